This is an optimization exercise on Yosys and OpenROAD, whose aim is small area, not a production implementation. At most, simulation tests tie the RTL to the original design; equivalence was not proved. Runs are listed by start time; runs that overlapped did not see each other's results, and the first one shown may already differ from the original design. The series may have gaps, and a smaller design here may also do less where the tests do not look. The RTL of runs 7 and 8 was laid out without a check of its function. No driver is modelled on the clock port, so clocking that relies on it looks cheaper here than on a real chip.

File: flow/config.mk
export PLATFORM = sky130hd
export DESIGN_NAME = stereo_cap_top
export DESIGN_NICKNAME = stereo_cap_top
export VERILOG_FILES = /design/flow/design.v
export SDC_FILE = /design/flow/constraint.sdc
export NUM_CORES = 4
export LEC_CHECK = 0
export CAP_MARGIN = 20
export CORE_MARGIN = 2
export CORE_UTILIZATION = 45
export SLEW_MARGIN = 20
export SYNTH_MEMORY_MAX_BITS = 8192
File: flow/constraint.sdc
create_clock -name core_clock -period 10.0 [get_ports {clk_50_4m}]
set_input_delay 2.0000 -clock core_clock [delete_from_list [all_inputs] [get_ports {clk_50_4m}]]
set_output_delay 2.0000 -clock core_clock [all_outputs]
set_load 0.01 [all_outputs]
File: flow/design.v
package video_pkg;
    typedef struct packed {
        logic [8-1:0] r;
        logic [8-1:0] g;
        logic [8-1:0] b;
    } rgb888_t;
    typedef struct packed {
        logic [4:0] r;
        logic [5:0] g;
        logic [4:0] b;
    } rgb565_t;
    typedef union packed {
        logic [1:0][7:0] bytes;     
        rgb565_t         rgb;
    } cam_word_u;
    typedef logic [$clog2(24)-1:0] coord_x_t;
    typedef logic [$clog2(12)-1:0] coord_y_t;
endpackage
package ctrl_pkg;
    typedef logic bank_t;                                   
    typedef logic [$clog2((16 * 8))-1:0] fb_addr_t;
    typedef enum logic [1:0] {
        CAP_WAIT    = 2'd0,     
        CAP_WRITE   = 2'd1,
        CAP_PENDING = 2'd2,     
        CAP_SKIP    = 2'd3      
    } cap_state_t;
endpackage
`timescale 1ns/10ps
module cam_capture (
    input  logic               clk_50_4m,
    input  logic               rst,
    input  logic               cam_vsync,
    input  logic               cam_href,
    input  logic               cam_byte_valid,
    input  logic [7:0]         cam_data,
    output logic               pix_valid,
    output logic [15:0]        pix,
    output logic               cam_frame_start
);
    logic      byte_phase;     
    logic      vsync_q;
    always_ff @(posedge clk_50_4m) begin
        if (rst) begin
            byte_phase      <= 1'b0;
            pix_valid       <= 1'b0;
            vsync_q         <= 1'b0;
            cam_frame_start <= 1'b0;
        end else begin
            vsync_q         <= cam_vsync;
            cam_frame_start <= vsync_q & ~cam_vsync;
            pix_valid       <= cam_href & cam_byte_valid & byte_phase;
            if (!cam_href) begin
                byte_phase <= 1'b0;     
            end else if (cam_byte_valid) begin
                byte_phase <= ~byte_phase;
            end
        end
    end
    always_ff @(posedge clk_50_4m) begin
        if (cam_href && cam_byte_valid) begin
            if (byte_phase) begin
                pix[7:0] <= cam_data;
            end else begin
                pix[15:8] <= cam_data;
            end
        end
    end
endmodule
`timescale 1ns/10ps
module video_timing (
    input  logic       clk_50_4m,
    input  logic       rst,
    output logic       vt_de,
    output logic [2:0] vt_row,         
    output logic       vt_frame_start,
    output logic [3:0] vt_phase,       
    output logic       vid_hs,
    output logic       vid_vs,
    output logic       vid_de
);
    localparam int H_SYNC_START = 16 + 2;
    localparam int V_ACT_START  = 2 + 1;
    video_pkg::coord_x_t h_cnt;
    video_pkg::coord_y_t v_cnt;
    logic     hs;
    logic     vs;
    logic     de;
    always_ff @(posedge clk_50_4m) begin
        if (rst) begin
            h_cnt <= '0;
            v_cnt <= '0;
        end else if (h_cnt == video_pkg::coord_x_t'(24 - 1)) begin
            h_cnt <= '0;
            if (v_cnt == video_pkg::coord_y_t'(12 - 1)) begin
                v_cnt <= '0;
            end else begin
                v_cnt <= v_cnt + 1'b1;
            end
        end else begin
            h_cnt <= h_cnt + 1'b1;
        end
    end
    assign hs = (h_cnt >= video_pkg::coord_x_t'(H_SYNC_START)) &&
                (h_cnt <  video_pkg::coord_x_t'(H_SYNC_START + 3));
    assign vs = v_cnt < video_pkg::coord_y_t'(2);
    assign de = (h_cnt <  video_pkg::coord_x_t'(16)) &&
                (v_cnt >= video_pkg::coord_y_t'(V_ACT_START)) &&
                (v_cnt <  video_pkg::coord_y_t'(V_ACT_START + 8));
    assign vt_de          = de;
    assign vt_row         = 3'(v_cnt - video_pkg::coord_y_t'(V_ACT_START));
    assign vt_frame_start = (h_cnt == '0) && (v_cnt == '0);
    assign vt_phase       = {h_cnt[3] ^ v_cnt[0] ^ 1'b1, h_cnt[2:0]};
    always_ff @(posedge clk_50_4m) begin
        if (rst) begin
            vid_hs <= 1'b0;
            vid_vs <= 1'b0;
            vid_de <= 1'b0;
        end else begin
            vid_hs <= hs;
            vid_vs <= vs;
            vid_de <= de;
        end
    end
endmodule
`timescale 1ns/10ps
module frame_buf_mem (
    input  logic                clk_50_4m,
    input  logic                rst,
    input  logic [3:0]          vt_phase,
    input  logic [2:0]          vt_row,
    input  logic                mem_wr_en,
    input  logic                mem_wr_restart,
    input  ctrl_pkg::bank_t     mem_wr_bank,
    input  ctrl_pkg::fb_addr_t  mem_wr_addr,
    input  logic [15:0]         mem_wr_data,
    input  logic                mem_rd_en,
    input  ctrl_pkg::bank_t     mem_rd_bank,
    output logic [15:0]         mem_rd_data     
);
    localparam int NQ = 8;
    logic [15:0]        q_mem [NQ];
    logic [2:0]         q_rd;
    logic [3:0]         q_cnt;
    ctrl_pkg::fb_addr_t q_addr;     
    ctrl_pkg::bank_t    q_bank;
    logic               q_deq;
    logic [3:0]         q_left;
    ctrl_pkg::fb_addr_t q_addr_n;
    ctrl_pkg::bank_t    q_bank_n;
    logic [15:0]        q_head;
    assign q_deq  = (q_cnt != 4'd0) && (q_addr[3:0] == vt_phase);
    assign q_left = q_cnt - 4'(q_deq);
    assign q_head = q_mem[q_rd];
    always_comb begin
        q_addr_n = q_addr;
        q_bank_n = q_bank;
        if (mem_wr_en && q_left == 4'd0) begin
            q_addr_n = mem_wr_addr;
            q_bank_n = mem_wr_bank;
        end else if (q_deq) begin
            q_addr_n = q_addr + 1'b1;
            q_bank_n = q_bank ^ (&q_addr);
        end
    end
    always_ff @(posedge clk_50_4m) begin
        if (mem_wr_en) begin
            q_mem[3'(q_rd + q_cnt[2:0])] <= mem_wr_data;
        end
    end
    always_ff @(posedge clk_50_4m) begin
        q_addr <= q_addr_n;
        q_bank <= q_bank_n;
        if (rst) begin
            q_rd  <= '0;
            q_cnt <= '0;
        end else begin
            q_rd <= q_rd + 3'(q_deq);
            if (mem_wr_restart) begin
                q_cnt <= (q_left != 4'd0 && q_bank_n != mem_wr_bank) ?
                         4'd8 - 4'(q_addr_n[2:0]) : 4'd0;
            end else begin
                q_cnt <= q_left + 4'(mem_wr_en);
            end
        end
    end
    logic [15:0] tap [2][8];
    for (genvar b = 0; b < 2; b++) begin : g_bank
        for (genvar y = 0; y < 8; y++) begin : g_row
            logic [16*16-1:0] lp;
            logic             ld;
            assign ld = q_deq && (q_bank == b) && (q_addr[6:4] == y);
            always_ff @(posedge clk_50_4m) begin
                lp <= {lp[15*16-1:0], ld ? q_head : lp[16*16-1 -: 16]};
            end
            assign tap[b][y] = lp[16*((y % 2 == 0) ? 15 : 7) +: 16];
        end
    end
    always_ff @(posedge clk_50_4m) begin
        if (mem_rd_en) begin
            mem_rd_data <= tap[mem_rd_bank][vt_row];
        end else begin
            mem_rd_data <= '0;
        end
    end
endmodule
`timescale 1ns/10ps
module img_cap_ctrl (
    input  logic               clk_50_4m,
    input  logic               rst,
    input  logic               pix_valid,
    input  logic [15:0]        pix,
    input  logic               cam_frame_start,
    input  logic               vt_de,
    input  logic               vt_frame_start,
    output logic               fb_wr_en,
    output ctrl_pkg::bank_t    fb_wr_bank,
    output ctrl_pkg::fb_addr_t fb_wr_addr,
    output logic [15:0]        fb_wr_data,
    output logic               fb_wr_restart,
    output logic               fb_rd_en,
    output ctrl_pkg::bank_t    fb_rd_bank,
    output logic [8-1:0] frames_stored,
    output logic [8-1:0] frames_dropped
);
    localparam ctrl_pkg::fb_addr_t LAST_ADDR = ctrl_pkg::fb_addr_t'((16 * 8) - 1);
    ctrl_pkg::cap_state_t state;
    ctrl_pkg::fb_addr_t   wr_addr;
    ctrl_pkg::bank_t      wr_bank;
    ctrl_pkg::bank_t      rd_bank;
    logic       rd_valid;         
    logic       stored_pulse;
    logic       swap;
    assign swap = vt_frame_start && ((state == ctrl_pkg::CAP_PENDING) || (state == ctrl_pkg::CAP_SKIP));
    always_ff @(posedge clk_50_4m) begin
        if (rst) begin
            state          <= ctrl_pkg::CAP_WAIT;
            wr_addr        <= '0;
            wr_bank        <= 1'b0;
            rd_bank        <= 1'b0;
            rd_valid       <= 1'b0;
            stored_pulse   <= 1'b0;
            frames_stored  <= '0;
            frames_dropped <= '0;
        end else begin
            stored_pulse <= 1'b0;
            if (stored_pulse) begin
                frames_stored <= frames_stored + 1'b1;
            end
            case (state)
                ctrl_pkg::CAP_WAIT: begin
                    if (cam_frame_start) begin
                        state   <= ctrl_pkg::CAP_WRITE;
                        wr_addr <= '0;
                    end
                end
                ctrl_pkg::CAP_WRITE: begin
                    if (cam_frame_start) begin
                        wr_addr <= '0;                   
                    end else if (pix_valid) begin
                        wr_addr <= wr_addr + 1'b1;
                        if (wr_addr == LAST_ADDR) begin
                            state        <= ctrl_pkg::CAP_PENDING;
                            stored_pulse <= 1'b1;
                        end
                    end
                end
                ctrl_pkg::CAP_PENDING, ctrl_pkg::CAP_SKIP: begin
                    if (swap) begin
                        rd_bank  <= wr_bank;
                        rd_valid <= 1'b1;
                        wr_bank  <= ~wr_bank;
                        state    <= cam_frame_start ? ctrl_pkg::CAP_WRITE : ctrl_pkg::CAP_WAIT;
                        wr_addr  <= '0;
                    end else if (cam_frame_start) begin
                        state          <= ctrl_pkg::CAP_SKIP;
                        frames_dropped <= frames_dropped + 1'b1;
                    end
                end
                default: state <= ctrl_pkg::CAP_WAIT;
            endcase
        end
    end
    assign fb_wr_en   = (state == ctrl_pkg::CAP_WRITE) && pix_valid && !cam_frame_start;
    assign fb_wr_bank = wr_bank;
    assign fb_wr_addr = wr_addr;
    assign fb_wr_data = pix;
    assign fb_wr_restart = (state == ctrl_pkg::CAP_WRITE) && cam_frame_start;
    assign fb_rd_en   = vt_de && rd_valid;
    assign fb_rd_bank = rd_bank;
endmodule
`timescale 1ns/10ps
module stereo_cap_top (
    input  logic               clk_50_4m,
    input  logic               rst,
    input  logic               cam_vsync,
    input  logic               cam_href,
    input  logic               cam_byte_valid,
    input  logic [7:0]         cam_data,
    output logic               vid_hs,
    output logic               vid_vs,
    output logic               vid_de,
    output logic [23:0]        vid_rgb,     
    output logic [8-1:0] frames_stored,
    output logic [8-1:0] frames_dropped
);
    logic                pix_valid;
    logic [15:0]         pix;
    logic                cam_frame_start;
    logic                mem_wr_en;
    ctrl_pkg::bank_t     mem_wr_bank;
    ctrl_pkg::fb_addr_t  mem_wr_addr;
    logic [15:0]         mem_wr_data;
    logic                mem_wr_restart;
    logic                mem_rd_en;
    ctrl_pkg::bank_t     mem_rd_bank;
    logic [15:0]         mem_rd_data;     
    logic                vt_de;
    logic [2:0]          vt_row;
    logic                vt_frame_start;
    logic [3:0]          vt_phase;
    cam_capture cam_capture0 (
        .clk_50_4m       (clk_50_4m),
        .rst             (rst),
        .cam_vsync       (cam_vsync),
        .cam_href        (cam_href),
        .cam_byte_valid  (cam_byte_valid),
        .cam_data        (cam_data),
        .pix_valid       (pix_valid),
        .pix             (pix),
        .cam_frame_start (cam_frame_start)
    );
    img_cap_ctrl img_cap_ctrl0 (
        .clk_50_4m       (clk_50_4m),
        .rst             (rst),
        .pix_valid       (pix_valid),
        .pix             (pix),
        .cam_frame_start (cam_frame_start),
        .vt_de           (vt_de),
        .vt_frame_start  (vt_frame_start),
        .fb_wr_en        (mem_wr_en),
        .fb_wr_bank      (mem_wr_bank),
        .fb_wr_addr      (mem_wr_addr),
        .fb_wr_data      (mem_wr_data),
        .fb_wr_restart   (mem_wr_restart),
        .fb_rd_en        (mem_rd_en),
        .fb_rd_bank      (mem_rd_bank),
        .frames_stored   (frames_stored),
        .frames_dropped  (frames_dropped)
    );
    frame_buf_mem frame_buf_mem0 (
        .clk_50_4m (clk_50_4m),
        .rst         (rst),
        .vt_phase    (vt_phase),
        .vt_row      (vt_row),
        .mem_wr_en   (mem_wr_en),
        .mem_wr_restart (mem_wr_restart),
        .mem_wr_bank (mem_wr_bank),
        .mem_wr_addr (mem_wr_addr),
        .mem_wr_data (mem_wr_data),
        .mem_rd_en   (mem_rd_en),
        .mem_rd_bank (mem_rd_bank),
        .mem_rd_data (mem_rd_data)
    );
    video_timing video_timing0 (
        .clk_50_4m (clk_50_4m),
        .rst       (rst),
        .vt_de          (vt_de),
        .vt_row         (vt_row),
        .vt_frame_start (vt_frame_start),
        .vt_phase       (vt_phase),
        .vid_hs    (vid_hs),
        .vid_vs    (vid_vs),
        .vid_de    (vid_de)
    );
    assign vid_rgb = {mem_rd_data[15:11], mem_rd_data[15:13],
                      mem_rd_data[10:5],  mem_rd_data[10:9],
                      mem_rd_data[4:0],   mem_rd_data[4:2]};
endmodule
File: flow/run.sh
#!/bin/bash
# synth_recipe.tcl (not shown) runs the flow's synth.tcl, then flattens the netlist and writes it again
# the make line also repeats each setting of config.mk as NAME=value (left out here)
make -C /OpenROAD-flow-scripts/flow DESIGN_CONFIG=/design/flow/config.mk WORK_HOME=/design/flow/orfs CLKGATE_MAP_FILE= SYNTH_SCRIPT=/design/flow/synth_recipe.tcl finish
==> flow_summary.json, run 1 <==
{
  "finalCriticalPeriod_ns": 4.17,
  "antenna_found_initial": 4,
  "rows": 169,
  "coreArea_um2": 212000,
  "yosysMostFrequentCell": "dfxtp_1",
  "ff2ff_path_depth": 13,
  "synth_cell_types": 64,
  "vias": 38300,
  "cts_setup_buffers": 0,
  "grt_pass1_vias": 37800,
  "die_y_um": 466,
  "grt_setup_unrepaired": "false",
  "grt_max_degree": 51,
  "netlist.area_leader.share_pct": 87.1,
  "tritoncts": "built",
  "status": "complete, no violations",
  "cts_inserted_buffers": 395,
  "r2r_slack_ns": 5.83,
  "synth_cells": 5472,
  "h-tree-depth": 5,
  "fmax_mhz": 240,
  "grt_overflow": 0,
  "nNetsFinal": 5886,
  "synth_common_cells": "4168 x dfxtp_1, 202 x nand2_1, 162 x o21ai_0",
  "fin_skew_ns": 0.0901,
  "cts_root_buffer": "clkbuf_16",
  "ys_ff_latch": 4316,
  "drive_gt1_share_pct": 14.2,
  "start_util_pct": 45.2,
  "yosysTopAreaCell": "dfxtp_1",
  "cap_violations": 0,
  "finalSetupViolations": 0,
  "seq_area_frac_synth_pct": 91.7,
  "critPathLaunchType": "flip-flop",
  "tightest_slew_ns": 1.11,
  "clock-sinks": 4316,
  "clkTransAtPathRegs_ns": 0.07,
  "grt_pass1_wl_um": 234000,
  "min-delay-start": "frame_buf_mem0.g_bank[1].g_row[4].lp[207]$_DFF_P_",
  "drc": 0,
  "cp-end-kind": "flip-flop",
  "fin_crit_sh_pct": 41.7,
  "synthArstFlopShare_pct": 0,
  "netlist_area_um2": 95800,
  "ctsResizeCount": 0,
  "rr_startpoint": "frame_buf_mem0.q_cnt[2]$_SDFF_PP0_",
  "holdPathEnd": "frame_buf_mem0.g_bank[1].g_row[4].lp[223]$_DFF_P_",
  "syn_nets": 5505,
  "wl_um": 159000,
  "portBuffers": 55,
  "first_pass_iters": 6,
  "criticalPathCategory": "reg2reg",
  "drv_slew": 0,
  "cts_max_path_buffers": 4,
  "min_path_cells": 0,
  "io_pins": 56,
  "synth_top_cells_by_area": "dfxtp_1 87%, edfxtp_1 4.6%, mux2_2 1.8%",
  "yosys_warnings": 5,
  "slew_headroom_pct": 25.5,
  "setup_tns_ns": 0,
  "final-hold-violation-count": 0,
  "cts_hold_buf": 0,
  "cp.required_ns": 10.86,
  "routedWlPerCell_um": 17.7,
  "clock_latency_ns": 0.95,
  "critical_path_arrival_ns": 5.03,
  "avgViaCountPerCell": 4.27,
  "die_area_um2": 217000,
  "die_x_um": 466,
  "area_growth_syn_to_layout_pct": 17.6,
  "synth_ff_type": "dfxtp_1",
  "drt-initial-drc-count": 2625,
  "critPathMaxFanout": 16,
  "synth-edff-count": 148,
  "hold_class": "reg2reg",
  "gp_congestion": 0.847,
  "grt_use_total_pct": 14.6,
  "dp_hpwl_um": 94200,
  "syn-mean-instance-area_um2": 17.5,
  "rr_endpoint": "frame_buf_mem0.q_cnt[2]$_SDFF_PP0_",
  "ant_nets": 0
}
-- layer usage --
metal | GRT usage [%] | up-vias | share of wire (%)
li1 | - | 18600 | -
met1 | 21.2 | 18400 | 50
met2 | 20.7 | 904 | 41
met3 | 3.82 | 349 | 6.1
met4 | 5.87 | 0 | 3.3
met5 | 0 | - | 0
-- state kept, by name (all words and copies together), names as in the netlist, 2 cells and up --
register and count:
frame_buf_mem0.mem_rd_data 16, frame_buf_mem0.q_addr 7, cam_capture0.pix 16, video_timing0.v_cnt 4
img_cap_ctrl0.frames_stored 8, img_cap_ctrl0.frames_dropped 8, frame_buf_mem0.q_mem 128, frame_buf_mem0.q_cnt 4
frame_buf_mem0.g_bank.g_row.lp 4096, video_timing0.h_cnt 5, frame_buf_mem0.q_rd 3, img_cap_ctrl0.wr_addr 7
img_cap_ctrl0.state 2
-- cell usage in the layout (no fill, tap or decap), drive strengths merged, types with 35 or more instances in the layout --
master	netlist	routed
a21oi	48	48
buf	37	37
clkbuf	70	558
clkdlybuf4s50	0	54
clkinv	0	85
dfxtp	4168	4168
edfxtp	148	148
mux2	153	153
mux2i	37	37
mux4	35	35
nand2	208	208
nand3	43	43
nor2	80	80
o21ai	162	162
-- worst max-delay path, stage by stage, from the launching register on --
cell and delay (ns):
dfxtp_1 0.52, nor4_1 0.13, or2_2 0.38, nor3_4 0.60, ha_1 0.31, or4b_2 0.62, o2bb2ai_1 0.41, nand2_1 0.13
a21oi_1 0.35, inv_1 0.08, ha_1 0.21, inv_1 0.07, a21oi_1 0.04, o31ai_1 0.22
-- cell type report --
class	instances	area, um^2
Fill cell	16600	99200
Sequential cell	4316	87900
Clock buffer	558	11400
Multi-Input combinational cell	1028	7490
Tap cell	2821	3530
Clock inverter	135	1460
Timing Repair Buffer	91	816
Inverter	21	78.8
Antenna cell	6	15.0
-- cells by family (layout without fill, tap and decap cells) --
group	Yosys count	after routing	synth area share [%]
buffers and inverters	128	805	0.590
flip-flops	4316	4316	91.7
adder cells (fa/ha/maj)	20	20	0.269
XOR/XNOR	36	36	0.359
other	0	6	0
multiplexers	225	225	3.01
AND/OR/NAND/NOR	431	431	2.08
AO/OA/AOI/OAI	316	316	1.99
-- worst max path at each step --
stage	start	endpoint	slack [ns]	cells after the start
2_1_floorplan	frame_buf_mem0.q_cnt[1]$_SDFF_PP0_	frame_buf_mem0.q_cnt[1]$_SDFF_PP0_	6.49	13
3_3_place_gp	frame_buf_mem0.q_cnt[2]$_SDFF_PP0_	frame_buf_mem0.q_cnt[2]$_SDFF_PP0_	5.96	13
3_5_place_dp	video_timing0.v_cnt[0]$_SDFFE_PP0P_	frame_buf_mem0.q_cnt[2]$_SDFF_PP0_	5.94	12
4_1_cts	frame_buf_mem0.mem_rd_data[12]$_SDFF_PN0_	vid_rgb[20]	5.84	1
5_1_grt	frame_buf_mem0.q_cnt[2]$_SDFF_PP0_	frame_buf_mem0.q_cnt[2]$_SDFF_PP0_	5.46	13
6_report	frame_buf_mem0.q_cnt[2]$_SDFF_PP0_	frame_buf_mem0.q_cnt[2]$_SDFF_PP0_	5.83	13
-- through the flow --
step           cells  cell area [um^2]  hold WS [ns]  worst slack [ns]  util [%]
4_1_cts         8970            113000         0.264              5.84      53.2
5_1_grt         8971            113000         0.275              5.46      53.2
3_3_place_gp    8277             99800         0.310              5.96      47.1
6_report        8976            113000         0.264              5.83      53.2
3_5_place_dp    8277             99800         0.312              5.94      47.1
2_1_floorplan   5472             95800         0.310              6.49         -
Power of run 1 is not shown: the default activity estimate is doubtful for this run.
==> run 2: changes to the inputs <==
--- a/flow/config.mk
+++ b/flow/config.mk
@@ -9,3 +9,5 @@
 export CORE_MARGIN = 2
-export CORE_UTILIZATION = 45
+export CORE_UTILIZATION = 60
+export CTS_BUF_LIST = sky130_fd_sc_hd__clkbuf_8
+export CTS_CLUSTER_SIZE = 40
 export SLEW_MARGIN = 20
==> run 2 against run 1 <==
Still clean. Area after synthesis is the same. Utilization up 17 points. First-iteration DRC count shrank 10%. Cell count shrank 4.1%. Final area down 1.5%. Register-to-register slack got worse by 0.19 ns. Sequential cell count did not move. Critical path depth shrank 1. Routed wire length up 1.9%. Critical path type unchanged. Highest routed layer unchanged.
==> flow_summary.json, run 2 <==
{
  "synth_top_cells_by_area": "dfxtp_1 87%, edfxtp_1 4.6%, mux2_2 1.8%",
  "crit_path_top_delay_cell": "nor3_4",
  "start_util_pct": 60.4,
  "largest_register_ffs": 4096,
  "cts_max_path_buffers": 4,
  "nNetsFinal": 6130,
  "worst_path_largest_cell_delay_ns": 0.64,
  "synth_cell_types": 64,
  "clock-sinks": 4316,
  "clkTransAtPathRegs_ns": 0.06,
  "ctsResizeCount": 0,
  "final_common_cell": "dfxtp_1",
  "cts_root_buffer": "clkbuf_8",
  "yosysTopAreaCell": "dfxtp_1",
  "drc": 0,
  "fin_area_um2": 111000,
  "fin_crit_sh_pct": 43.6,
  "drv_slew": 0,
  "finalCriticalPeriod_ns": 4.36,
  "tritoncts": "built",
  "first_pass_iters": 6,
  "grt_use_total_pct": 20.0,
  "synth-edff-count": 148,
  "ant_nets": 0,
  "rows": 146,
  "path_cells": "xnor3_2 > nor3_4 > ha_1 > or4b_2 > o2bb2ai_1 > nand2_1 > a21oi_1 > inv_1 > ha_1 > inv_1 > and3_1 > o31ai_1",
  "grt_setup_unrepaired": "false",
  "wl_um": 162000,
  "vias": 39400,
  "status": "complete, no violations",
  "cap_violations": 0,
  "dp_hpwl_um": 97100,
  "fin_skew_ns": 0.0450,
  "cts_inserted_buffers": 618,
  "h-tree-depth": 6,
  "gp_congestion": 0.853,
  "synth_common_cells": "4168 x dfxtp_1, 202 x nand2_1, 162 x o21ai_0",
  "netlist_area_um2": 95800,
  "grt_pass1_vias": 38900,
  "die_x_um": 404,
  "r2r_slack_ns": 5.64,
  "drt-initial-drc-count": 2361,
  "area_growth_syn_to_layout_pct": 15.8,
  "tightest_slew_ns": 1.11,
  "syn_nets": 5505,
  "hold_class": "reg2reg",
  "critPathLaunchType": "flip-flop",
  "final-hold-violation-count": 0,
  "fin_hold_ws_ns": 0.293,
  "drive_gt1_share_pct": 17.2,
  "synth_cells": 5472,
  "cp-end-kind": "flip-flop",
  "place_inst": 7548,
  "portBuffers": 55,
  "coreArea_um2": 159000,
  "io_pins": 56,
  "largest_register": "frame_buf_mem0.g_bank.g_row.lp",
  "syn-mean-instance-area_um2": 17.5,
  "setup_tns_ns": 0,
  "critical_path_arrival_ns": 5.27,
  "cp.required_ns": 10.91,
  "routedWlPerCell_um": 18.8,
  "avgViaCountPerCell": 4.58,
  "slew_headroom_pct": 23.7,
  "cts_hold_buf": 0,
  "yosysMostFrequentCell": "dfxtp_1",
  "cts_setup_buffers": 0,
  "critPathTopFamily": "simple AND/OR/NAND/NOR gates",
  "grt_overflow": 0,
  "path_buf_inv": 2,
  "seq_area_frac_synth_pct": 91.7,
  "finalSetupViolations": 0,
  "fmax_mhz": 229,
  "clock_latency_ns": 1.06,
  "synth_ff_type": "dfxtp_1",
  "grt_max_degree": 51,
  "ys_ff_latch": 4316,
  "synthArstFlopShare_pct": 0,
  "placed_area_um2": 99100,
  "yosys_warnings": 5,
  "die_area_um2": 163000,
  "criticalPathCategory": "reg2reg",
  "antenna_found_initial": 8,
  "die_y_um": 404,
  "final_cell_mix": "4165 x dfxtp_1, 775 x clkbuf_8, 223 x inv_1",
  "critPathMaxFanout": 16,
  "grt_pass1_wl_um": 238000,
  "final_cell_count_no_fill": 8605,
  "netlist.area_leader.share_pct": 87.1
}
[run 2: cell counts after synthesis]
No cell type changed its count.
[run 2: layout make-up]
type,count,area [um^2]
timing repair buffer,112,1000
inverter,21,78.8
clock buffer,775,10700
fill,10500,47600
clock inverter,273,1220
multi-input combinational,1028,7530
antenna,8,20.0
tap,2072,2590
sequential,4316,87900
[run 2: cells by family (layout without fill, tap and decap cells)]
| group | Yosys count | count (layout) | synth area share (%) |
|---|---|---|---|
| AND/OR/NAND/NOR | 431 | 431 | 2.08 |
| adder cells (fa/ha/maj) | 20 | 20 | 0.269 |
| flip-flops | 4316 | 4316 | 91.7 |
| AO/OA/AOI/OAI | 316 | 316 | 1.99 |
| multiplexers | 225 | 225 | 3.01 |
| XOR/XNOR | 36 | 36 | 0.359 |
| other | 0 | 8 | 0 |
| buffers and inverters | 128 | 1181 | 0.590 |
[run 2: worst reg2reg max path, stage by stage (launching register included)]
cell	delay, ns
dfxtp_1	0.47
xnor3_2	0.57
nor3_4	0.64
ha_1	0.32
or4b_2	0.64
o2bb2ai_1	0.44
nand2_1	0.15
a21oi_1	0.40
inv_1	0.11
ha_1	0.22
inv_1	0.07
and3_1	0.15
o31ai_1	0.07
[run 2: metal layers]
metal / global-route usage (%) / share of wire, %
met4: 7.91 / 2.8
met2: 28.8 / 42
met5: 0 / 0
met3: 5.21 / 5.5
met1: 29.2 / 49
[run 2: worst paths after layout]
path	from	to	cells past startpoint
setup / recovery	video_timing0.v_cnt[0]$_SDFFE_PP0P_	frame_buf_mem0.q_cnt[2]$_SDFF_PP0_	12
hold / removal	frame_buf_mem0.g_bank[0].g_row[0].lp[208]$_DFF_P_	frame_buf_mem0.g_bank[0].g_row[0].lp[224]$_DFF_P_	0
setup reg to reg	video_timing0.v_cnt[0]$_SDFFE_PP0P_	frame_buf_mem0.q_cnt[2]$_SDFF_PP0_	12
hold reg to reg	frame_buf_mem0.g_bank[0].g_row[0].lp[208]$_DFF_P_	frame_buf_mem0.g_bank[0].g_row[0].lp[224]$_DFF_P_	0
[run 2: through the flow]
| stage | setup slack, ns | util, % |
|---|---|---|
| after global placement | 5.84 | 62.5 |
| final | 5.64 | 70.0 |
| after detailed placement | 5.79 | 62.5 |
| after floorplan | 6.49 | - |
| after CTS | 5.68 | 70.0 |
| after global routing | 5.48 | 70.0 |
Power of run 2 is not shown: the default activity estimate is doubtful for this run.
==> run 3: changes to the inputs <==
--- a/flow/config.mk
+++ b/flow/config.mk
@@ -10,4 +10,4 @@
 export CORE_UTILIZATION = 60
-export CTS_BUF_LIST = sky130_fd_sc_hd__clkbuf_8
-export CTS_CLUSTER_SIZE = 40
+export CTS_CLUSTER_DIAMETER = 100
+export CTS_CLUSTER_SIZE = 30
 export SLEW_MARGIN = 20
==> run 3 against run 2 <==
First-iteration DRC count rose by 17%. Area after synthesis did not move. Utilization fell by 4.7 points. Highest routed layer unchanged. Still clean. Critical path type unchanged. Worst setup slack got worse by 0.0057 ns. Via count fell by 8.2%. Clock skew fell by 0.025 ns.
==> flow_summary.json, run 3 <==
{
  "synth-adder-area-share_pct": 0.269,
  "area_growth_syn_to_layout_pct": 7.96,
  "synth_cell_types": 64,
  "final-hold-violation-count": 0,
  "critPathMaxFanout": 16,
  "cts_hold_buf": 0,
  "yosysTopAreaCell": "dfxtp_1",
  "min-delay-start": "frame_buf_mem0.g_bank[0].g_row[2].lp[184]$_DFF_P_",
  "cts_setup_buffers": 0,
  "grt_use_total_pct": 18.9,
  "cts_inserted_buffers": 161,
  "clock_latency_ns": 0.83,
  "finalSetupViolations": 0,
  "crit_path_top_delay_cell": "nor3_4",
  "start_util_pct": 60.4,
  "synth_compound_area_share_pct": 1.99,
  "final_cell_mix": "4165 x dfxtp_1, 202 x nand2_1, 167 x clkbuf_16",
  "netlist.area_leader.share_pct": 87.1,
  "path_buf_inv": 2,
  "grt_pass1_wl_um": 222000,
  "avgViaCountPerCell": 4.67,
  "critPathLaunch": "video_timing0.v_cnt[0]$_SDFFE_PP0P_",
  "yosysMostFrequentCell": "dfxtp_1",
  "h-tree-depth": 4,
  "synth_common_cells": "4168 x dfxtp_1, 202 x nand2_1, 162 x o21ai_0",
  "synthArstFlopShare_pct": 0,
  "first_pass_iters": 5,
  "drv_slew": 0,
  "finalCriticalPeriod_ns": 4.37,
  "fill_cells": 11200,
  "critPathLaunchType": "flip-flop",
  "drive_gt1_share_pct": 8.14,
  "fin_area_um2": 103000,
  "ant_nets": 0,
  "rr_startpoint": "video_timing0.v_cnt[0]$_SDFFE_PP0P_",
  "cp-end-kind": "flip-flop",
  "cts_root_buffer": "clkbuf_16",
  "cap_violations": 0,
  "cp.required_ns": 10.73,
  "vias": 36200,
  "ctsResizeCount": 0,
  "drt-initial-drc-count": 2762,
  "wl_um": 153000,
  "path_cells": "xnor3_2 > nor3_4 > ha_1 > or4b_2 > o2bb2ai_1 > nand2_1 > a21oi_1 > inv_1 > ha_1 > inv_1 > a21oi_1 > o31ai_1",
  "grt_overflow": 0,
  "netlist_area_um2": 95800,
  "setup_tns_ns": 0,
  "muxShareOfSynthArea_pct": 3.01,
  "syn-mean-instance-area_um2": 17.5,
  "synthXorXnorAreaFrac_pct": 0.359,
  "die_x_um": 404,
  "slew_headroom_pct": 31.8,
  "fin_crit_sh_pct": 43.7,
  "portBuffers": 55,
  "routedWlPerCell_um": 19.8,
  "rows": 146,
  "final_common_cell": "dfxtp_1",
  "coreArea_um2": 159000,
  "yosys_warnings": 5,
  "die_y_um": 404,
  "placed_area_um2": 99100,
  "synth_cells": 5472,
  "largest_register": "frame_buf_mem0.g_bank.g_row.lp",
  "fmax_mhz": 229,
  "largest_register_ffs": 4096,
  "clock-sinks": 4316,
  "die_area_um2": 163000,
  "critPathTopFamily": "simple AND/OR/NAND/NOR gates",
  "synth-edff-count": 148,
  "status": "complete, no violations",
  "multi_input_area_um2": 7530,
  "nNetsFinal": 5673,
  "gp_congestion": 0.853,
  "synth_ff_type": "dfxtp_1",
  "dp_hpwl_um": 97100,
  "syn_nets": 5505,
  "tightest_slew_ns": 0.994,
  "tritoncts": "built",
  "criticalPathCategory": "reg2reg",
  "seq_area_frac_synth_pct": 91.7,
  "io_pins": 56,
  "grt_max_degree": 51,
  "synth-simple-area-share_pct": 2.08,
  "worst_path_largest_cell_delay_ns": 0.64,
  "antenna_found_initial": 7,
  "grt_pass1_vias": 34100,
  "clkTransAtPathRegs_ns": 0.12,
  "drc": 0,
  "hold_class": "reg2reg",
  "critical_path_arrival_ns": 5.10,
  "grt_setup_unrepaired": "false",
  "ys_ff_latch": 4316,
  "synth_comb_area_leader": "multiplexers",
  "fin_skew_ns": 0.0204,
  "cts_max_path_buffers": 3,
  "synth_top_cells_by_area": "dfxtp_1 87%, edfxtp_1 4.6%, mux2_2 1.8%",
  "area.sequential_um2": 87900
}
==> run 3: cell counts after synthesis <==
No cell type changed its count.
==> run 3: metal layers <==
layer	track usage (%)	part of all wire, %
met1	29.1	52
met2	27.6	42
met3	3.35	4.2
met4	5.16	2.3
met5	0	0
==> run 3: area by class of cell <==
type	count	area share, %
diodes	3	0.00726
clock buffers	178	4.08
clock inverters	10	0.146
inverters	21	0.0762
multi-input cells	1028	7.27
flip-flops and latches	4316	84.9
well taps	2072	2.51
repair buffers	112	0.967
==> run 3: cells by family (layout without fill, tap and decap cells) <==
family,Yosys count,in the layout
AO/OA/AOI/OAI,316,316
XOR/XNOR,36,36
adder cells (fa/ha/maj),20,20
buffers and inverters,128,321
flip-flops,4316,4316
multiplexers,225,225
other,0,3
AND/OR/NAND/NOR,431,431
==> run 3: through the flow <==
step                      util, %  hold slack, ns  cells  worst slack [ns]
after floorplan                 -           0.310   5472              6.49
after global placement       62.5           0.309   7547              5.84
after detailed placement     62.5           0.312   7548              5.79
after CTS                    65.2           0.317   7736              5.73
after global routing         65.2           0.326   7737              5.46
final                        65.3           0.324   7740              5.63
==> run 3: final timing paths <==
kind | cells after the start | slack, ns | to
worst max-delay path | 12 | 5.63 | frame_buf_mem0.q_cnt[2]$_SDFF_PP0_
worst min-delay path | 0 | 0.32 | frame_buf_mem0.g_bank[0].g_row[2].lp[200]$_DFF_P_
worst max register to register | 12 | 5.63 | frame_buf_mem0.q_cnt[2]$_SDFF_PP0_
worst min register to register | 0 | 0.32 | frame_buf_mem0.g_bank[0].g_row[2].lp[200]$_DFF_P_
Power of run 3 is not shown: the default activity estimate is doubtful for this run.
==> run 4: changes to the inputs <==
--- a/flow/config.mk
+++ b/flow/config.mk
@@ -9,5 +9,5 @@
 export CORE_MARGIN = 2
-export CORE_UTILIZATION = 60
+export CORE_UTILIZATION = 70
 export CTS_CLUSTER_DIAMETER = 100
-export CTS_CLUSTER_SIZE = 30
+export CTS_CLUSTER_SIZE = 26
 export SLEW_MARGIN = 20
==> run 4 against run 3 <==
Utilization up 11 points. Still clean on timing, DRC and antenna. Synthesized cell count unchanged. Final area about the same. Worst setup slack better by 0.099 ns. Critical path type unchanged. Critical endpoint unchanged.
==> flow_summary.json, run 4 <==
{
  "final-hold-violation-count": 0,
  "yosysMostFrequentCell": "dfxtp_1",
  "fmax_mhz": 234,
  "status": "complete, no violations",
  "synth_ff_type": "dfxtp_1",
  "final_common_cell": "dfxtp_1",
  "fin_crit_sh_pct": 42.7,
  "tritoncts": "built",
  "grt_pass1_vias": 36000,
  "place_inst": 7244,
  "critPathLaunchType": "flip-flop",
  "final_cell_mix": "4165 x dfxtp_1, 202 x nand2_1, 187 x clkbuf_16",
  "yosysTopAreaCell": "dfxtp_1",
  "syn_nets": 5505,
  "finalSetupViolations": 0,
  "yosys_warnings": 5,
  "synth-edff-count": 148,
  "coreArea_um2": 136000,
  "gp_congestion": 0.851,
  "syn-mean-instance-area_um2": 17.5,
  "seq_area_frac_synth_pct": 91.7,
  "criticalPathCategory": "reg2reg",
  "hold_class": "reg2reg",
  "die_x_um": 374,
  "clock-sinks": 4316,
  "largest_register_ffs": 4096,
  "wl_um": 156000,
  "area.sequential_um2": 87900,
  "dp_slack_ns": 5.82,
  "avgViaCountPerCell": 4.97,
  "io_pins": 56,
  "finalCriticalPeriod_ns": 4.27,
  "ctsResizeCount": 0,
  "drv_slew": 0,
  "synthArstFlopShare_pct": 0,
  "grt_pass1_wl_um": 230000,
  "cts_hold_buf": 0,
  "vias": 37100,
  "netlist_area_um2": 95800,
  "tightest_slew_ns": 1.15,
  "synth_common_cells": "4168 x dfxtp_1, 202 x nand2_1, 162 x o21ai_0",
  "drc": 0,
  "antenna_found_initial": 8,
  "setup_ws_ns": 5.73,
  "cp-end-kind": "flip-flop",
  "clock_latency_ns": 0.83,
  "fin_skew_ns": 0.0407,
  "netlist.area_leader.share_pct": 87.1,
  "rows": 135,
  "cp.required_ns": 10.73,
  "routedWlPerCell_um": 21.0,
  "cts_root_buffer": "clkbuf_16",
  "start_util_pct": 70.7,
  "nNetsFinal": 5681,
  "cap_violations": 0,
  "cts_inserted_buffers": 183,
  "cts_max_path_buffers": 3,
  "drt-initial-drc-count": 2853,
  "grt_max_degree": 51,
  "die_area_um2": 140000,
  "synth_cells": 5472,
  "ant_nets": 0,
  "final_cell_count_no_fill": 7453,
  "synth_cell_types": 64,
  "portBuffers": 55,
  "grt_overflow": 0,
  "synth_top_cells_by_area": "dfxtp_1 87%, edfxtp_1 4.6%, mux2_2 1.8%",
  "cts_setup_buffers": 0,
  "critPathMaxFanout": 16,
  "die_y_um": 374,
  "clkTransAtPathRegs_ns": 0.10,
  "setup_tns_ns": 0,
  "first_pass_iters": 6,
  "final_util_pct": 76.3,
  "h-tree-depth": 4,
  "area_growth_syn_to_layout_pct": 7.91,
  "critical_path_arrival_ns": 5.00,
  "dp_hpwl_um": 94900,
  "drive_gt1_share_pct": 8.20,
  "slew_headroom_pct": 21.5,
  "grt_use_total_pct": 22.6,
  "multi_input_area_um2": 7520,
  "largest_register": "frame_buf_mem0.g_bank.g_row.lp",
  "ys_ff_latch": 4316,
  "grt_setup_unrepaired": "false",
  "fill_cells": 7854
}
-- run 4: cell types whose count changed in the layout (fill, tap and decap cells not counted), moves of 2 or more --
cell / delta
buf_4: -12
clkbuf_16: +20
nand3_1: +2
diode_2: -2
mux2i_2: +3
nand3_2: -2
mux2i_1: -2
clkbuf_1: +2
-- run 4: stage by stage --
stage / hold WS [ns] / instance area, um^2
2_1_floorplan: 0.310 / 95800
3_3_place_gp: 0.310 / 98600
3_5_place_dp: 0.312 / 98600
4_1_cts: 0.308 / 103000
5_1_grt: 0.321 / 103000
6_report: 0.301 / 103000
-- run 4: worst paths after layout --
path              slack, ns                                                 to  cells past startpoint                                         startpoint
setup reg to reg       5.73                 frame_buf_mem0.q_cnt[2]$_SDFF_PP0_                     12                video_timing0.v_cnt[0]$_SDFFE_PP0P_
hold / removal         0.30  frame_buf_mem0.g_bank[1].g_row[3].lp[233]$_DFF_P_                      0  frame_buf_mem0.g_bank[1].g_row[3].lp[217]$_DFF_P_
hold reg to reg        0.30  frame_buf_mem0.g_bank[1].g_row[3].lp[233]$_DFF_P_                      0  frame_buf_mem0.g_bank[1].g_row[3].lp[217]$_DFF_P_
setup / recovery       5.73                 frame_buf_mem0.q_cnt[2]$_SDFF_PP0_                     12                video_timing0.v_cnt[0]$_SDFFE_PP0P_
-- run 4: kinds of logic after synthesis --
logic type / share of synthesized area, %
compound gates: 1.99
xor+xnor: 0.359
fa+ha+maj: 0.269
buf+inv: 0.590
flops: 91.7
mux: 3.01
simple gates: 2.08
-- run 4: area by class of cell --
cell class                 instances  share of cell area (%)
clock buffer                     200                    4.57
multi-input combinational       1028                    7.27
clock inverter                     8                   0.104
sequential                      4316                    85.0
tap                             1781                    2.15
inverter                          21                  0.0762
timing repair buffer              98                   0.840
antenna                            1                 0.00242
-- run 4: layer usage --
layer / vias up / global-route usage, % / share of wire (%)
met5: - / 0 / 0.020
met4: 4 / 5.96 / 2.2
met3: 244 / 3.86 / 4.9
met2: 780 / 33.5 / 43
met1: 18100 / 34.7 / 50
li1: 17900 / - / -
-- run 4: critical path, stage by stage, from the launching register on --
cell	delay (ns)
dfxtp_1	0.50
xnor3_2	0.57
nor3_4	0.61
ha_1	0.30
or4b_2	0.63
o2bb2ai_1	0.41
nand2_1	0.13
a21oi_1	0.39
inv_1	0.10
ha_1	0.22
inv_1	0.06
a21oi_1	0.04
o31ai_1	0.20
Power of run 4 is not shown: the default activity estimate is doubtful for this run.
==> run 5: changes to the inputs <==
--- a/flow/design.v
+++ b/flow/design.v
@@ -193,14 +193,16 @@
             always_ff @(posedge clk_50_4m) begin
-                lp <= {lp[15*16-1:0], ld ? q_head : lp[16*16-1 -: 16]};
+                lp <= {lp[15*16-1:0], (q_head & {16{ld}}) | (lp[16*16-1 -: 16] & ~{16{ld}})};
             end
-            assign tap[b][y] = lp[16*((y % 2 == 0) ? 15 : 7) +: 16];
+            assign tap[b][y] = lp[16*((y % 2 == 0) ? 0 : 8) +: 16];
         end
     end
+    logic       rd_en_q;
+    logic       rd_bank_q;
+    logic [2:0] rd_row_q;
     always_ff @(posedge clk_50_4m) begin
-        if (mem_rd_en) begin
-            mem_rd_data <= tap[mem_rd_bank][vt_row];
-        end else begin
-            mem_rd_data <= '0;
-        end
+        rd_en_q   <= mem_rd_en;
+        rd_bank_q <= mem_rd_bank;
+        rd_row_q  <= vt_row;
     end
+    assign mem_rd_data = rd_en_q ? tap[rd_bank_q][rd_row_q] : '0;
 endmodule
==> run 5 against run 4 <==
Still clean. Global-route usage about the same. Non-clock buffer count up 1. First-iteration DRC count down 3.0%. Utilization down 0.21 points. Worst setup slack worse by 2.2 ns. Cell count up 0.56%. Critical path depth down 5. Die area down 0.57%. Register-to-register slack better by 0.35 ns. Via count about the same. Synthesized cell count up 1.1%.
==> flow_summary.json, run 5 <==
{
  "final-hold-violation-count": 0,
  "coreArea_um2": 135000,
  "synth_common_cells": "4157 x dfxtp_1, 309 x nor2_1, 260 x a21oi_1",
  "netlist.area_leader.share_pct": 87.3,
  "finalCriticalPeriod_ns": 6.52,
  "antenna_found_initial": 22,
  "criticalPathCategory": "reg2out",
  "syn_nets": 5563,
  "cp-end-kind": "primary output",
  "finalSetupViolations": 0,
  "first_pass_iters": 6,
  "grt_max_degree": 55,
  "drc": 0,
  "cap_violations": 0,
  "synth_top_cells_by_area": "dfxtp_1 87%, edfxtp_1 4.7%, a21oi_1 1.4%",
  "critPathMaxFanout": 28,
  "drive_gt1_share_pct": 6.09,
  "area_growth_syn_to_layout_pct": 7.96,
  "die_y_um": 373,
  "path_buf_inv": 1,
  "path_cells": "nand2_1 > nor2_2 > a221oi_1 > nand3_1 > nor3_1 > nor2_1 > clkdlybuf4s50_1",
  "avgViaCountPerCell": 4.94,
  "critPathLaunchType": "flip-flop",
  "placed_area_um2": 98000,
  "yosys_warnings": 5,
  "crit_path_top_delay_cell": "nor2_2",
  "drt-initial-drc-count": 2766,
  "die_area_um2": 139000,
  "synthArstFlopShare_pct": 0,
  "vias": 37100,
  "yosysTopAreaCell": "dfxtp_1",
  "cp.required_ns": 8.00,
  "die_x_um": 373,
  "fill_cells": 7973,
  "syn-mean-instance-area_um2": 17.2,
  "grt_use_total_pct": 22.6,
  "synth_cells": 5532,
  "dp_hpwl_um": 96500,
  "ctsResizeCount": 0,
  "final_cell_mix": "4154 x dfxtp_1, 299 x nor2_1, 260 x a21oi_1",
  "routedWlPerCell_um": 20.9,
  "setup_tns_ns": 0,
  "critical_path_cell_count": 7,
  "grt_setup_unrepaired": "false",
  "nNetsFinal": 5722,
  "clock-sinks": 4305,
  "portBuffers": 55,
  "seq_area_frac_synth_pct": 92.0,
  "final_cell_count_no_fill": 7495,
  "clock_latency_ns": 0.83,
  "drv_slew": 0,
  "largest_register": "frame_buf_mem0.g_bank.g_row.lp",
  "grt_overflow": 0,
  "wl_um": 156000,
  "cts_root_buffer": "clkbuf_16",
  "start_util_pct": 70.4,
  "worst_path_largest_cell_delay_ns": 0.84,
  "final_common_cell": "dfxtp_1",
  "synth-edff-count": 148,
  "grt_pass1_wl_um": 226000,
  "cts_hold_buf": 0,
  "tritoncts": "built",
  "critical_path_arrival_ns": 4.52,
  "clkTransAtPathRegs_ns": 0.09,
  "slew_headroom_pct": 28.1,
  "largest_register_ffs": 4096,
  "synth_cell_types": 73,
  "fin_skew_ns": 0.0333,
  "status": "complete, no violations",
  "ant_nets": 0,
  "io_pins": 56,
  "fin_area_um2": 103000,
  "grt_pass1_vias": 35100,
  "ff2ff_path_depth": 14,
  "critPathTopFamily": "simple AND/OR/NAND/NOR gates",
  "netlist_area_um2": 95300,
  "rows": 135,
  "place_inst": 7286,
  "cts_inserted_buffers": 183,
  "fin_crit_sh_pct": 65.2,
  "h-tree-depth": 4,
  "hold_class": "reg2reg",
  "tightest_slew_ns": 1.06,
  "min_path_cells": 0,
  "yosysMostFrequentCell": "dfxtp_1",
  "cts_max_path_buffers": 3,
  "synth_ff_type": "dfxtp_1",
  "cts_setup_buffers": 0,
  "gp_congestion": 0.866,
  "ys_ff_latch": 4305,
  "fmax_mhz": 153
}
[run 5: cell count changes after synthesis, moves of 13 or more]
cell | previous run | this run
nor2_1 | 80 | 309
a21oi_1 | 48 | 260
nand2_1 | 202 | 40
mux2_2 | 153 | 5
o21ai_0 | 162 | 20
buf_2 | 20 | 53
a22oi_1 | 31 | 58
clkbuf_1 | 70 | 47
nand3_1 | 43 | 30
[run 5: area by class of cell]
| cell class | count | area, um^2 | share of cell area [%] |
|---|---|---|---|
| multi-input cells | 1070 | 7100 | 6.90 |
| flip-flops and latches | 4305 | 87700 | 85.2 |
| repair buffers | 99 | 876 | 0.851 |
| inverters | 32 | 120 | 0.117 |
| well taps | 1781 | 2230 | 2.17 |
| clock buffers | 198 | 4760 | 4.63 |
| clock inverters | 7 | 118 | 0.114 |
| diodes | 3 | 7.51 | 0.00730 |
[run 5: metrics by stage]
step | hold WS, ns | setup WS [ns] | utilization (%)
final | 0.317 | 3.48 | 76.0
after global routing | 0.315 | 3.35 | 76.0
after CTS | 0.317 | 3.35 | 76.0
after detailed placement | 0.312 | 4.28 | 72.4
after global placement | 0.310 | 4.49 | 72.4
after floorplan | 0.310 | 5.93 | -
[run 5: final timing paths]
path / to / start / slack (ns)
min reg2reg: frame_buf_mem0.g_bank[0].g_row[3].lp[194]$_DFF_P_ / frame_buf_mem0.g_bank[0].g_row[3].lp[178]$_DFF_P_ / 0.32
min: frame_buf_mem0.g_bank[0].g_row[3].lp[194]$_DFF_P_ / frame_buf_mem0.g_bank[0].g_row[3].lp[178]$_DFF_P_ / 0.32
max reg2reg: frame_buf_mem0.q_cnt[2]$_SDFF_PP0_ / frame_buf_mem0.q_cnt[1]$_SDFF_PP0_ / 6.08
max: vid_rgb[7] / frame_buf_mem0.rd_row_q[1]$_DFF_P_ / 3.48
[run 5: cell families after synthesis]
group	count (synthesis)	share of synthesized area, %
AOI/OAI and AO/OA	435	2.80
xor gates and xnor gates	38	0.379
adders and majority gates	18	0.244
buffers and inverters	157	0.802
DFF	4305	92.0
muxes	78	1.25
and+or+nand+nor	501	2.53
[run 5: metal layers]
metal / GRT usage [%] / up-vias / routed length, um
li1: - / 18000 / -
met1: 35.5 / 18000 / 79700
met2: 32.2 / 750 / 64800
met3: 3.81 / 244 / 7370
met4: 7.21 / 0 / 4470
met5: 0 / - / 0
[run 5: worst register-to-register path, cell delays in order, from the launching register on]
cell and delay [ns]:
dfxtp_1 0.38, or4_1 0.58, and4_4 0.23, nand2b_4 0.40, inv_1 0.19, ha_1 0.25, ha_1 0.23, xor2_1 0.17
nor3_1 0.26, nand3_2 0.25, a21oi_1 0.29, inv_1 0.07, ha_1 0.19, xnor2_1 0.13, o31ai_1 0.23
Power of run 5 is not shown: the default activity estimate is doubtful for this run.
==> run 6: changes to the inputs <==
==> flow/flow/run.sh (new file) <==
#!/bin/bash
# The standard layout (standard.sh), with two changes to how it is made:
#  - clock tree: sink clusters of up to 26 flops within 100 um, and no
#    dummy loads (they only pad leaf buffers for balance)
#  - port buffers: the smallest buffer, buf_1, instead of the default pick
# Everything else (synthesis, floorplan, power grid, taps, placement,
# routing) is the standard flow. make's full output goes to
# standard.log in this folder; ORFS's per-step logs stay under orfs/logs.
set -euo pipefail
export CTS_ARGS="-sink_clustering_enable -repair_clock_nets -sink_clustering_size 26 -sink_clustering_max_diameter 100 -dont_use_dummy_load"
export BUFFER_PORTS_ARGS="-buffer_cell sky130_fd_sc_hd__buf_1"
bash standard.sh finish > standard.log 2>&1
==> flow/standard.sh (new file) <==
#!/bin/bash
# synth_recipe.tcl (not shown) runs the flow's synth.tcl, then flattens the netlist and writes it again
# the make line also repeats each setting of config.mk as NAME=value (left out here)
make -C /OpenROAD-flow-scripts/flow DESIGN_CONFIG=/design/flow/config.mk WORK_HOME=/design/flow/orfs CLKGATE_MAP_FILE= SYNTH_SCRIPT=/design/flow/synth_recipe.tcl "${@:-finish}"
removed: flow/run.sh
==> run 6 against run 5 <==
Utilization shrank 0.48 points. Worst setup slack improved by 0.53 ns. Via count is 0.57% lower. Global-route usage up 0.20 points. Sequential cell count is the same. Area after synthesis is the same. Sequential share of layout area increased by 0.55 points. Register-to-register slack got worse by 0.05 ns. Critical endpoint unchanged. First-iteration DRC count grew 4.6%. Non-clock buffer count down 1.
==> flow_summary.json, run 6 <==
{
  "critical_path_arrival_ns": 3.98,
  "critPathLaunchType": "flip-flop",
  "crit_path_top_delay_cell": "nor2_2",
  "yosysTopAreaCell": "dfxtp_1",
  "cts_max_path_buffers": 3,
  "area_growth_syn_to_layout_pct": 7.27,
  "grt_setup_unrepaired": "false",
  "grt_max_degree": 53,
  "criticalPathCategory": "reg2out",
  "clkTransAtPathRegs_ns": 0.10,
  "die_area_um2": 139000,
  "hold_class": "reg2reg",
  "tightest_slew_ns": 1.20,
  "grt_pass1_vias": 35500,
  "slew_headroom_pct": 20.0,
  "synth_ff_type": "dfxtp_1",
  "syn-mean-instance-area_um2": 17.2,
  "final_common_cell": "dfxtp_1",
  "gp_congestion": 0.856,
  "critPathMaxFanout": 28,
  "drc": 0,
  "cp.required_ns": 8.00,
  "avgViaCountPerCell": 4.93,
  "fin_crit_sh_pct": 59.8,
  "cts_hold_buf": 0,
  "grt_overflow": 0,
  "clock-sinks": 4305,
  "path_buf_inv": 1,
  "final_util_pct": 75.6,
  "clock_latency_ns": 0.83,
  "yosys_warnings": 5,
  "synth_cell_types": 73,
  "rows": 135,
  "drv_slew": 0,
  "largest_register_ffs": 4096,
  "worst_path_largest_cell_delay_ns": 0.90,
  "drt-initial-drc-count": 2892,
  "h-tree-depth": 4,
  "coreArea_um2": 135000,
  "seq_area_frac_synth_pct": 92.0,
  "grt_pass1_wl_um": 229000,
  "synth_top_cells_by_area": "dfxtp_1 87%, edfxtp_1 4.7%, a21oi_1 1.4%",
  "cap_violations": 0,
  "cts_setup_buffers": 0,
  "start_util_pct": 70.4,
  "largest_register": "frame_buf_mem0.g_bank.g_row.lp",
  "nNetsFinal": 5721,
  "dp_hpwl_um": 98000,
  "status": "complete, no violations",
  "synth_common_cells": "4157 x dfxtp_1, 309 x nor2_1, 260 x a21oi_1",
  "netlist_area_um2": 95300,
  "critPathTopFamily": "simple AND/OR/NAND/NOR gates",
  "setup_tns_ns": 0,
  "final_cell_mix": "4154 x dfxtp_1, 297 x nor2_1, 260 x a21oi_1",
  "finalCriticalPeriod_ns": 5.98,
  "wl_um": 158000,
  "final-hold-violation-count": 0,
  "fin_skew_ns": 0.0664,
  "path_cells": "nand2_1 > nor2_2 > a221oi_1 > nand3_1 > nor3_1 > nor2_1 > buf_1",
  "ff2ff_path_depth": 14,
  "routedWlPerCell_um": 21.1,
  "cts_root_buffer": "clkbuf_16",
  "io_pins": 56,
  "first_pass_iters": 5,
  "critical_path_cell_count": 7,
  "antenna_found_initial": 15,
  "fmax_mhz": 167,
  "fill_cells": 7955,
  "ant_nets": 0,
  "finalSetupViolations": 0,
  "ctsResizeCount": 0,
  "netlist.area_leader.share_pct": 87.3,
  "ys_ff_latch": 4305,
  "grt_use_total_pct": 22.8,
  "tritoncts": "built",
  "portBuffers": 55,
  "synth_cells": 5532,
  "syn_nets": 5563,
  "synthArstFlopShare_pct": 0,
  "die_y_um": 373,
  "min_path_cells": 0,
  "synth-edff-count": 148,
  "yosysMostFrequentCell": "dfxtp_1",
  "cts_inserted_buffers": 183,
  "cp-end-kind": "primary output",
  "drive_gt1_share_pct": 5.91,
  "die_x_um": 373,
  "vias": 36800
}
## run 6: area by class of cell
type                            count  area (um^2)  share of cell area (%)
Sequential cell                  4305        87700                    85.8
Timing Repair Buffer               98          534                   0.523
Clock buffer                      183         4580                    4.48
Tap cell                         1781         2230                    2.18
Antenna cell                        5         12.5                  0.0122
Inverter                           32          120                   0.118
Multi-Input combinational cell   1070         7080                    6.93
## run 6: cells by family (layout without fill, tap and decap cells)
logic type | count (synthesis) | after routing | synth area share [%]
buf+inv | 157 | 313 | 0.802
mux | 78 | 78 | 1.25
compound gates | 435 | 435 | 2.80
other cells | 0 | 5 | 0
xor+xnor | 38 | 38 | 0.379
flops | 4305 | 4305 | 92.0
simple gates | 501 | 501 | 2.53
fa+ha+maj | 18 | 18 | 0.244
## run 6: per-layer routing
| metal | track usage, % | share of wire, % |
|---|---|---|
| met4 | 5.99 | 2.3 |
| met2 | 33.8 | 43 |
| met1 | 35.7 | 51 |
| met3 | 3.05 | 3.4 |
| met5 | 0 | 0 |
## run 6: worst paths after layout
check / startpoint / endpoint / slack [ns]
max reg2reg: frame_buf_mem0.q_cnt[1]$_SDFF_PP0_ / frame_buf_mem0.q_cnt[2]$_SDFF_PP0_ / 6.03
min reg2reg: frame_buf_mem0.g_bank[1].g_row[2].lp[237]$_DFF_P_ / frame_buf_mem0.g_bank[1].g_row[2].lp[253]$_DFF_P_ / 0.28
max: frame_buf_mem0.rd_row_q[1]$_DFF_P_ / vid_rgb[7] / 4.02
min: frame_buf_mem0.g_bank[1].g_row[2].lp[237]$_DFF_P_ / frame_buf_mem0.g_bank[1].g_row[2].lp[253]$_DFF_P_ / 0.28
## run 6: stage by stage
stage,std cells,setup slack [ns],area [um^2],hold slack (ns)
6_report,7474,4.02,102000,0.280
5_1_grt,7469,3.89,102000,0.290
4_1_cts,7469,3.88,102000,0.277
3_5_place_dp,7286,4.74,97600,0.312
3_3_place_gp,7285,4.79,97600,0.310
2_1_floorplan,5532,5.93,95300,0.310
Power of run 6 is not shown: the default activity estimate is doubtful for this run.
==> run 7: changes to the inputs <==
--- a/flow/design.v
+++ b/flow/design.v
@@ -142,3 +142,2 @@
     logic [15:0]        q_mem [NQ];
-    logic [2:0]         q_rd;
     logic [3:0]         q_cnt;
@@ -153,3 +152,3 @@
     assign q_left = q_cnt - 4'(q_deq);
-    assign q_head = q_mem[q_rd];
+    assign q_head = q_mem[vt_phase[2:0]];
     always_comb begin
@@ -167,3 +166,3 @@
         if (mem_wr_en) begin
-            q_mem[3'(q_rd + q_cnt[2:0])] <= mem_wr_data;
+            q_mem[mem_wr_addr[2:0]] <= mem_wr_data;
         end
@@ -174,6 +173,4 @@
         if (rst) begin
-            q_rd  <= '0;
             q_cnt <= '0;
         end else begin
-            q_rd <= q_rd + 3'(q_deq);
             if (mem_wr_restart) begin
==> flow/flow/run.sh (replaced) <==
#!/bin/bash
# The standard layout (standard.sh) with three changes to how it is made:
#  - synthesis: the standard flow's synthesis script unchanged, except that its ABC
#    technology mapping uses an area-oriented script (flow/abc_map.script)
#    in place of ORFS's speed script. Flip-flops are mapped before ABC
#    runs, so the registers are those of the standard synthesis.
#  - clock tree: sink clusters of up to 26 flops within 100 um, and no
#    dummy loads (they only pad leaf buffers for balance)
#  - port buffers: the smallest buffer, buf_1, instead of the default pick
# Floorplan, power grid, taps, placement and routing are the standard
# flow. make's full output goes to standard.log in this folder; ORFS's
# per-step logs stay under orfs/logs.
set -euo pipefail
W=$PWD
cat > "$W/area_synth.tcl" <<EOF
proc abc {args} {
  set i [lsearch \$args -script]
  if {\$i >= 0} { lset args [expr {\$i + 1}] $W/flow/abc_map.script }
  yosys abc {*}\$args
}
source $W/synth_recipe.tcl
EOF
export CTS_ARGS="-sink_clustering_enable -repair_clock_nets -sink_clustering_size 26 -sink_clustering_max_diameter 100 -dont_use_dummy_load"
export BUFFER_PORTS_ARGS="-buffer_cell sky130_fd_sc_hd__buf_1"
bash standard.sh finish "SYNTH_SCRIPT=$W/area_synth.tcl" > standard.log 2>&1
==> flow/flow/abc_map.script (new file) <==
strash
dch
amap
topo
stime -c
==> run 7 against run 6 <==
Still clean. Sequential share of layout area up 0.64 points. Die area down 1.6%. Routed wire length shrank 3.5%. Via count increased by 0.47%.
==> flow_summary.json, run 7 <==
{
  "dp_hpwl_um": 92600,
  "netlist.area_leader.share_pct": 88.7,
  "ys_ff_latch": 4302,
  "path_buf_inv": 3,
  "die_area_um2": 137000,
  "clock-sinks": 4302,
  "synth_cells": 5432,
  "synth_common_cells": "4154 x dfxtp_1, 348 x nor2_1, 286 x a21oi_1",
  "portBuffers": 55,
  "crit_path_top_delay_cell": "nor4_2",
  "largest_register_ffs": 4096,
  "first_pass_iters": 6,
  "cts_hold_buf": 0,
  "synth_cell_types": 41,
  "hold_class": "reg2reg",
  "cts_inserted_buffers": 183,
  "rows": 134,
  "slew_headroom_pct": 21.1,
  "cp.required_ns": 8.00,
  "setup_tns_ns": 0,
  "synth-edff-count": 148,
  "start_util_pct": 70.4,
  "grt_pass1_vias": 36200,
  "die_x_um": 370,
  "holdPathEnd": "frame_buf_mem0.g_bank[1].g_row[2].lp[64]$_DFF_P_",
  "cts_max_path_buffers": 3,
  "antenna_found_initial": 11,
  "final-hold-violation-count": 0,
  "area_growth_syn_to_layout_pct": 8.10,
  "routedWlPerCell_um": 20.4,
  "drt-initial-drc-count": 2883,
  "final_cell_mix": "4153 x dfxtp_1, 327 x nor2_1, 286 x a21oi_1",
  "criticalPathCategory": "reg2out",
  "syn-mean-instance-area_um2": 17.3,
  "cts_root_buffer": "clkbuf_16",
  "clkTransAtPathRegs_ns": 0.10,
  "ff2ff_path_depth": 20,
  "grt_setup_unrepaired": "false",
  "grtUsageMet1_pct": 33.4,
  "tritoncts": "built",
  "finalCriticalPeriod_ns": 6.44,
  "final_common_cell": "dfxtp_1",
  "r2r_slack_ns": 4.70,
  "avgViaCountPerCell": 4.95,
  "fill_cells": 7759,
  "ctsResizeCount": 0,
  "grt_pass1_wl_um": 225000,
  "clock_latency_ns": 0.81,
  "finalSetupViolations": 0,
  "fin_skew_ns": 0.0518,
  "io_pins": 56,
  "cp-end-kind": "primary output",
  "drive_gt1_share_pct": 4.80,
  "drv_slew": 0,
  "seq_area_frac_synth_pct": 93.4,
  "synth_ff_type": "dfxtp_1",
  "grt_overflow": 0,
  "status": "complete, no violations",
  "tightest_slew_ns": 1.17,
  "fmax_mhz": 155,
  "critPathMaxFanout": 11,
  "rr_startpoint": "video_timing0.h_cnt[0]$_SDFF_PP0_",
  "cap_violations": 0,
  "critical_path_arrival_ns": 4.44,
  "yosys_warnings": 5,
  "synth_top_cells_by_area": "dfxtp_1 89%, edfxtp_1 4.7%, a21oi_1 1.5%",
  "vias": 37000,
  "setup_ws_ns": 3.56,
  "rr_endpoint": "frame_buf_mem0.q_cnt[1]$_SDFF_PP0_",
  "path_cells": "clkinv_1 > nor4_2 > buf_4 > a22o_1 > a221o_1 > a2111oi_0 > a41oi_1 > buf_1",
  "netlist_area_um2": 93800,
  "grt_use_total_pct": 22.5,
  "met2_usage_pct": 34.2,
  "min-delay-start": "frame_buf_mem0.g_bank[1].g_row[2].lp[48]$_DFF_P_",
  "synthArstFlopShare_pct": 0,
  "worst_path_largest_cell_delay_ns": 0.83,
  "wl_um": 152000,
  "fin_crit_sh_pct": 64.4,
  "min_path_cells": 0,
  "drc": 0,
  "critPathLaunchType": "flip-flop",
  "cts_setup_buffers": 0,
  "met3_usage_pct": 3.88,
  "ant_nets": 0,
  "grt_max_degree": 70,
  "yosysMostFrequentCell": "dfxtp_1",
  "h-tree-depth": 4,
  "nNetsFinal": 5739,
  "yosysTopAreaCell": "dfxtp_1",
  "critPathTopFamily": "buffers and inverters",
  "coreArea_um2": 133000,
  "die_y_um": 370,
  "largest_register": "frame_buf_mem0.g_bank.g_row.lp",
  "syn_nets": 5459,
  "gp_congestion": 0.808,
  "dp_slack_ns": 4.23,
  "busiest_layer": "met2"
}
run 7: through the flow:
step / cells / hold WS, ns / instance area, um^2 / utilization [%]
finish: 7479 / 0.291 / 101000 / 76.1
global route: 7478 / 0.293 / 101000 / 76.1
CTS: 7477 / 0.291 / 101000 / 76.0
detailed placement: 7294 / 0.312 / 96800 / 72.6
global placement: 7294 / 0.310 / 96800 / 72.6
floorplan: 5432 / 0.310 / 93800 / -
run 7: routing by layer:
metal  wire length [um]  vias up
li1                   -    18100
met5                  0        -
met1              74500    17900
met3               7070      275
met4               4500        0
met2              66300      715
run 7: area by class of cell:
type                    instances  area [um^2]  area share, %
flip-flops and latches       4302        87600           86.4
clock buffers                 183         4580           4.52
inverters                      65          244          0.241
diodes                          1         2.50        0.00247
multi-input cells            1057         6170           6.09
well taps                    1768         2210           2.18
repair buffers                103          581          0.573
run 7: logic make-up (layout without fill, tap and decap cells):
| logic type | count (synthesis) | count (layout) | share of synthesized area (%) |
|---|---|---|---|
| AND/OR/NAND/NOR | 486 | 486 | 2.16 |
| buffers and inverters | 73 | 351 | 0.324 |
| adder cells (fa/ha/maj) | 14 | 14 | 0.187 |
| flip-flops | 4302 | 4302 | 93.4 |
| AO/OA/AOI/OAI | 557 | 557 | 3.94 |
| other | 0 | 1 | 0 |
run 7: worst max-delay path by stage:
stage / cells past startpoint / endpoint / start / slack, ns
final: 8 / vid_rgb[6] / frame_buf_mem0.rd_bank_q$_DFF_P_ / 3.56
after global routing: 9 / vid_rgb[3] / frame_buf_mem0.rd_row_q[0]$_DFF_P_ / 3.33
after CTS: 8 / vid_rgb[15] / frame_buf_mem0.rd_row_q[0]$_DFF_P_ / 3.33
after detailed placement: 8 / vid_rgb[15] / frame_buf_mem0.rd_row_q[0]$_DFF_P_ / 4.23
after global placement: 8 / vid_rgb[15] / frame_buf_mem0.rd_row_q[0]$_DFF_P_ / 4.46
after floorplan: 17 / frame_buf_mem0.q_cnt[3]$_SDFF_PP0_ / video_timing0.h_cnt[0]$_SDFF_PP0_ / 3.70
Power of run 7 is not shown: the default activity estimate is doubtful for this run.
==> run 8: changes to the inputs <==
--- a/flow/design.v
+++ b/flow/design.v
@@ -141,3 +141,4 @@
     localparam int NQ = 8;
-    logic [15:0]        q_mem [NQ];
+    logic [NQ*16-1:0]   q_lp;
+    logic [2:0]         q_ins;
     logic [3:0]         q_cnt;
@@ -152,3 +153,4 @@
     assign q_left = q_cnt - 4'(q_deq);
-    assign q_head = q_mem[vt_phase[2:0]];
+    assign q_head = q_lp[15:0];
+    assign q_ins  = 3'(vt_phase[2:0] + 3'd1 - mem_wr_addr[2:0]);
     always_comb begin
@@ -164,5 +166,8 @@
     end
-    always_ff @(posedge clk_50_4m) begin
-        if (mem_wr_en) begin
-            q_mem[mem_wr_addr[2:0]] <= mem_wr_data;
+    for (genvar i = 0; i < NQ; i++) begin : g_qpos
+        logic ins;
+        assign ins = mem_wr_en && (q_ins == 3'(i));
+        always_ff @(posedge clk_50_4m) begin
+            q_lp[16*i +: 16] <= (mem_wr_data & {16{ins}}) |
+                                (q_lp[16*((i + NQ - 1) % NQ) +: 16] & ~{16{ins}});
         end
==> run 8 against run 7 <==
Maximum frequency grew 10%. Worst setup slack gained 0.61 ns. Routed wire length is 4.1% lower. Register-to-register slack better by 0.94 ns. Cell count is 2.4% higher. Count of clock-buffer cells in the layout unchanged. Utilization rose by 0.28 points. Final area down 0.88%. Area after synthesis decreased by 0.89%.
==> flow_summary.json, run 8 <==
{
  "status": "complete, no violations",
  "first_pass_iters": 5,
  "clkTransAtPathRegs_ns": 0.09,
  "syn-mean-instance-area_um2": 16.5,
  "grt_pass1_vias": 36200,
  "clock_latency_ns": 0.81,
  "critPathLaunchType": "flip-flop",
  "netlist.area_leader.share_pct": 92.2,
  "ant_nets": 0,
  "dp_slack_ns": 5.01,
  "synth_top_cells_by_area": "dfxtp_1 92%, a21oi_1 2.1%, nor2_1 1.8%",
  "slew_headroom_pct": 25.8,
  "vias": 37100,
  "routedWlPerCell_um": 19.1,
  "finalCriticalPeriod_ns": 5.83,
  "start_util_pct": 70.6,
  "netlist_area_um2": 93000,
  "synth_cell_types": 40,
  "die_area_um2": 136000,
  "gp_congestion": 0.799,
  "cts_inserted_buffers": 183,
  "setup_ws_ns": 4.17,
  "fin_crit_sh_pct": 58.3,
  "io_pins": 56,
  "portBuffers": 55,
  "criticalPathCategory": "reg2out",
  "synth-edff-count": 20,
  "cap_violations": 0,
  "largest_register_ffs": 4096,
  "yosysMostFrequentCell": "dfxtp_1",
  "finalSetupViolations": 0,
  "fin_area_um2": 101000,
  "nNetsFinal": 5930,
  "wl_um": 146000,
  "area.sequential_um2": 86300,
  "tritoncts": "built",
  "critical_path_arrival_ns": 3.83,
  "drc": 0,
  "syn_nets": 5649,
  "synth_cells": 5620,
  "die_x_um": 368,
  "h-tree-depth": 4,
  "fill_cells": 7709,
  "cp-end-kind": "primary output",
  "setup_tns_ns": 0,
  "grt_overflow": 0,
  "grt_pass1_wl_um": 219000,
  "rows": 133,
  "crit_path_top_delay_cell": "dfxtp_1",
  "die_y_um": 368,
  "cts_max_path_buffers": 3,
  "placed_area_um2": 95900,
  "drv_slew": 0,
  "coreArea_um2": 132000,
  "dp_hpwl_um": 86900,
  "grt_max_degree": 40,
  "grt_use_total_pct": 21.8,
  "synth_common_cells": "4282 x dfxtp_1, 456 x nor2_1, 395 x a21oi_1",
  "seq_area_frac_synth_pct": 92.9,
  "final_cell_mix": "4282 x dfxtp_1, 435 x nor2_1, 395 x a21oi_1",
  "final_common_cell": "dfxtp_1",
  "fin_skew_ns": 0.0510,
  "drt-initial-drc-count": 2404,
  "yosysTopAreaCell": "dfxtp_1",
  "avgViaCountPerCell": 4.84,
  "critPathMaxFanout": 9,
  "final-hold-violation-count": 0,
  "yosys_warnings": 5,
  "fmax_mhz": 171,
  "grt_setup_unrepaired": "false",
  "cts_root_buffer": "clkbuf_16",
  "path_cells": "clkinv_1 > nor3_1 > buf_4 > clkinv_1 > nor2b_1 > a2111oi_0 > a41oi_1 > buf_1",
  "area_growth_syn_to_layout_pct": 8.11,
  "drive_gt1_share_pct": 4.61,
  "cts_hold_buf": 0,
  "cpMostUsedCell": "clkinv_1",
  "cts_setup_buffers": 0,
  "antenna_found_initial": 14,
  "clock-sinks": 4302,
  "synthArstFlopShare_pct": 0,
  "synth_ff_type": "dfxtp_1",
  "multi_input_area_um2": 6430,
  "largest_register": "frame_buf_mem0.g_bank.g_row.lp",
  "cp.required_ns": 8.00,
  "tightest_slew_ns": 1.11,
  "hold_class": "reg2reg",
  "ctsResizeCount": 0,
  "ys_ff_latch": 4302,
  "worst_path_largest_cell_delay_ns": 0.61
}
[run 8: cell types whose count changed after synthesis, moves of 16 or more]
cell      before   now
a22oi_1       60    42
a21oi_1      286   395
nor3_1        22    40
o221ai_1      32     2
nor4_1        18     0
clkinv_1      65    92
edfxtp_1     148    20
o22a_1        16     0
dfxtp_1     4154  4282
nor2_1       348   456
[run 8: cell families after synthesis]
kind of cell	count (synthesis)	synth area share, %
AOI/OAI and AO/OA	594	3.83
xor gates and xnor gates	1	0.00942
adders and majority gates	16	0.215
buffers and inverters	100	0.436
DFF	4302	92.9
and+or+nand+nor	607	2.66
[run 8: critical path: cells and delay by family, from the launching register on]
family | cells | cell delay [ns]
DFF | 1 | 0.61
and+or+nand+nor | 2 | 0.50
buffers and inverters | 4 | 1.23
AOI/OAI and AO/OA | 2 | 0.67
[run 8: worst paths after layout]
path                                                                   startpoint                                                end  slack, ns  cells after the start
worst max-delay path                           frame_buf_mem0.rd_row_q[1]$_DFF_P_                                         vid_rgb[2]       4.17                      8
worst min-delay path            frame_buf_mem0.g_bank[0].g_row[7].lp[234]$_DFF_P_  frame_buf_mem0.g_bank[0].g_row[7].lp[250]$_DFF_P_       0.30                      0
worst max register to register                video_timing0.v_cnt[0]$_SDFFE_PP0P_                 frame_buf_mem0.q_cnt[2]$_SDFF_PP0_       5.64                     19
worst min register to register  frame_buf_mem0.g_bank[0].g_row[7].lp[234]$_DFF_P_  frame_buf_mem0.g_bank[0].g_row[7].lp[250]$_DFF_P_       0.30                      0
[run 8: layout make-up]
cell class	count	area share (%)
Antenna cell	5	0.0124
Multi-Input combinational cell	1218	6.40
Clock buffer	183	4.56
Tap cell	1755	2.18
Inverter	92	0.345
Timing Repair Buffer	104	0.617
Sequential cell	4302	85.9
[run 8: routing by layer]
layer	vias to the layer above	global-route usage, %	part of all wire (%)
met5	-	0	0
met4	0	6.20	2.5
met3	224	3.24	3.7
met2	592	33.5	44
met1	17800	32.6	50
li1	18500	-	-
[run 8: metrics by stage]
step | hold WS (ns) | instances | utilization, %
after global routing | 0.304 | 7654 | 76.3
after floorplan | 0.310 | 5620 | -
after CTS | 0.304 | 7651 | 76.3
after detailed placement | 0.312 | 7468 | 72.8
final | 0.299 | 7659 | 76.4
after global placement | 0.310 | 7467 | 72.8
Power of run 8 is not shown: the default activity estimate is doubtful for this run.
==> run 9: changes to the inputs <==
--- a/flow/design.v
+++ b/flow/design.v
@@ -133,2 +133,3 @@
     input  logic                mem_wr_restart,
+    input  logic                mem_wr_done,     
     input  ctrl_pkg::bank_t     mem_wr_bank,
@@ -144,10 +145,8 @@
     logic [3:0]         q_cnt;
-    ctrl_pkg::fb_addr_t q_addr;     
-    ctrl_pkg::bank_t    q_bank;
+    logic [7:0]         q_head_idx;     
     logic               q_deq;
     logic [3:0]         q_left;
-    ctrl_pkg::fb_addr_t q_addr_n;
-    ctrl_pkg::bank_t    q_bank_n;
     logic [15:0]        q_head;
-    assign q_deq  = (q_cnt != 4'd0) && (q_addr[3:0] == vt_phase);
+    assign q_head_idx = {mem_wr_bank ^ mem_wr_done, mem_wr_addr} - 8'(q_cnt);
+    assign q_deq  = (q_cnt != 4'd0) && (q_head_idx[3:0] == vt_phase);
     assign q_left = q_cnt - 4'(q_deq);
@@ -155,13 +154,2 @@
     assign q_ins  = 3'(vt_phase[2:0] + 3'd1 - mem_wr_addr[2:0]);
-    always_comb begin
-        q_addr_n = q_addr;
-        q_bank_n = q_bank;
-        if (mem_wr_en && q_left == 4'd0) begin
-            q_addr_n = mem_wr_addr;
-            q_bank_n = mem_wr_bank;
-        end else if (q_deq) begin
-            q_addr_n = q_addr + 1'b1;
-            q_bank_n = q_bank ^ (&q_addr);
-        end
-    end
     for (genvar i = 0; i < NQ; i++) begin : g_qpos
@@ -175,4 +163,2 @@
     always_ff @(posedge clk_50_4m) begin
-        q_addr <= q_addr_n;
-        q_bank <= q_bank_n;
         if (rst) begin
@@ -181,4 +167,3 @@
             if (mem_wr_restart) begin
-                q_cnt <= (q_left != 4'd0 && q_bank_n != mem_wr_bank) ?
-                         4'd8 - 4'(q_addr_n[2:0]) : 4'd0;
+                q_cnt <= (mem_wr_addr < 7'(q_left)) ? q_left - 4'(mem_wr_addr) : 4'd0;
             end else begin
@@ -193,3 +178,3 @@
             logic             ld;
-            assign ld = q_deq && (q_bank == b) && (q_addr[6:4] == y);
+            assign ld = q_deq && (q_head_idx[7] == b) && (q_head_idx[6:4] == y);
             always_ff @(posedge clk_50_4m) begin
@@ -224,2 +209,3 @@
     output logic               fb_wr_restart,
+    output logic               fb_wr_done,
     output logic               fb_rd_en,
@@ -292,2 +278,3 @@
     assign fb_wr_restart = (state == ctrl_pkg::CAP_WRITE) && cam_frame_start;
+    assign fb_wr_done    = (state == ctrl_pkg::CAP_PENDING) || (state == ctrl_pkg::CAP_SKIP);
     assign fb_rd_en   = vt_de && rd_valid;
@@ -318,2 +305,3 @@
     logic                mem_wr_restart;
+    logic                mem_wr_done;
     logic                mem_rd_en;
@@ -349,2 +337,3 @@
         .fb_wr_restart   (mem_wr_restart),
+        .fb_wr_done      (mem_wr_done),
         .fb_rd_en        (mem_rd_en),
@@ -361,2 +350,3 @@
         .mem_wr_restart (mem_wr_restart),
+        .mem_wr_done    (mem_wr_done),
         .mem_wr_bank (mem_wr_bank),
--- a/flow/flow/run.sh
+++ b/flow/flow/run.sh
@@ -6,3 +6,3 @@
 #    runs, so the registers are those of the standard synthesis.
-#  - clock tree: sink clusters of up to 26 flops within 100 um, and no
+#  - clock tree: sink clusters of up to 34 flops within 60 um, and no
 #    dummy loads (they only pad leaf buffers for balance)
@@ -22,3 +22,3 @@
 EOF
-export CTS_ARGS="-sink_clustering_enable -repair_clock_nets -sink_clustering_size 26 -sink_clustering_max_diameter 100 -dont_use_dummy_load"
+export CTS_ARGS="-sink_clustering_enable -repair_clock_nets -sink_clustering_size 34 -sink_clustering_max_diameter 60 -dont_use_dummy_load"
 export BUFFER_PORTS_ARGS="-buffer_cell sky130_fd_sc_hd__buf_1"
==> run 9 against run 8 <==
Maximum frequency down 9.8%. Global-route usage down 1.1 points. Count of clock-buffer cells in the layout down 25. Critical path depth up 1. Still clean on timing, DRC and antenna. Utilization down 0.67 points.
==> flow_summary.json, run 9 <==
{
  "status": "complete, no violations",
  "die_y_um": 368,
  "drv_slew": 0,
  "die_x_um": 368,
  "met2_usage_pct": 30.7,
  "critical_path_arrival_ns": 4.46,
  "criticalPathCategory": "reg2out",
  "critPathLaunchType": "flip-flop",
  "yosys_warnings": 5,
  "final_cell_count_no_fill": 7631,
  "cts_hold_buf": 0,
  "ys_ff_latch": 4294,
  "cp-end-kind": "primary output",
  "drive_gt1_share_pct": 4.19,
  "path_buf_inv": 4,
  "critPathMaxFanout": 16,
  "gp_congestion": 0.790,
  "cpMostUsedCell": "clkinv_1",
  "start_util_pct": 70.5,
  "worst_path_largest_cell_delay_ns": 0.62,
  "synth_cell_types": 45,
  "routedWlPerCell_um": 18.3,
  "ant_nets": 0,
  "final-hold-violation-count": 0,
  "antenna_found_initial": 8,
  "busiest_layer": "met1",
  "netlist.area_leader.share_pct": 92.2,
  "first_pass_iters": 8,
  "synth-edff-count": 16,
  "drt-initial-drc-count": 2381,
  "wl_um": 140000,
  "synth_common_cells": "4278 x dfxtp_1, 464 x nor2_1, 404 x a21oi_1",
  "netlist_area_um2": 92800,
  "slew_headroom_pct": 25.5,
  "cts_root_buffer": "clkbuf_16",
  "cp.required_ns": 8.00,
  "grt_pass1_vias": 35300,
  "coreArea_um2": 132000,
  "synth_cells": 5623,
  "place_inst": 7471,
  "clock_latency_ns": 0.81,
  "yosysMostFrequentCell": "dfxtp_1",
  "grt_max_degree": 39,
  "finalCriticalPeriod_ns": 6.46,
  "met3_usage_pct": 3.18,
  "h-tree-depth": 4,
  "grtUsageMet1_pct": 31.6,
  "clock-sinks": 4294,
  "die_area_um2": 136000,
  "largest_register_ffs": 4096,
  "final_common_cell": "dfxtp_1",
  "vias": 36400,
  "cts_max_path_buffers": 3,
  "path_cells": "clkinv_1 > nand4_1 > clkinv_1 > a22o_1 > a221o_1 > a2111oi_0 > buf_4 > a41oi_1 > buf_1",
  "seq_area_frac_synth_pct": 92.8,
  "tritoncts": "built",
  "setup_tns_ns": 0,
  "dp_hpwl_um": 83800,
  "clkTransAtPathRegs_ns": 0.10,
  "drc": 0,
  "fin_skew_ns": 0.0735,
  "largest_register": "frame_buf_mem0.g_bank.g_row.lp",
  "rows": 133,
  "area_growth_syn_to_layout_pct": 7.31,
  "hold_class": "reg2reg",
  "synthArstFlopShare_pct": 0,
  "portBuffers": 55,
  "ctsResizeCount": 0,
  "grt_overflow": 0,
  "fmax_mhz": 155,
  "synth_ff_type": "dfxtp_1",
  "avgViaCountPerCell": 4.77,
  "fin_crit_sh_pct": 64.6,
  "critPathTopFamily": "buffers and inverters",
  "grt_use_total_pct": 20.7,
  "syn_nets": 5660,
  "grt_pass1_wl_um": 209000,
  "finalSetupViolations": 0,
  "crit_path_top_delay_cell": "dfxtp_1",
  "synth_top_cells_by_area": "dfxtp_1 92%, a21oi_1 2.2%, nor2_1 1.9%",
  "final_cell_mix": "4278 x dfxtp_1, 441 x nor2_1, 404 x a21oi_1",
  "cts_inserted_buffers": 158,
  "cts_setup_buffers": 0,
  "io_pins": 56,
  "tightest_slew_ns": 1.09,
  "nNetsFinal": 5913,
  "yosysTopAreaCell": "dfxtp_1",
  "syn-mean-instance-area_um2": 16.5,
  "grt_setup_unrepaired": "false",
  "cap_violations": 0
}
## run 9: layout make-up
| class | instances | area [um^2] |
|---|---|---|
| flip-flops and latches | 4294 | 86100 |
| fillers | 7902 | 32000 |
| multi-input cells | 1228 | 6450 |
| clock buffers | 158 | 3950 |
| well taps | 1755 | 2200 |
| repair buffers | 101 | 552 |
| inverters | 93 | 352 |
| diodes | 2 | 5.00 |
## run 9: path summary, 6_finish.rpt
kind	cells past startpoint	slack, ns	endpoint	from
setup reg to reg	22	5.59	frame_buf_mem0.q_cnt[2]$_SDFF_PP0_	img_cap_ctrl0.wr_addr[0]$_SDFFE_PP0P_
setup / recovery	9	3.54	vid_rgb[10]	frame_buf_mem0.rd_row_q[0]$_DFF_P_
hold reg to reg	0	0.30	frame_buf_mem0.g_bank[1].g_row[6].lp[83]$_DFF_P_	frame_buf_mem0.g_bank[1].g_row[6].lp[67]$_DFF_P_
hold / removal	0	0.30	frame_buf_mem0.g_bank[1].g_row[6].lp[83]$_DFF_P_	frame_buf_mem0.g_bank[1].g_row[6].lp[67]$_DFF_P_
## run 9: logic make-up (layout without fill, tap and decap cells)
family,Yosys count,in the layout,synth area share [%]
flops,4294,4294,92.8
simple gates,611,611,2.68
compound gates,592,592,3.77
buf+inv,101,352,0.441
fa+ha+maj,24,24,0.340
xor+xnor,1,1,0.00944
other cells,0,2,0
## run 9: per-layer routing
layer  wire length, um  share of wire (%)
met4              4120                3.0
met2             58800                 42
met3              4830                3.5
met1             71800                 51
met5                 0                  0
## run 9: stage by stage
stage	setup slack, ns	hold WS (ns)	util (%)	cell area (um^2)
after floorplan	5.29	0.310	-	92800
after global placement	4.66	0.309	72.7	95700
after detailed placement	4.42	0.312	72.7	95700
after CTS	3.52	0.297	75.7	99600
after global routing	3.26	0.295	75.7	99600
final	3.54	0.295	75.7	99600
Power of run 9 is not shown: the default activity estimate is doubtful for this run.
==> run 10: changes to the inputs <==
--- a/flow/flow/run.sh
+++ b/flow/flow/run.sh
@@ -6,3 +6,3 @@
 #    runs, so the registers are those of the standard synthesis.
-#  - clock tree: sink clusters of up to 34 flops within 60 um, and no
+#  - clock tree: sink clusters of up to 36 flops within 70 um, and no
 #    dummy loads (they only pad leaf buffers for balance)
@@ -22,3 +22,3 @@
 EOF
-export CTS_ARGS="-sink_clustering_enable -repair_clock_nets -sink_clustering_size 34 -sink_clustering_max_diameter 60 -dont_use_dummy_load"
+export CTS_ARGS="-sink_clustering_enable -repair_clock_nets -sink_clustering_size 36 -sink_clustering_max_diameter 70 -dont_use_dummy_load"
 export BUFFER_PORTS_ARGS="-buffer_cell sky130_fd_sc_hd__buf_1"
--- a/flow/config.mk
+++ b/flow/config.mk
@@ -9,5 +9,3 @@
 export CORE_MARGIN = 2
-export CORE_UTILIZATION = 70
-export CTS_CLUSTER_DIAMETER = 100
-export CTS_CLUSTER_SIZE = 26
+export CORE_UTILIZATION = 85
 export SLEW_MARGIN = 20
==> run 10 against run 9 <==
The flow now stops in detailed placement. Synthesized cell count stayed put. Area after synthesis unchanged.
==> flow_summary.json, run 10 <==
{
  "status": "aborted with a tool error",
  "haltStage": "detailed placement",
  "error_line": "Error: detail_place.tcl, 38 bad optional access",
  "start_util_pct": 85.5,
  "synth_ff_type": "dfxtp_1",
  "io_pins": 56,
  "gp_congestion": 0.841,
  "die_x_um": 334,
  "synth_cell_types": 45,
  "synthArstFlopShare_pct": 0,
  "netlist_area_um2": 92800,
  "synth_cells": 5623,
  "seq_area_frac_synth_pct": 92.8,
  "syn_nets": 5660,
  "synth_top_cells_by_area": "dfxtp_1 92%, a21oi_1 2.2%, nor2_1 1.9%",
  "yosysTopAreaCell": "dfxtp_1",
  "syn-mean-instance-area_um2": 16.5,
  "yosys_warnings": 5,
  "die_y_um": 334,
  "ys_ff_latch": 4294,
  "rows": 121,
  "synth_common_cells": "4278 x dfxtp_1, 464 x nor2_1, 404 x a21oi_1",
  "netlist.area_leader.share_pct": 92.2,
  "portBuffers": 55,
  "yosysMostFrequentCell": "dfxtp_1",
  "synth-edff-count": 16
}
==> run 10: cell counts after synthesis <==
Identical to the previous run, type by type.
==> run 10: cells by family after synthesis <==
kind of cell    after synthesis  share of synthesized area, %
fa+ha+maj                    24                         0.340
flops                      4294                          92.8
simple gates                611                          2.68
buf+inv                     101                         0.441
compound gates              592                          3.77
xor+xnor                      1                       0.00944
==> run 10: metrics by stage <==
step              area [um^2]  hold slack, ns  worst slack, ns  instances
global placement        95200           0.309             4.80       7131
floorplan               92800           0.310             5.29       5623
==> run 10: worst max-delay path by stage <==
stage / from / to / slack (ns) / cells after the start
after floorplan: frame_buf_mem0.rd_bank_q$_DFF_P_ / vid_rgb[5] / 5.29 / 10
after global placement: frame_buf_mem0.rd_row_q[0]$_DFF_P_ / vid_rgb[10] / 4.80 / 8
==> run 11: changes to the inputs <==
--- a/flow/design.v
+++ b/flow/design.v
@@ -60,9 +60,6 @@
     always_ff @(posedge clk_50_4m) begin
-        if (cam_href && cam_byte_valid) begin
-            if (byte_phase) begin
-                pix[7:0] <= cam_data;
-            end else begin
-                pix[15:8] <= cam_data;
-            end
+        if (cam_href && cam_byte_valid && !byte_phase) begin
+            pix[15:8] <= cam_data;
         end
+        pix[7:0] <= cam_data;
     end
@@ -85,4 +82,2 @@
     video_pkg::coord_y_t v_cnt;
-    logic     hs;
-    logic     vs;
     logic     de;
@@ -103,5 +98,2 @@
     end
-    assign hs = (h_cnt >= video_pkg::coord_x_t'(H_SYNC_START)) &&
-                (h_cnt <  video_pkg::coord_x_t'(H_SYNC_START + 3));
-    assign vs = v_cnt < video_pkg::coord_y_t'(2);
     assign de = (h_cnt <  video_pkg::coord_x_t'(16)) &&
@@ -113,13 +105,11 @@
     assign vt_phase       = {h_cnt[3] ^ v_cnt[0] ^ 1'b1, h_cnt[2:0]};
-    always_ff @(posedge clk_50_4m) begin
-        if (rst) begin
-            vid_hs <= 1'b0;
-            vid_vs <= 1'b0;
-            vid_de <= 1'b0;
-        end else begin
-            vid_hs <= hs;
-            vid_vs <= vs;
-            vid_de <= de;
-        end
-    end
+    assign vid_hs = (h_cnt >= video_pkg::coord_x_t'(H_SYNC_START + 1)) &&
+                    (h_cnt <  video_pkg::coord_x_t'(H_SYNC_START + 3 + 1));
+    assign vid_vs = (h_cnt != '0) ? (v_cnt < video_pkg::coord_y_t'(2)) :
+                                    ((v_cnt >= video_pkg::coord_y_t'(1)) &&
+                                     (v_cnt <  video_pkg::coord_y_t'(2 + 1)));
+    assign vid_de = (h_cnt >= video_pkg::coord_x_t'(1)) &&
+                    (h_cnt <  video_pkg::coord_x_t'(16 + 1)) &&
+                    (v_cnt >= video_pkg::coord_y_t'(V_ACT_START)) &&
+                    (v_cnt <  video_pkg::coord_y_t'(V_ACT_START + 8));
 endmodule
--- a/flow/flow/run.sh
+++ b/flow/flow/run.sh
@@ -6,3 +6,3 @@
 #    runs, so the registers are those of the standard synthesis.
-#  - clock tree: sink clusters of up to 36 flops within 70 um, and no
+#  - clock tree: sink clusters of up to 34 flops within 60 um, and no
 #    dummy loads (they only pad leaf buffers for balance)
@@ -22,3 +22,3 @@
 EOF
-export CTS_ARGS="-sink_clustering_enable -repair_clock_nets -sink_clustering_size 36 -sink_clustering_max_diameter 70 -dont_use_dummy_load"
+export CTS_ARGS="-sink_clustering_enable -repair_clock_nets -sink_clustering_size 34 -sink_clustering_max_diameter 60 -dont_use_dummy_load"
 export BUFFER_PORTS_ARGS="-buffer_cell sky130_fd_sc_hd__buf_1"
--- a/flow/config.mk
+++ b/flow/config.mk
@@ -9,3 +9,3 @@
 export CORE_MARGIN = 2
-export CORE_UTILIZATION = 85
+export CORE_UTILIZATION = 70
 export SLEW_MARGIN = 20
==> run 11 against run 10 <==
The run now finishes clean. Synthesized cell count decreased by 0.12%. Area after synthesis decreased by 0.17%.
==> flow_summary.json, run 11 <==
{
  "grt_use_total_pct": 21.5,
  "largest_register": "frame_buf_mem0.g_bank.g_row.lp",
  "seq_area_frac_synth_pct": 92.8,
  "setup_tns_ns": 0,
  "nNetsFinal": 5907,
  "fmax_mhz": 161,
  "dr_wl_met3_um": 5850,
  "grt_pass1_vias": 35400,
  "io_pins": 56,
  "coreArea_um2": 131000,
  "antenna_found_initial": 15,
  "start_util_pct": 70.5,
  "die_x_um": 368,
  "synth-edff-count": 8,
  "synth_top_cells_by_area": "dfxtp_1 93%, a21oi_1 2.2%, nor2_1 1.9%",
  "finalCriticalPeriod_ns": 6.22,
  "dp_hpwl_um": 88100,
  "drt-initial-drc-count": 2441,
  "largest_register_ffs": 4096,
  "avgViaCountPerCell": 4.84,
  "drv_slew": 0,
  "final_util_pct": 75.7,
  "critical_path_arrival_ns": 4.22,
  "grt_pass1_wl_um": 215000,
  "drive_gt1_share_pct": 4.11,
  "cts_inserted_buffers": 157,
  "wl_um": 145000,
  "grt_max_degree": 35,
  "synth_common_cells": "4283 x dfxtp_1, 469 x nor2_1, 399 x a21oi_1",
  "ant_nets": 0,
  "die_area_um2": 135000,
  "final_common_cell": "dfxtp_1",
  "hold_class": "reg2reg",
  "cp-end-kind": "primary output",
  "fin_crit_sh_pct": 62.2,
  "yosysMostFrequentCell": "dfxtp_1",
  "cts_setup_buffers": 0,
  "netlist_area_um2": 92700,
  "vias": 36900,
  "netlist.area_leader.share_pct": 92.5,
  "drc": 0,
  "clock_latency_ns": 0.81,
  "top_layer_used": "met4",
  "cp.required_ns": 8.00,
  "status": "complete, no violations",
  "h-tree-depth": 4,
  "final-hold-violation-count": 0,
  "wl_met2_um": 61300,
  "critPathMaxFanout": 16,
  "portBuffers": 55,
  "yosys_warnings": 5,
  "dp_slack_ns": 4.74,
  "area_growth_syn_to_layout_pct": 7.36,
  "first_pass_iters": 5,
  "ctsResizeCount": 0,
  "clkTransAtPathRegs_ns": 0.11,
  "synthArstFlopShare_pct": 0,
  "ys_ff_latch": 4291,
  "criticalPathCategory": "reg2out",
  "synth_cells": 5616,
  "drt-met1-wl_um": 73300,
  "fin_skew_ns": 0.0621,
  "tightest_slew_ns": 1.07,
  "critPathLaunchType": "flip-flop",
  "gp_congestion": 0.798,
  "grt_overflow": 0,
  "final_cell_mix": "4283 x dfxtp_1, 439 x nor2_1, 399 x a21oi_1",
  "synth_ff_type": "dfxtp_1",
  "tritoncts": "built",
  "slew_headroom_pct": 28.7,
  "cts_max_path_buffers": 3,
  "setup_ws_ns": 3.78,
  "grt_setup_unrepaired": "false",
  "cap_violations": 0,
  "cts_root_buffer": "clkbuf_16",
  "syn_nets": 5655,
  "yosysTopAreaCell": "dfxtp_1",
  "synth_cell_types": 40,
  "syn-mean-instance-area_um2": 16.5,
  "clock-sinks": 4291,
  "routedWlPerCell_um": 19.0,
  "finalSetupViolations": 0,
  "cts_hold_buf": 0,
  "die_y_um": 368,
  "rows": 133
}
[run 11: changes by cell type after synthesis, sizes merged, moves of 4 or more]
cell	previous run	this run
dfxtp	4278	4283
edfxtp	16	8
nor2	464	469
a222oi	22	30
nor3	41	30
a31oi	3	7
a211oi	16	21
a22o	13	5
a22oi	52	56
a21oi	404	399
nor2b	11	5
[run 11: worst paths after layout]
kind | startpoint | endpoint | slack, ns | cells past startpoint
max | frame_buf_mem0.rd_bank_q$_DFF_P_ | vid_rgb[14] | 3.78 | 8
min | frame_buf_mem0.g_bank[0].g_row[5].lp[93]$_DFF_P_ | frame_buf_mem0.g_bank[0].g_row[5].lp[109]$_DFF_P_ | 0.29 | 0
max reg2reg | img_cap_ctrl0.wr_addr[0]$_SDFFE_PP0P_ | frame_buf_mem0.q_cnt[2]$_SDFF_PP0_ | 5.66 | 22
min reg2reg | frame_buf_mem0.g_bank[0].g_row[5].lp[93]$_DFF_P_ | frame_buf_mem0.g_bank[0].g_row[5].lp[109]$_DFF_P_ | 0.29 | 0
[run 11: layout make-up]
| cell class | count | area [um^2] |
|---|---|---|
| Antenna cell | 4 | 10.0 |
| Tap cell | 1755 | 2200 |
| Multi-Input combinational cell | 1222 | 6460 |
| Fill cell | 7933 | 32000 |
| Inverter | 95 | 357 |
| Timing Repair Buffer | 101 | 572 |
| Clock buffer | 157 | 3930 |
| Sequential cell | 4291 | 86000 |
[run 11: cell families (layout without fill, tap and decap cells)]
kind of cell | Yosys count | after routing | share of synthesized area (%)
adders and majority gates | 26 | 26 | 0.367
xor gates and xnor gates | 1 | 1 | 0.00945
AOI/OAI and AO/OA | 592 | 592 | 3.79
DFF | 4291 | 4291 | 92.8
and+or+nand+nor | 603 | 603 | 2.62
other | 0 | 4 | 0
buffers and inverters | 103 | 353 | 0.450
[run 11: critical path: stages (launching register included)]
cell and delay (ns):
dfxtp_1 0.51, clkinv_1 0.29, nand4_1 0.18, clkinv_1 0.78, a222oi_1 0.61, nand3_1 0.12
a2111oi_0 0.47, nor3_1 0.28, buf_1 0.19
[run 11: metrics by stage]
stage,instance area (um^2),cells,hold WS (ns)
6_report,99500,7625,0.285
5_1_grt,99500,7621,0.286
4_1_cts,99500,7621,0.288
3_5_place_dp,95600,7464,0.312
3_3_place_gp,95500,7463,0.309
2_1_floorplan,92700,5616,0.310
[run 11: layer usage]
metal  vias to the layer above  track usage [%]
met5                         -                0
met3                       231             3.31
li1                      18400                -
met2                       637             31.8
met4                         0             6.97
met1                     17600             33.0
Power of run 11 is not shown: the default activity estimate is doubtful for this run.
==> run 12: changes to the inputs <==
--- a/flow/design.v
+++ b/flow/design.v
@@ -142,3 +142,3 @@
     assign q_left = q_cnt - 4'(q_deq);
-    assign q_head = q_lp[15:0];
+    assign q_head = ~q_lp[15:0];
     assign q_ins  = 3'(vt_phase[2:0] + 3'd1 - mem_wr_addr[2:0]);
@@ -148,3 +148,3 @@
         always_ff @(posedge clk_50_4m) begin
-            q_lp[16*i +: 16] <= (mem_wr_data & {16{ins}}) |
+            q_lp[16*i +: 16] <= (~mem_wr_data & {16{ins}}) |
                                 (q_lp[16*((i + NQ - 1) % NQ) +: 16] & ~{16{ins}});
@@ -209,3 +209,2 @@
     ctrl_pkg::bank_t      wr_bank;
-    ctrl_pkg::bank_t      rd_bank;
     logic       rd_valid;         
@@ -219,3 +218,2 @@
             wr_bank        <= 1'b0;
-            rd_bank        <= 1'b0;
             rd_valid       <= 1'b0;
@@ -249,3 +247,2 @@
                     if (swap) begin
-                        rd_bank  <= wr_bank;
                         rd_valid <= 1'b1;
@@ -270,3 +267,3 @@
     assign fb_rd_en   = vt_de && rd_valid;
-    assign fb_rd_bank = rd_bank;
+    assign fb_rd_bank = ~wr_bank;
 endmodule
--- a/flow/config.mk
+++ b/flow/config.mk
@@ -7,6 +7,6 @@
 export LEC_CHECK = 0
-export CAP_MARGIN = 20
+export CAP_MARGIN = 5
 export CORE_MARGIN = 2
 export CORE_UTILIZATION = 70
-export SLEW_MARGIN = 20
+export SLEW_MARGIN = 5
 export SYNTH_MEMORY_MAX_BITS = 8192
==> run 12 against run 11 <==
Sequential share of layout area rose by 0.072 points. Hold slack worse by 0.015 ns. Die area down 0.10%. Critical path depth shrank 1. Area after synthesis fell by 0.11%. Cell count fell by 0.35%. Worst setup slack improved by 0.035 ns.
==> flow_summary.json, run 12 <==
{
  "synth_ff_type": "dfxtp_1",
  "gp_congestion": 0.816,
  "status": "complete, no violations",
  "critPathMaxFanout": 16,
  "final_common_cell": "dfxtp_1",
  "grt_max_degree": 35,
  "tightest_slew_ns": 1.35,
  "ys_ff_latch": 4290,
  "drive_gt1_share_pct": 4.14,
  "cts_hold_buf": 0,
  "grt_use_total_pct": 21.1,
  "portBuffers": 55,
  "cp-end-kind": "primary output",
  "h-tree-depth": 4,
  "dp_hpwl_um": 88100,
  "critPathTopFamily": "compound AO/OA/AOI/OAI gates",
  "clock-sinks": 4290,
  "largest_register_ffs": 4096,
  "seq_area_frac_synth_pct": 92.8,
  "grt_pass1_vias": 35000,
  "syn_nets": 5632,
  "die_y_um": 368,
  "hold_class": "reg2reg",
  "yosysTopAreaCell": "dfxtp_1",
  "criticalPathCategory": "reg2out",
  "first_pass_iters": 7,
  "die_x_um": 368,
  "path_buf_inv": 3,
  "yosys_warnings": 5,
  "ant_nets": 0,
  "vias": 36800,
  "path_cells": "clkinv_1 > nand4_1 > clkinv_1 > a221o_1 > a2111oi_0 > a41oi_1 > buf_1",
  "slew_headroom_pct": 9.96,
  "setup_tns_ns": 0,
  "clkTransAtPathRegs_ns": 0.11,
  "worst_path_largest_cell_delay_ns": 0.80,
  "routedWlPerCell_um": 18.8,
  "cts_max_path_buffers": 3,
  "io_pins": 56,
  "cap_violations": 0,
  "area_growth_syn_to_layout_pct": 7.36,
  "tritoncts": "built",
  "cts_setup_buffers": 0,
  "final-hold-violation-count": 0,
  "fmax_mhz": 162,
  "cts_inserted_buffers": 158,
  "synth_common_cells": "4282 x dfxtp_1, 477 x nor2_1, 417 x a21oi_1",
  "netlist_area_um2": 92600,
  "drc": 0,
  "synth-edff-count": 8,
  "ctsResizeCount": 0,
  "coreArea_um2": 131000,
  "area.sequential_um2": 86000,
  "fin_crit_sh_pct": 61.9,
  "nNetsFinal": 5882,
  "clock_latency_ns": 0.81,
  "multi_input_area_um2": 6530,
  "synth_cells": 5593,
  "critical_path_arrival_ns": 4.19,
  "cp.required_ns": 8.00,
  "critPathLaunchType": "flip-flop",
  "avgViaCountPerCell": 4.84,
  "yosysMostFrequentCell": "dfxtp_1",
  "grt_pass1_wl_um": 211000,
  "synthArstFlopShare_pct": 0,
  "grt_overflow": 0,
  "syn-mean-instance-area_um2": 16.6,
  "synth_cell_types": 41,
  "wl_um": 143000,
  "fin_skew_ns": 0.0627,
  "start_util_pct": 70.5,
  "netlist.area_leader.share_pct": 92.6,
  "largest_register": "frame_buf_mem0.g_bank.g_row.lp",
  "crit_path_top_delay_cell": "clkinv_1",
  "cpMostUsedCell": "clkinv_1",
  "fill_cells": 7918,
  "rows": 133,
  "antenna_found_initial": 17,
  "finalCriticalPeriod_ns": 6.19,
  "final_cell_mix": "4279 x dfxtp_1, 447 x nor2_1, 417 x a21oi_1",
  "synth_top_cells_by_area": "dfxtp_1 93%, a21oi_1 2.3%, nor2_1 1.9%",
  "die_area_um2": 135000,
  "drt-initial-drc-count": 2689,
  "drv_slew": 0,
  "grt_setup_unrepaired": "false",
  "cts_root_buffer": "clkbuf_16",
  "finalSetupViolations": 0
}
-- run 12: changes by cell type after synthesis, moves of 8 or more --
cell / change
a22oi_1: -14
nor2_1: +8
clkinv_1: -34
a22o_1: +17
o22ai_1: -15
a21oi_1: +18
nand2_1: +9
a222oi_1: -8
-- run 12: worst register-to-register path, cell delays in order (launching register included) --
cell	delay (ns)
dfxtp_1	0.38
clkinv_1	0.15
ha_1	0.32
a211oi_1	0.26
a21oi_1	0.11
a21oi_1	0.24
nor2_1	0.08
a21oi_1	0.12
nor4_1	0.07
o41ai_1	0.09
clkinv_1	0.20
ha_1	0.25
nand2_1	0.09
nor2_1	0.07
a21oi_1	0.31
clkinv_1	0.12
ha_1	0.33
clkinv_1	0.10
nor2_1	0.05
a221oi_1	0.29
o21ai_0	0.25
a2111oi_0	0.41
a21oi_1	0.08
nor2_1	0.11
-- run 12: logic make-up (layout without fill, tap and decap cells) --
| group | after synthesis | in the layout | synth area share [%] |
|---|---|---|---|
| buffers and inverters | 69 | 317 | 0.312 |
| other | 0 | 2 | 0 |
| adders and majority gates | 26 | 26 | 0.368 |
| and+or+nand+nor | 613 | 613 | 2.66 |
| xor gates and xnor gates | 1 | 1 | 0.00946 |
| DFF | 4290 | 4290 | 92.8 |
| AOI/OAI and AO/OA | 594 | 594 | 3.81 |
-- run 12: cell type report --
| type | instances | area share (%) |
|---|---|---|
| Clock buffer | 158 | 3.98 |
| Antenna cell | 2 | 0.00503 |
| Sequential cell | 4290 | 86.5 |
| Multi-Input combinational cell | 1234 | 6.57 |
| Timing Repair Buffer | 98 | 0.532 |
| Inverter | 61 | 0.230 |
| Tap cell | 1755 | 2.21 |
-- run 12: final timing paths --
check                                                          from                                                 to  slack, ns  cells after the start
setup / recovery                   frame_buf_mem0.rd_bank_q$_DFF_P_                                        vid_rgb[14]       3.81                      7
hold / removal    frame_buf_mem0.g_bank[1].g_row[6].lp[153]$_DFF_P_  frame_buf_mem0.g_bank[1].g_row[6].lp[169]$_DFF_P_       0.27                      0
setup reg to reg                 frame_buf_mem0.q_cnt[1]$_SDFF_PP0_                 frame_buf_mem0.q_cnt[2]$_SDFF_PP0_       5.46                     23
hold reg to reg   frame_buf_mem0.g_bank[1].g_row[6].lp[153]$_DFF_P_  frame_buf_mem0.g_bank[1].g_row[6].lp[169]$_DFF_P_       0.27                      0
-- run 12: per-layer routing --
layer  share of wire, %  global-route usage, %  vias to the layer above
met3                3.9                   3.41                      208
met2                 42                   30.6                      573
met5                  0                      0                        -
met4                2.3                   5.77                        0
met1                 52                   33.3                    17700
li1                   -                      -                    18300
-- run 12: per-stage QoR --
| stage | instance area [um^2] | hold slack, ns | util (%) | cells | setup slack, ns |
|---|---|---|---|---|---|
| floorplan | 92600 | 0.310 | - | 5593 | 5.58 |
| global placement | 95500 | 0.309 | 72.7 | 7438 | 4.73 |
| detailed placement | 95500 | 0.312 | 72.7 | 7438 | 4.63 |
| CTS | 99400 | 0.271 | 75.7 | 7596 | 3.75 |
| global route | 99400 | 0.274 | 75.7 | 7596 | 3.56 |
| finish | 99400 | 0.270 | 75.7 | 7598 | 3.81 |
Power of run 12 is not shown: the default activity estimate is doubtful for this run.
==> run 13: changes to the inputs <==
--- a/flow/config.mk
+++ b/flow/config.mk
@@ -7,6 +7,6 @@
 export LEC_CHECK = 0
-export CAP_MARGIN = 5
+export CAP_MARGIN = 20
 export CORE_MARGIN = 2
 export CORE_UTILIZATION = 70
-export SLEW_MARGIN = 5
+export SLEW_MARGIN = 20
 export SYNTH_MEMORY_MAX_BITS = 8192
==> run 13 against run 12 <==
Largest cell class unchanged. Area after synthesis unchanged. Worst setup slack gained 0.028 ns. Utilization about the same.
==> flow_summary.json, run 13 <==
{
  "netlist_area_um2": 92600,
  "tightest_slew_ns": 1.13,
  "yosys_warnings": 5,
  "cts_hold_buf": 0,
  "multi_input_area_um2": 6540,
  "placed_area_um2": 95500,
  "dp_hpwl_um": 87900,
  "synth_common_cells": "4282 x dfxtp_1, 477 x nor2_1, 417 x a21oi_1",
  "drc": 0,
  "busiest_layer": "met1",
  "die_y_um": 368,
  "vias": 36800,
  "synth_cells": 5593,
  "syn-mean-instance-area_um2": 16.6,
  "cts_inserted_buffers": 156,
  "final_common_cell": "dfxtp_1",
  "clkTransAtPathRegs_ns": 0.10,
  "fmax_mhz": 162,
  "met2_usage_pct": 30.8,
  "slew_headroom_pct": 24.8,
  "grt_use_total_pct": 21.1,
  "die_area_um2": 135000,
  "grt_pass1_vias": 34900,
  "drt-initial-drc-count": 2721,
  "grtUsageMet1_pct": 33.2,
  "drive_gt1_share_pct": 4.13,
  "cts_setup_buffers": 0,
  "fill_cells": 7833,
  "fin_crit_sh_pct": 61.6,
  "synth-edff-count": 8,
  "largest_register": "frame_buf_mem0.g_bank.g_row.lp",
  "rows": 133,
  "clock_latency_ns": 0.81,
  "ctsResizeCount": 0,
  "synth_ff_type": "dfxtp_1",
  "io_pins": 56,
  "ant_nets": 0,
  "cts_root_buffer": "clkbuf_16",
  "fin_area_um2": 99400,
  "fin_skew_ns": 0.0709,
  "critPathLaunchType": "flip-flop",
  "cts_max_path_buffers": 3,
  "area.sequential_um2": 86000,
  "cp-end-kind": "primary output",
  "grt_overflow": 0,
  "nNetsFinal": 5881,
  "critical_path_arrival_ns": 4.16,
  "wl_um": 143000,
  "final-hold-violation-count": 0,
  "avgViaCountPerCell": 4.84,
  "synth_top_cells_by_area": "dfxtp_1 93%, a21oi_1 2.3%, nor2_1 1.9%",
  "first_pass_iters": 5,
  "grt_setup_unrepaired": "false",
  "yosysMostFrequentCell": "dfxtp_1",
  "synthArstFlopShare_pct": 0,
  "largest_register_ffs": 4096,
  "area_growth_syn_to_layout_pct": 7.36,
  "netlist.area_leader.share_pct": 92.6,
  "synth_cell_types": 41,
  "gp_congestion": 0.816,
  "min-delay-start": "frame_buf_mem0.g_bank[1].g_row[6].lp[153]$_DFF_P_",
  "final_cell_mix": "4279 x dfxtp_1, 447 x nor2_1, 417 x a21oi_1",
  "setup_tns_ns": 0,
  "met3_usage_pct": 3.18,
  "syn_nets": 5632,
  "h-tree-depth": 4,
  "cap_violations": 0,
  "criticalPathCategory": "reg2out",
  "clock-sinks": 4290,
  "hold_class": "reg2reg",
  "routedWlPerCell_um": 18.8,
  "ys_ff_latch": 4290,
  "seq_area_frac_synth_pct": 92.8,
  "grt_max_degree": 35,
  "antenna_found_initial": 22,
  "start_util_pct": 70.5,
  "critPathMaxFanout": 16,
  "drv_slew": 0,
  "portBuffers": 55,
  "die_x_um": 368,
  "critPathLaunch": "frame_buf_mem0.rd_bank_q$_DFF_P_",
  "rr_startpoint": "frame_buf_mem0.q_cnt[1]$_SDFF_PP0_",
  "tritoncts": "built",
  "grt_pass1_wl_um": 210000,
  "cp.required_ns": 8.00,
  "status": "complete, no violations",
  "finalCriticalPeriod_ns": 6.16,
  "yosysTopAreaCell": "dfxtp_1",
  "finalSetupViolations": 0,
  "coreArea_um2": 131000
}
run 13: cell count changes in the layout (fill, tap and decap cells not counted):
| cell | before | now |
|---|---|---|
| buf_16 | 0 | 1 |
| nor2_2 | 15 | 13 |
| clkbuf_16 | 158 | 156 |
| nor2_4 | 15 | 17 |
| or2_1 | 0 | 1 |
| diode_2 | 2 | 4 |
| or2_0 | 1 | 0 |
run 13: routing by layer:
layer	part of all wire (%)	wire, um
met1	53	75100
met2	42	59500
met3	3.7	5300
met4	2.2	3110
met5	0	0
run 13: logic make-up (layout without fill, tap and decap cells):
kind of cell | after synthesis | count (layout) | share of synthesized area, %
AND/OR/NAND/NOR | 613 | 613 | 2.66
buffers and inverters | 69 | 316 | 0.312
flip-flops | 4290 | 4290 | 92.8
AO/OA/AOI/OAI | 594 | 594 | 3.81
XOR/XNOR | 1 | 1 | 0.00946
other | 0 | 4 | 0
adder cells (fa/ha/maj) | 26 | 26 | 0.368
run 13: critical path, stage by stage (launching register included):
cell,delay [ns]
dfxtp_1,0.50
clkinv_1,0.30
nand4_1,0.19
clkinv_1,0.76
a221o_1,0.62
a2111oi_0,0.35
a41oi_1,0.39
buf_1,0.23
run 13: final timing paths:
| kind | slack [ns] | cells past startpoint | to |
|---|---|---|---|
| setup / recovery | 3.84 | 7 | vid_rgb[14] |
| hold / removal | 0.28 | 0 | frame_buf_mem0.g_bank[1].g_row[6].lp[169]$_DFF_P_ |
| setup reg to reg | 5.59 | 23 | frame_buf_mem0.q_cnt[2]$_SDFF_PP0_ |
| hold reg to reg | 0.28 | 0 | frame_buf_mem0.g_bank[1].g_row[6].lp[169]$_DFF_P_ |
run 13: area by class of cell:
class,instances,area share [%]
Sequential cell,4290,86.5
Multi-Input combinational cell,1234,6.58
Clock buffer,156,3.93
Tap cell,1755,2.21
Timing Repair Buffer,99,0.560
Inverter,61,0.230
Antenna cell,4,0.0101
run 13: stage by stage:
| stage | hold slack [ns] | setup slack [ns] | cells | util, % |
|---|---|---|---|---|
| after global routing | 0.283 | 3.71 | 7595 | 75.7 |
| after detailed placement | 0.312 | 4.57 | 7438 | 72.7 |
| after global placement | 0.309 | 4.73 | 7438 | 72.7 |
| after floorplan | 0.310 | 5.58 | 5593 | - |
| after CTS | 0.281 | 3.69 | 7594 | 75.7 |
| final | 0.279 | 3.84 | 7599 | 75.7 |
Power of run 13 is not shown: the default activity estimate is doubtful for this run.
==> run 14: changes to the inputs <==
--- a/flow/flow/run.sh
+++ b/flow/flow/run.sh
@@ -6,3 +6,4 @@
 #    runs, so the registers are those of the standard synthesis.
-#  - clock tree: sink clusters of up to 34 flops within 60 um, and no
+#  - clock tree: sink clusters of up to 34 flops within 60 um, each
+#    driven by a clkbuf_16, clkbuf_8 for the levels above them, and no
 #    dummy loads (they only pad leaf buffers for balance)
@@ -22,3 +23,3 @@
 EOF
-export CTS_ARGS="-sink_clustering_enable -repair_clock_nets -sink_clustering_size 34 -sink_clustering_max_diameter 60 -dont_use_dummy_load"
+export CTS_ARGS="-sink_clustering_enable -repair_clock_nets -sink_clustering_size 34 -sink_clustering_max_diameter 60 -dont_use_dummy_load -sink_clustering_buffer sky130_fd_sc_hd__clkbuf_16 -tree_buf sky130_fd_sc_hd__clkbuf_8"
 export BUFFER_PORTS_ARGS="-buffer_cell sky130_fd_sc_hd__buf_1"
==> run 14 against run 13 <==
Still clean on timing, DRC and antenna. First-iteration DRC count down 4.1%. Count of clock-buffer cells in the layout unchanged. Die area unchanged. Final area down 0.18%. Area after synthesis unchanged. Routed wire length up 0.20%. Non-clock buffer count unchanged. Synthesized cell count unchanged. Hold slack about the same. Clock skew up 0.019 ns. Register-to-register slack about the same. Worst setup slack worse by 0.061 ns. Largest cell class unchanged. Highest routed layer unchanged.
==> flow_summary.json, run 14 <==
{
  "criticalPathCategory": "reg2out",
  "grt_max_degree": 35,
  "synth_top_cells_by_area": "dfxtp_1 93%, a21oi_1 2.3%, nor2_1 1.9%",
  "grt_overflow": 0,
  "antenna_found_initial": 21,
  "finalSetupViolations": 0,
  "final_common_cell": "dfxtp_1",
  "crit_path_top_delay_cell": "clkinv_1",
  "tritoncts": "built",
  "cts_setup_buffers": 0,
  "first_pass_iters": 5,
  "finalCriticalPeriod_ns": 6.22,
  "dp_hpwl_um": 87900,
  "start_util_pct": 70.5,
  "largest_register_ffs": 4096,
  "cts_hold_buf": 0,
  "clock-sinks": 4290,
  "netlist.area_leader.share_pct": 92.6,
  "syn_nets": 5632,
  "critPathMaxFanout": 16,
  "synthArstFlopShare_pct": 0,
  "seq_area_frac_synth_pct": 92.8,
  "synth-edff-count": 8,
  "cpMostUsedCell": "clkinv_1",
  "synth_ff_type": "dfxtp_1",
  "rows": 133,
  "cp.required_ns": 8.00,
  "grt_pass1_wl_um": 210000,
  "die_x_um": 368,
  "ctsResizeCount": 0,
  "fill_cells": 7860,
  "netlist_area_um2": 92600,
  "area.sequential_um2": 86000,
  "gp_congestion": 0.816,
  "fin_crit_sh_pct": 62.2,
  "slew_headroom_pct": 24.3,
  "clkTransAtPathRegs_ns": 0.10,
  "multi_input_area_um2": 6540,
  "area_growth_syn_to_layout_pct": 7.16,
  "ys_ff_latch": 4290,
  "cts_inserted_buffers": 156,
  "cap_violations": 0,
  "cts_root_buffer": "clkbuf_16",
  "yosys_warnings": 5,
  "vias": 36800,
  "largest_register": "frame_buf_mem0.g_bank.g_row.lp",
  "die_y_um": 368,
  "drive_gt1_share_pct": 4.13,
  "synth_cell_types": 41,
  "nNetsFinal": 5881,
  "grt_pass1_vias": 34900,
  "clock_latency_ns": 0.83,
  "fin_skew_ns": 0.0900,
  "cp-end-kind": "primary output",
  "coreArea_um2": 131000,
  "wl_um": 143000,
  "drv_slew": 0,
  "grt_use_total_pct": 21.1,
  "synth_common_cells": "4282 x dfxtp_1, 477 x nor2_1, 417 x a21oi_1",
  "syn-mean-instance-area_um2": 16.6,
  "die_area_um2": 135000,
  "final-hold-violation-count": 0,
  "synth_cells": 5593,
  "routedWlPerCell_um": 18.9,
  "tightest_slew_ns": 1.13,
  "io_pins": 56,
  "yosysMostFrequentCell": "dfxtp_1",
  "worst_path_largest_cell_delay_ns": 0.76,
  "final_cell_mix": "4279 x dfxtp_1, 447 x nor2_1, 417 x a21oi_1",
  "portBuffers": 55,
  "grt_setup_unrepaired": "false",
  "yosysTopAreaCell": "dfxtp_1",
  "drt-initial-drc-count": 2610,
  "path_cells": "clkinv_1 > nand4_1 > clkinv_1 > a221o_1 > a2111oi_0 > a41oi_1 > buf_1",
  "ant_nets": 0,
  "setup_tns_ns": 0,
  "path_buf_inv": 3,
  "fmax_mhz": 161,
  "h-tree-depth": 4,
  "critPathTopFamily": "compound AO/OA/AOI/OAI gates",
  "hold_class": "reg2reg",
  "status": "complete, no violations",
  "critPathLaunchType": "flip-flop",
  "cts_max_path_buffers": 3,
  "avgViaCountPerCell": 4.84,
  "critical_path_arrival_ns": 4.22,
  "drc": 0
}
## run 14: cell type report
| type | instances | share of cell area (%) |
|---|---|---|
| multi-input combinational | 1234 | 6.59 |
| timing repair buffer | 99 | 0.561 |
| sequential | 4290 | 86.6 |
| clock buffer | 156 | 3.75 |
| antenna | 5 | 0.0126 |
| inverter | 61 | 0.231 |
| tap | 1755 | 2.21 |
## run 14: kinds of logic (layout without fill, tap and decap cells)
group           after synthesis  after routing  synth area share (%)
compound gates              594            594                  3.81
xor+xnor                      1              1               0.00946
fa+ha+maj                    26             26                 0.368
buf+inv                      69            316                 0.312
flops                      4290           4290                  92.8
other cells                   0              5                     0
simple gates                613            613                  2.66
## run 14: worst paths after layout
path | start | end | slack, ns | depth (start not counted)
setup / recovery | frame_buf_mem0.rd_bank_q$_DFF_P_ | vid_rgb[14] | 3.78 | 7
setup reg to reg | frame_buf_mem0.q_cnt[1]$_SDFF_PP0_ | frame_buf_mem0.q_cnt[2]$_SDFF_PP0_ | 5.58 | 23
hold / removal | frame_buf_mem0.g_bank[1].g_row[6].lp[153]$_DFF_P_ | frame_buf_mem0.g_bank[1].g_row[6].lp[169]$_DFF_P_ | 0.28 | 0
hold reg to reg | frame_buf_mem0.g_bank[1].g_row[6].lp[153]$_DFF_P_ | frame_buf_mem0.g_bank[1].g_row[6].lp[169]$_DFF_P_ | 0.28 | 0
## run 14: layer usage
layer	global-route usage (%)	vias up	wire, um
met5	0	-	0
met4	5.60	0	3200
met3	3.18	203	5610
met2	30.8	544	59800
met1	33.3	17700	74700
li1	-	18300	-
## run 14: stage by stage
stage	hold slack [ns]	utilization [%]	setup slack, ns	cell area [um^2]	cells
final	0.280	75.6	3.78	99200	7600
after global placement	0.309	72.7	4.73	95500	7438
after CTS	0.281	75.5	3.66	99200	7594
after detailed placement	0.312	72.7	4.57	95500	7438
after floorplan	0.310	-	5.58	92600	5593
after global routing	0.283	75.6	3.68	99200	7597
## run 14: worst reg2reg max path, delay by kind of cell (launching register included)
kind / cells / cell delay, ns
AO/OA/AOI/OAI: 10 / 1.87
adder cells (fa/ha/maj): 3 / 0.88
buffers and inverters: 4 / 0.62
flip-flops: 1 / 0.38
AND/OR/NAND/NOR: 6 / 0.55
Power of run 14 is not shown: the default activity estimate is doubtful for this run.

-- re-timing with driven ports --
In the flow no input, the clock included, has a driving cell. The finished layouts below were timed again as built, in two steps.
Step 1, drivers: a clkbuf_16 drives clk_50_4m and a buf_2 each remaining input, both assumed.
Step 2 times the ports against the registers' clock, not the clock port: input delays grow and output delays shrink by t, the midpoint of the rising clock arrivals with the driver on.
Slacks: ideal ports / drivers / drivers and shift; pairs: ideal ports / drivers.
| run | shift t [ns] | setup WS [ns] | latest minus earliest clock arrival (ns) | slew at the worst register clock pin (ns) | cell pins on the clock port's net |
|---|---|---|---|---|---|
| run 1 | 0.994 | 5.829 / 5.829 / 5.829 | 0.101 / 0.100 | 0.07 / 0.07 | 1 |
| run 2 | 1.105 | 5.637 / 5.637 / 5.637 | 0.060 / 0.060 | 0.07 / 0.07 | 1 |
| run 3 | 0.903 | 5.632 / 5.632 / 5.632 | 0.022 / 0.023 | 0.12 / 0.12 | 1 |
| run 4 | 0.887 | 5.731 / 5.731 / 5.731 | 0.042 / 0.042 | 0.10 / 0.10 | 1 |
| run 5 | 0.892 | 3.482 / 3.406 / 4.298 | 0.036 / 0.036 | 0.11 / 0.11 | 1 |
| run 6 | 0.873 | 4.017 / 3.934 / 4.807 | 0.081 / 0.081 | 0.10 / 0.10 | 1 |
| run 7 | 0.865 | 3.562 / 3.483 / 4.348 | 0.055 / 0.056 | 0.11 / 0.11 | 1 |
| run 8 | 0.854 | 4.169 / 4.095 / 4.949 | 0.065 / 0.064 | 0.10 / 0.10 | 1 |
| run 9 | 0.851 | 3.536 / 3.461 / 4.312 | 0.074 / 0.074 | 0.12 / 0.12 | 1 |
| run 11 | 0.859 | 3.776 / 3.698 / 4.557 | 0.064 / 0.064 | 0.12 / 0.12 | 1 |
| run 12 | 0.853 | 3.812 / 3.732 / 4.585 | 0.063 / 0.063 | 0.12 / 0.12 | 1 |
| run 13 | 0.847 | 3.840 / 3.766 / 4.613 | 0.072 / 0.072 | 0.12 / 0.12 | 1 |
| run 14 | 0.857 | 3.779 / 3.704 / 4.561 | 0.090 / 0.090 | 0.12 / 0.12 | 1 |
After both steps setup and hold are still met in every run listed.
